What follows belongs to an exercise in optimizing a design on an open flow for small area and a short achievable clock period; a production flow would make more cautious choices. The RTL was checked by simulation tests, not by an equivalence proof against the original design. Runs are listed by start time; runs that overlapped did not see each other's results, and the first one shown may already differ from the original design. Some runs may be left out. An edit can pass the tests and still lose a function that they never use. No activity file was given, so power comes from the tool's default toggle rates.

--- flow/constraint.sdc ---
create_clock -name core_clock -period 7.0 [get_ports {Clk}]
set_input_delay 1.4000 -clock core_clock [delete_from_list [all_inputs] [get_ports {Clk}]]
set_output_delay 1.4000 -clock core_clock [all_outputs]
set_load 0.01 [all_outputs]
--- flow/design.v ---
`default_nettype none
package mipsPkg;
  typedef enum logic [5:0] {
    OpSpecial = 6'h00,
    OpJal     = 6'h03,
    OpBeq     = 6'h04,
    OpBne     = 6'h05,
    OpAddiu   = 6'h09,
    OpSlti    = 6'h0a,
    OpAndi    = 6'h0c,
    OpOri     = 6'h0d,
    OpLui     = 6'h0f,
    OpLb      = 6'h20,
    OpLh      = 6'h21,
    OpLw      = 6'h23,
    OpLbu     = 6'h24,
    OpLhu     = 6'h25,
    OpSb      = 6'h28,
    OpSh      = 6'h29,
    OpSw      = 6'h2b
  } opcodeT;
  typedef enum logic [5:0] {
    FnSll  = 6'h00,
    FnSrl  = 6'h02,
    FnAddu = 6'h21,
    FnSubu = 6'h23,
    FnAnd  = 6'h24,
    FnOr   = 6'h25,
    FnXor  = 6'h26,
    FnSlt  = 6'h2a,
    FnSltu = 6'h2b
  } functT;
  typedef enum logic [3:0] {
    AluAdd,
    AluSub,
    AluAnd,
    AluOr,
    AluXor,
    AluSlt,
    AluSltu,
    AluSll,
    AluSrl,
    AluLui
  } aluOpT;
  typedef enum logic [1:0] {
    MemByte = 2'd0,
    MemHalf = 2'd1,
    MemWord = 2'd2
  } memSizeT;
  typedef enum logic [1:0] {
    WbAlu  = 2'd0,
    WbMem  = 2'd1,
    WbLink = 2'd2
  } wbSrcT;
  localparam int DataMemWords    = 256;
  localparam int DataMemAddrBits = $clog2(DataMemWords);
endpackage
`default_nettype wire
`default_nettype none
module controlDecoder (
  input  wire                    Clk,
  input  wire                    Reset,
  input  wire                    InstrValid,
  input  wire [31:0]             Instr,
  input  wire [31:0]             RsValue,
  input  wire [31:0]             RtValue,
  input  wire [31:0]             PcPlus4,
  output mipsPkg::aluOpT         AluOp,
  output logic                   AluSrcImm,
  output logic                   MemRead,
  output logic                   MemWrite,
  output mipsPkg::memSizeT       MemSize,
  output logic                   MemUnsigned,
  output logic                   Branch,
  output logic                   BranchNe,
  output logic                   RegWrite,
  output mipsPkg::wbSrcT         WbSrc,
  output logic [31:0]            OperandA,
  output logic [31:0]            OperandB,
  output logic [4:0]             Shamt,
  output logic [31:0]            Imm,
  output logic [31:0]            StoreData,
  output logic [31:0]            PcPlus4Ex,
  output logic [4:0]             WriteReg
);
  mipsPkg::opcodeT  opcode;
  mipsPkg::functT   funct;
  mipsPkg::memSizeT accessSize;
  logic             immZeroExt;
  logic [31:0]      immNext;
  mipsPkg::aluOpT   aluOpNext;
  mipsPkg::memSizeT memSizeNext;
  mipsPkg::wbSrcT   wbSrcNext;
  logic             aluSrcImmNext;
  logic             memReadNext;
  logic             memWriteNext;
  logic             memUnsignedNext;
  logic             branchNext;
  logic             branchNeNext;
  logic             regWriteNext;
  logic [4:0]       writeRegNext;
  assign opcode = mipsPkg::opcodeT'(Instr[31:26]);
  assign funct  = mipsPkg::functT'(Instr[5:0]);
  assign immZeroExt = (opcode == mipsPkg::OpAndi) || (opcode == mipsPkg::OpOri);
  assign immNext    = immZeroExt ? {16'd0, Instr[15:0]} : {{16{Instr[15]}}, Instr[15:0]};
  always_comb begin
    if (Instr[27]) begin
      accessSize = mipsPkg::MemWord;
    end else if (Instr[26]) begin
      accessSize = mipsPkg::MemHalf;
    end else begin
      accessSize = mipsPkg::MemByte;
    end
  end
  always_comb begin
    aluOpNext       = mipsPkg::AluAdd;
    aluSrcImmNext   = 1'b0;
    memReadNext     = 1'b0;
    memWriteNext    = 1'b0;
    memSizeNext     = mipsPkg::MemWord;
    memUnsignedNext = 1'b0;
    branchNext      = 1'b0;
    branchNeNext    = 1'b0;
    regWriteNext    = 1'b0;
    wbSrcNext       = mipsPkg::WbAlu;
    writeRegNext    = Instr[20:16];
    if (InstrValid) begin
      case (opcode)
        mipsPkg::OpSpecial: begin
          writeRegNext = Instr[15:11];
          regWriteNext = 1'b1;
          case (funct)
            mipsPkg::FnAddu: aluOpNext = mipsPkg::AluAdd;
            mipsPkg::FnSubu: aluOpNext = mipsPkg::AluSub;
            mipsPkg::FnAnd:  aluOpNext = mipsPkg::AluAnd;
            mipsPkg::FnOr:   aluOpNext = mipsPkg::AluOr;
            mipsPkg::FnXor:  aluOpNext = mipsPkg::AluXor;
            mipsPkg::FnSlt:  aluOpNext = mipsPkg::AluSlt;
            mipsPkg::FnSltu: aluOpNext = mipsPkg::AluSltu;
            mipsPkg::FnSll:  aluOpNext = mipsPkg::AluSll;
            mipsPkg::FnSrl:  aluOpNext = mipsPkg::AluSrl;
            default:         regWriteNext = 1'b0;
          endcase
        end
        mipsPkg::OpAddiu, mipsPkg::OpSlti, mipsPkg::OpAndi, mipsPkg::OpOri,
        mipsPkg::OpLui: begin
          aluSrcImmNext = 1'b1;
          regWriteNext  = 1'b1;
          case (opcode)
            mipsPkg::OpSlti: aluOpNext = mipsPkg::AluSlt;
            mipsPkg::OpAndi: aluOpNext = mipsPkg::AluAnd;
            mipsPkg::OpOri:  aluOpNext = mipsPkg::AluOr;
            mipsPkg::OpLui:  aluOpNext = mipsPkg::AluLui;
            default:         aluOpNext = mipsPkg::AluAdd;
          endcase
        end
        mipsPkg::OpLb, mipsPkg::OpLh, mipsPkg::OpLw, mipsPkg::OpLbu,
        mipsPkg::OpLhu: begin
          aluSrcImmNext   = 1'b1;
          memReadNext     = 1'b1;
          memSizeNext     = accessSize;
          memUnsignedNext = Instr[28];
          regWriteNext    = 1'b1;
          wbSrcNext       = mipsPkg::WbMem;
        end
        mipsPkg::OpSb, mipsPkg::OpSh, mipsPkg::OpSw: begin
          aluSrcImmNext = 1'b1;
          memWriteNext  = 1'b1;
          memSizeNext   = accessSize;
        end
        mipsPkg::OpBeq, mipsPkg::OpBne: begin
          aluOpNext    = mipsPkg::AluSub;
          branchNext   = 1'b1;
          branchNeNext = (opcode == mipsPkg::OpBne);
        end
        mipsPkg::OpJal: begin
          regWriteNext = 1'b1;
          wbSrcNext    = mipsPkg::WbLink;
          writeRegNext = 5'd31;
        end
        default: begin
        end
      endcase
    end
  end
  always_ff @(posedge Clk or posedge Reset) begin
    if (Reset) begin
      AluOp       <= mipsPkg::AluAdd;
      AluSrcImm   <= 1'b0;
      MemRead     <= 1'b0;
      MemWrite    <= 1'b0;
      MemSize     <= mipsPkg::MemWord;
      MemUnsigned <= 1'b0;
      Branch      <= 1'b0;
      BranchNe    <= 1'b0;
      RegWrite    <= 1'b0;
      WbSrc       <= mipsPkg::WbAlu;
      OperandA    <= '0;
      OperandB    <= '0;
      Shamt       <= '0;
      Imm         <= '0;
      StoreData   <= '0;
      PcPlus4Ex   <= '0;
      WriteReg    <= '0;
    end else begin
      AluOp       <= aluOpNext;
      AluSrcImm   <= aluSrcImmNext;
      MemRead     <= memReadNext;
      MemWrite    <= memWriteNext;
      MemSize     <= memSizeNext;
      MemUnsigned <= memUnsignedNext;
      Branch      <= branchNext;
      BranchNe    <= branchNeNext;
      RegWrite    <= regWriteNext;
      WbSrc       <= wbSrcNext;
      OperandA    <= RsValue;
      OperandB    <= RtValue;
      Shamt       <= Instr[10:6];
      Imm         <= immNext;
      StoreData   <= RtValue;
      PcPlus4Ex   <= PcPlus4;
      WriteReg    <= writeRegNext;
    end
  end
endmodule
`default_nettype wire
`default_nettype none
module aluExecute (
  input  wire mipsPkg::aluOpT AluOp,
  input  wire                 AluSrcImm,
  input  wire [31:0]          OperandA,
  input  wire [31:0]          OperandB,
  input  wire [4:0]           Shamt,
  input  wire [31:0]          Imm,
  input  wire [31:0]          PcPlus4Ex,
  input  wire                 Branch,
  input  wire                 BranchNe,
  output logic [31:0]         AluResult,
  output logic                Zero,
  output logic [31:0]         BranchTarget,
  output logic                BranchTaken
);
  logic [31:0] aluB;
  assign aluB = AluSrcImm ? Imm : OperandB;
  always_comb begin
    case (AluOp)
      mipsPkg::AluAdd:  AluResult = OperandA + aluB;
      mipsPkg::AluSub:  AluResult = OperandA - aluB;
      mipsPkg::AluAnd:  AluResult = OperandA & aluB;
      mipsPkg::AluOr:   AluResult = OperandA | aluB;
      mipsPkg::AluXor:  AluResult = OperandA ^ aluB;
      mipsPkg::AluSlt:  AluResult = {31'd0, $signed(OperandA) < $signed(aluB)};
      mipsPkg::AluSltu: AluResult = {31'd0, OperandA < aluB};
      mipsPkg::AluSll:  AluResult = aluB << Shamt;
      mipsPkg::AluSrl:  AluResult = aluB >> Shamt;
      mipsPkg::AluLui:  AluResult = {aluB[15:0], 16'd0};
      default:          AluResult = '0;
    endcase
  end
  assign Zero = (AluResult == 32'd0);
  assign BranchTarget = PcPlus4Ex + {Imm[29:0], 2'b00};
  assign BranchTaken = Branch && (Zero ^ BranchNe);
endmodule
`default_nettype wire
`default_nettype none
module exMemReg (
  input  wire                   Clk,
  input  wire                   Reset,
  input  wire [31:0]            AluResultIn,
  input  wire                   ZeroIn,
  input  wire [31:0]            BranchTargetIn,
  input  wire                   BranchTakenIn,
  input  wire [31:0]            StoreDataIn,
  input  wire [31:0]            PcPlus4In,
  input  wire [4:0]             WriteRegIn,
  input  wire                   RegWriteIn,
  input  wire                   MemReadIn,
  input  wire                   MemWriteIn,
  input  wire mipsPkg::memSizeT MemSizeIn,
  input  wire                   MemUnsignedIn,
  input  wire mipsPkg::wbSrcT   WbSrcIn,
  output logic [31:0]           AluResultOut,
  output logic                  ZeroOut,
  output logic [31:0]           BranchTargetOut,
  output logic                  BranchTakenOut,
  output logic [31:0]           StoreDataOut,
  output logic [31:0]           PcPlus4Out,
  output logic [4:0]            WriteRegOut,
  output logic                  RegWriteOut,
  output logic                  MemReadOut,
  output logic                  MemWriteOut,
  output mipsPkg::memSizeT      MemSizeOut,
  output logic                  MemUnsignedOut,
  output mipsPkg::wbSrcT        WbSrcOut
);
  always_ff @(posedge Clk or posedge Reset) begin
    if (Reset) begin
      AluResultOut    <= '0;
      ZeroOut         <= 1'b0;
      BranchTargetOut <= '0;
      BranchTakenOut  <= 1'b0;
      StoreDataOut    <= '0;
      PcPlus4Out      <= '0;
      WriteRegOut     <= '0;
      RegWriteOut     <= 1'b0;
      MemReadOut      <= 1'b0;
      MemWriteOut     <= 1'b0;
      MemSizeOut      <= mipsPkg::MemWord;
      MemUnsignedOut  <= 1'b0;
      WbSrcOut        <= mipsPkg::WbAlu;
    end else begin
      AluResultOut    <= AluResultIn;
      ZeroOut         <= ZeroIn;
      BranchTargetOut <= BranchTargetIn;
      BranchTakenOut  <= BranchTakenIn;
      StoreDataOut    <= StoreDataIn;
      PcPlus4Out      <= PcPlus4In;
      WriteRegOut     <= WriteRegIn;
      RegWriteOut     <= RegWriteIn;
      MemReadOut      <= MemReadIn;
      MemWriteOut     <= MemWriteIn;
      MemSizeOut      <= MemSizeIn;
      MemUnsignedOut  <= MemUnsignedIn;
      WbSrcOut        <= WbSrcIn;
    end
  end
endmodule
`default_nettype wire
`default_nettype none
module dataMemStage (
  input  wire                   Clk,
  input  wire                   MemRead,
  input  wire                   MemWrite,
  input  wire mipsPkg::memSizeT MemSize,
  input  wire                   MemUnsigned,
  input  wire [31:0]            Address,
  input  wire [31:0]            StoreData,
  output logic [31:0]           LoadData
);
  logic [31:0]                         mem [mipsPkg::DataMemWords];
  logic [mipsPkg::DataMemAddrBits-1:0] wordIdx;
  logic [3:0]                          byteEn;
  logic [31:0]                         laneData;
  logic [31:0]                         readWord;
  logic [7:0]                          loadByte;
  logic [15:0]                         loadHalf;
  assign wordIdx = Address[mipsPkg::DataMemAddrBits+1:2];
  always_comb begin
    case (MemSize)
      mipsPkg::MemByte: begin
        byteEn   = 4'b0001 << Address[1:0];
        laneData = {4{StoreData[7:0]}};
      end
      mipsPkg::MemHalf: begin
        byteEn   = Address[1] ? 4'b1100 : 4'b0011;
        laneData = {2{StoreData[15:0]}};
      end
      default: begin
        byteEn   = 4'b1111;
        laneData = StoreData;
      end
    endcase
  end
  always_ff @(posedge Clk) begin
    if (MemWrite) begin
      for (int lane = 0; lane < 4; lane++) begin
        if (byteEn[lane]) begin
          mem[wordIdx][8*lane +: 8] <= laneData[8*lane +: 8];
        end
      end
    end
  end
  assign readWord = mem[wordIdx];
  assign loadByte = readWord[{Address[1:0], 3'b000} +: 8];
  assign loadHalf = Address[1] ? readWord[31:16] : readWord[15:0];
  always_comb begin
    LoadData = '0;
    if (MemRead) begin
      case (MemSize)
        mipsPkg::MemByte: LoadData = {{24{!MemUnsigned && loadByte[7]}}, loadByte};
        mipsPkg::MemHalf: LoadData = {{16{!MemUnsigned && loadHalf[15]}}, loadHalf};
        default:          LoadData = readWord;
      endcase
    end
  end
endmodule
`default_nettype wire
`default_nettype none
module memWbResult (
  input  wire                 Clk,
  input  wire                 Reset,
  input  wire                 RegWrite,
  input  wire [4:0]           WriteReg,
  input  wire mipsPkg::wbSrcT WbSrc,
  input  wire [31:0]          AluResult,
  input  wire [31:0]          LoadData,
  input  wire [31:0]          PcPlus4,
  output logic                WbRegWrite,
  output logic [4:0]          WbWriteReg,
  output logic [31:0]         WbData
);
  logic [31:0] resultNext;
  always_comb begin
    case (WbSrc)
      mipsPkg::WbMem:  resultNext = LoadData;
      mipsPkg::WbLink: resultNext = PcPlus4 + 32'd4;
      default:         resultNext = AluResult;
    endcase
  end
  always_ff @(posedge Clk or posedge Reset) begin
    if (Reset) begin
      WbRegWrite <= 1'b0;
      WbWriteReg <= '0;
      WbData     <= '0;
    end else begin
      WbRegWrite <= RegWrite && (WriteReg != 5'd0);
      WbWriteReg <= WriteReg;
      WbData     <= resultNext;
    end
  end
endmodule
`default_nettype wire
`default_nettype none
module mipsExMemPath (
  input  wire         Clk,
  input  wire         Reset,
  input  wire         InstrValid,
  input  wire [31:0]  Instr,
  input  wire [31:0]  RsValue,
  input  wire [31:0]  RtValue,
  input  wire [31:0]  PcPlus4,
  output logic        BranchTaken,
  output logic [31:0] BranchTarget,
  output logic        WbRegWrite,
  output logic [4:0]  WbWriteReg,
  output logic [31:0] WbData
);
  mipsPkg::aluOpT   exAluOp;
  mipsPkg::memSizeT exMemSize;
  mipsPkg::wbSrcT   exWbSrc;
  logic             exAluSrcImm;
  logic             exMemRead;
  logic             exMemWrite;
  logic             exMemUnsigned;
  logic             exBranch;
  logic             exBranchNe;
  logic             exRegWrite;
  logic [31:0]      exOperandA;
  logic [31:0]      exOperandB;
  logic [4:0]       exShamt;
  logic [31:0]      exImm;
  logic [31:0]      exStoreData;
  logic [31:0]      exPcPlus4;
  logic [4:0]       exWriteReg;
  logic [31:0]      exAluResult;
  logic             exZero;
  logic [31:0]      exBranchTarget;
  logic             exBranchTaken;
  mipsPkg::memSizeT memSize;
  mipsPkg::wbSrcT   memWbSrc;
  logic [31:0]      memAluResult;
  logic [31:0]      memStoreData;
  logic [31:0]      memPcPlus4;
  logic [4:0]       memWriteReg;
  logic             memRegWrite;
  logic             memRead;
  logic             memWrite;
  logic             memUnsigned;
  logic [31:0]      memLoadData;
  controlDecoder decode (
    .Clk(Clk), .Reset(Reset), .InstrValid(InstrValid), .Instr(Instr),
    .RsValue(RsValue), .RtValue(RtValue), .PcPlus4(PcPlus4),
    .AluOp(exAluOp), .AluSrcImm(exAluSrcImm), .MemRead(exMemRead),
    .MemWrite(exMemWrite), .MemSize(exMemSize), .MemUnsigned(exMemUnsigned),
    .Branch(exBranch), .BranchNe(exBranchNe), .RegWrite(exRegWrite),
    .WbSrc(exWbSrc), .OperandA(exOperandA), .OperandB(exOperandB),
    .Shamt(exShamt), .Imm(exImm), .StoreData(exStoreData),
    .PcPlus4Ex(exPcPlus4), .WriteReg(exWriteReg)
  );
  aluExecute execute (
    .AluOp(exAluOp), .AluSrcImm(exAluSrcImm), .OperandA(exOperandA),
    .OperandB(exOperandB), .Shamt(exShamt), .Imm(exImm), .PcPlus4Ex(exPcPlus4),
    .Branch(exBranch), .BranchNe(exBranchNe), .AluResult(exAluResult),
    .Zero(exZero), .BranchTarget(exBranchTarget), .BranchTaken(exBranchTaken)
  );
  exMemReg exMem (
    .Clk(Clk), .Reset(Reset),
    .AluResultIn(exAluResult), .ZeroIn(exZero), .BranchTargetIn(exBranchTarget),
    .BranchTakenIn(exBranchTaken), .StoreDataIn(exStoreData), .PcPlus4In(exPcPlus4),
    .WriteRegIn(exWriteReg), .RegWriteIn(exRegWrite), .MemReadIn(exMemRead),
    .MemWriteIn(exMemWrite), .MemSizeIn(exMemSize), .MemUnsignedIn(exMemUnsigned),
    .WbSrcIn(exWbSrc),
    .AluResultOut(memAluResult), .ZeroOut(), .BranchTargetOut(BranchTarget),
    .BranchTakenOut(BranchTaken), .StoreDataOut(memStoreData), .PcPlus4Out(memPcPlus4),
    .WriteRegOut(memWriteReg), .RegWriteOut(memRegWrite), .MemReadOut(memRead),
    .MemWriteOut(memWrite), .MemSizeOut(memSize), .MemUnsignedOut(memUnsigned),
    .WbSrcOut(memWbSrc)
  );
  dataMemStage dataMem (
    .Clk(Clk), .MemRead(memRead), .MemWrite(memWrite), .MemSize(memSize),
    .MemUnsigned(memUnsigned), .Address(memAluResult), .StoreData(memStoreData),
    .LoadData(memLoadData)
  );
  memWbResult memWb (
    .Clk(Clk), .Reset(Reset), .RegWrite(memRegWrite), .WriteReg(memWriteReg),
    .WbSrc(memWbSrc), .AluResult(memAluResult), .LoadData(memLoadData),
    .PcPlus4(memPcPlus4), .WbRegWrite(WbRegWrite), .WbWriteReg(WbWriteReg),
    .WbData(WbData)
  );
endmodule
`default_nettype wire
--- flow/run.sh ---
#!/bin/bash
# synth_recipe.tcl (not shown) runs the flow's synth.tcl, then flattens the netlist and writes it again
# the make line also repeats each setting of config.mk as NAME=value (left out here)
make -C /OpenROAD-flow-scripts/flow DESIGN_CONFIG=/design/flow/config.mk WORK_HOME=/design/flow/orfs CLKGATE_MAP_FILE= SYNTH_SCRIPT=/design/flow/synth_recipe.tcl finish
--- flow/config.mk ---
export PLATFORM = sky130hd
export DESIGN_NAME = mipsExMemPath
export DESIGN_NICKNAME = mipsExMemPath
export VERILOG_FILES = /design/flow/design.v
export SDC_FILE = /design/flow/constraint.sdc
export NUM_CORES = 4
export LEC_CHECK = 0
export CAP_MARGIN = 20
export CORE_MARGIN = 2
export CORE_UTILIZATION = 35
export PLACE_DENSITY = 0.45
export SLEW_MARGIN = 20
export SYNTH_MEMORY_MAX_BITS = 16384
==> results of run 1 <==
-- cells by family after synthesis --
kind of cell / count (synthesis) / share of synthesized area
flops: 8503 / 0.750
mux: 2847 / 0.182
simple gates: 2213 / 0.0274
buf+inv: 1083 / 0.0142
compound gates: 959 / 0.0194
fa+ha+maj: 134 / 0.00502
xor+xnor: 75 / 0.00194
-- power by group through the flow --
stage                     clock network [mW]  registers (mW)  logic, mW
after floorplan                            0            57.5       11.6
after global placement                     0            57.7       22.7
after detailed placement                   0            57.6       22.8
after CTS                               47.4            56.6       22.8
after global routing                    49.2            56.5       23.3
final                                   46.5            56.6       22.7
-- worst reg2reg max path: stages (launching register included) --
cell and delay (ns):
dfrtp_4 0.48, buf_4 0.22, and2_1 0.24, buf_4 0.23
a21oi_1 0.50, buf_4 0.23, ha_1 0.23, or4_4 0.58
or3_1 0.39, a21oi_1 0.16, nor3_1 0.14, o21ai_2 0.27
a2111oi_2 0.15, or4_1 0.54, a2111o_1 0.43, or4_1 0.41
nor4_1 0.26, nand2b_1 0.25, or4_1 0.47, a21boi_1 0.17
-- cell usage in the layout, fill, tap and decap left out, types with 34 or more instances in the layout --
cell,Yosys,routed
o21ai_0,150,141
nor2b_1,38,34
mux2_2,59,43
nor2_1,1259,1194
a211oi_1,44,42
o211ai_1,53,53
dfrtp_1,309,287
clkbuf_1,465,229
nor3_1,81,67
xnor2_1,58,58
clkdlybuf4s50_1,0,196
buf_12,0,120
nor2_2,0,42
nand3_1,74,74
edfxtp_1,8192,8192
inv_1,123,122
clkinv_2,0,140
clkbuf_16,0,934
nand2_1,532,525
a22oi_1,141,141
mux4_2,2645,2645
ha_1,131,131
a21oi_1,213,212
diode_2,0,117
bufinv_16,0,53
nand2b_1,51,49
buf_4,65,586
mux2i_1,143,141
clkinv_1,3,228
-- final cells by class --
| class | count | area (sq um) | area share |
|---|---|---|---|
| repair buffers | 915 | 9070 | 0.0233 |
| inverters | 128 | 492 | 0.00127 |
| clock buffers | 1170 | 24300 | 0.0626 |
| diodes | 117 | 293 | 0.000754 |
| clock inverters | 454 | 3600 | 0.00927 |
| well taps | 12900 | 16100 | 0.0415 |
| flip-flops and latches | 8503 | 254000 | 0.653 |
| multi-input cells | 6228 | 80700 | 0.208 |
-- metrics by stage --
step           instances  setup slack [ns]  instance area, sq um  total power, mW
2_1_floorplan      15800             0.172                339000             69.1
3_3_place_gp       28600             0.471                360000             80.4
3_5_place_dp       28600             0.721                360000             80.4
4_1_cts            30300             0.703                388000              127
5_1_grt            30300             0.333                388000              129
6_report           30400             0.573                388000              126
-- how the worst max path moves through the flow --
stage	startpoint	to	slack (ns)	depth (start not counted)
3_5_place_dp	exMem.AluResultOut[2]$_DFF_PP0_	memWb.WbData[6]$_DFF_PP0_	0.72	13
5_1_grt	decode.AluSrcImm$_DFF_PP0_	exMem.BranchTakenOut$_DFF_PP0_	0.33	19
2_1_floorplan	exMem.StoreDataOut[0]$_DFF_PP0_	dataMem.mem[0][24]$_DFFE_PP_	0.17	2
4_1_cts	decode.AluSrcImm$_DFF_PP0_	exMem.BranchTakenOut$_DFF_PP0_	0.70	19
3_3_place_gp	exMem.AluResultOut[2]$_DFF_PP0_	memWb.WbData[2]$_DFF_PP0_	0.47	13
6_report	decode.AluSrcImm$_DFF_PP0_	exMem.BranchTakenOut$_DFF_PP0_	0.57	19
-- routing by layer --
layer | vias to the layer above | GRT usage | wire length (microns)
li1 | 68100 | - | -
met1 | 94500 | 0.324 | 486000
met2 | 6404 | 0.370 | 546000
met3 | 1460 | 0.0348 | 68400
met4 | 18 | 0.0791 | 42800
met5 | - | 0 | 118
-- registers in the layout (all words and copies together), names as in the netlist, 2 cells and up --
register,count
dataMem.mem,8192
decode.OperandA,32
decode.OperandB,32
decode.PcPlus4Ex,32
exMem.AluResultOut,32
exMem.BranchTargetOut,32
exMem.StoreDataOut,32
memWb.WbData,32
exMem.PcPlus4Out,30
decode.Imm,17
decode.WriteReg,5
exMem.WriteRegOut,5
memWb.WbWriteReg,5
decode.AluOp,4
decode.MemSize,2
decode.WbSrc,2
exMem.MemSizeOut,2
exMem.WbSrcOut,2
==> notes.md, run 1 <==
global route total overflow 0; net switching power of the design 34.8 mW; quantity of gates resized following cts 0; fraction of layout instances using a drive strength above 1 0.274; area delta synth->final 14.8%; Tmin final 6.43 ns; routed wire length 1,140,000 microns; Seq/Total Area, Yosys 0.750; clock buffer count from CTS 924; Leakage Power 120 nW; startpoint of the lowest-slack hold path decode.WriteReg[3]$_DFF_PP0_; most frequent cell after synthesis edfxtp_1; initial standard-cell utilization of the core 0.351; fill count 85,700; post-synth top area share 0.727; endpoints failing setup 0; Die Height 987 microns; Pint 90.9 mW; destination of the worst hold path exMem.WriteRegOut[3]$_DFF_PP0_; pins over their slew limit 0; top cells by area in the synthesized netlist edfxtp_1 (73%), mux4_2 (18%), dfrtp_1 (2.3%), nor2_1 (1.4%), nand2_1 (0.59%); worst reg2reg setup slack 0.57 ns; IO Port Bufs 196; clock tree buffer depth 5; layout net count 17,000; post-synthesis instance total 15,800; status complete, no violations; Maximum Capacitance Violations 0; average wire length per cell after detail routing 37.6 microns; critical path fanouts, max 16; startpoint of the lowest-slack register-to-register path decode.AluSrcImm$_DFF_PP0_; critical setup path kind reg -> reg; worst hold slack after final layout 0.342 ns; total number of placement rows 361; Post-Syn Area 338,000 sq um; synthesized flop and latch total 8,503; clock tree from TritonCTS done; number of synthesized flops with an enable pin 8,192; distinct cell type count after synthesis 90; utilization after layout 0.402; I/O Pins 202; final hold violations 0; first-pass GRT wire length 1,550,000 microns; final critical-path share of the clock period 0.918; proportion of power drawn by flip-flops and latches 0.450; Worst Reg-to-Reg Cells 19; H-tree depth 6; Synthesis Warnings 5; CTS root buf clkbuf_16; DP HPWL 774,000 microns; slowest library cell on the worst path or4_4; global routing usage summed across all routing layers 0.231; cells traversed along the worst timing path buf_4, and2_1, buf_4, a21oi_1, buf_4, ha_1, or4_4, or3_1, a21oi_1, nor3_1, o21ai_2, a2111oi_2, or4_1, a2111o_1, or4_1, nor4_1, nand2b_1, or4_1, a21boi_1; placeable core area 965,000 sq um; list of most frequent post-synthesis cells edfxtp_1 (8,192), mux4_2 (2,645), nor2_1 (1,259); crit-path leading delay family simple AND/OR/NAND/NOR gates; cell accounting for the most synthesized area edfxtp_1; area of the die 975,000 sq um; Hold Path Class reg -> reg; net switching share of the total power 0.277; largest clock skew in the final design 0.120 ns; Tightest Pin Transition 1.42 ns; total number of vias 170,000; via count of the first global-routing pass 171,000; Peak VDD IR 0.213 mV; achievable frequency 0.156 GHz; relative slew slack 0.0534; final weighted congestion of routability-driven global placement 0.903; TritonCTS sink count 8,503; Max stage delay on crit path 0.58 ns; kind of launch point of the worst setup path flop; most used flip-flop cell after synthesis edfxtp_1; largest net degree at the start of global routing 176; buffers and inverters on the worst path 3; syn avg cell area 21.4 sq um; DRT antenna net count 0; type of destination of the critical path flop; combinational share of power 0.180; Pwr per Cell Area 324 nW/um^2; Synth async-reset ratio 0.0366; worst hold path depth 0; final setup TNS 0 ns; Die Span X 987 microns; First DRT Iteration DRCs 21,000; arrival time of data at the critical path endpoint 7.51 ns; Net Count, Synth 16,100; worst-skew pair later-pin latency 1.23 ns; setup repair after global routing missed its margin false; number of hold-repair buffers added at the cts stage 0; clock share of power 0.370; number of antenna violations at the first check in global routing 114; critical path data required time 8.08 ns; buffers inserted during post-CTS setup optimization 0; detail-routed via count per cell 5.61; clock input transition at the sequential cells of the worst setup and hold paths 0.06 ns; router iterations before antenna repair 9; endpoint of the lowest-slack register-to-register path exMem.BranchTakenOut$_DFF_PP0_; Post-route DRC 0
==> run 2: changes to the inputs <==
==> flow/design.v (replaced) <==
`default_nettype none
package mipsPkg;
  localparam int DataMemWords    = 256;
  localparam int DataMemAddrBits = $clog2(DataMemWords);
endpackage
`default_nettype wire
`default_nettype none
module controlDecoder (
  input  wire         Clk,
  input  wire         Reset,
  input  wire         InstrValid,
  input  wire [31:0]  Instr,
  input  wire [31:0]  RsValue,
  input  wire [31:0]  RtValue,
  input  wire [31:0]  PcPlus4,
  output logic [31:0] OperandA,
  output logic [31:0] OperandB,
  output logic [31:0] PcResult,
  output logic [4:0]  Shamt,
  output logic [9:0]  MemAddr,
  output logic [15:0] HiSel,
  output logic [15:0] LoSel,
  output logic        OpAdd,
  output logic        OpAnd,
  output logic        OpOr,
  output logic        OpXor,
  output logic        OpSlt,
  output logic        OpSltu,
  output logic        OpShift,
  output logic        OpPc,
  output logic        SubMode,
  output logic        ShiftRev,
  output logic        Branch,
  output logic        BranchNe,
  output logic        RegWrite,
  output logic [4:0]  WriteReg,
  output logic [3:0]  LaneWe,
  output logic        Load,
  output logic [1:0]  LoadSize,
  output logic        LoadUnsigned
);
  logic [5:0] op;
  logic [5:0] fn;
  assign op = Instr[31:26];
  assign fn = Instr[5:0];
  logic isR, rAddu, rSubu, rAnd, rOr, rXor, rSlt, rSltu, rSll, rSrl, rAny;
  logic iAddiu, iSlti, iAndi, iOri, iLui, iAny;
  logic isLoad, isStore, isBeq, isBne, isJal;
  always_comb begin
    isR    = op == 6'h00;
    rAddu  = isR && fn == 6'h21;
    rSubu  = isR && fn == 6'h23;
    rAnd   = isR && fn == 6'h24;
    rOr    = isR && fn == 6'h25;
    rXor   = isR && fn == 6'h26;
    rSlt   = isR && fn == 6'h2a;
    rSltu  = isR && fn == 6'h2b;
    rSll   = isR && fn == 6'h00;
    rSrl   = isR && fn == 6'h02;
    rAny   = rAddu | rSubu | rAnd | rOr | rXor | rSlt | rSltu | rSll | rSrl;
    iAddiu = op == 6'h09;
    iSlti  = op == 6'h0a;
    iAndi  = op == 6'h0c;
    iOri   = op == 6'h0d;
    iLui   = op == 6'h0f;
    iAny   = iAddiu | iSlti | iAndi | iOri | iLui;
    isLoad = op == 6'h20 || op == 6'h21 || op == 6'h23 || op == 6'h24 || op == 6'h25;
    isStore = op == 6'h28 || op == 6'h29 || op == 6'h2b;
    isBeq  = op == 6'h04;
    isBne  = op == 6'h05;
    isJal  = op == 6'h03;
  end
  logic [31:0] sextImm;
  logic [31:0] storeRep;
  logic [31:0] rtRev;
  logic [31:0] bNext;
  logic [4:0]  shamtNext;
  logic [4:0]  destNext;
  logic [9:0]  addrNext;
  logic [3:0]  laneNext;
  logic [31:0] pcAddend;
  assign sextImm = {{16{Instr[15]}}, Instr[15:0]};
  always_comb begin
    if (Instr[27])      storeRep = RtValue;
    else if (Instr[26]) storeRep = {2{RtValue[15:0]}};
    else                storeRep = {4{RtValue[7:0]}};
  end
  always_comb begin
    for (int i = 0; i < 32; i++) rtRev[i] = RtValue[31-i];
  end
  always_comb begin
    if (iAddiu || iSlti)        bNext = sextImm;
    else if (iAndi || iOri || iLui) bNext = {16'd0, Instr[15:0]};
    else if (isStore)           bNext = storeRep;
    else if (rSrl)              bNext = rtRev;
    else                        bNext = RtValue;
  end
  always_comb begin
    if (iLui)                 shamtNext = 5'd16;
    else if (rSll || rSrl)    shamtNext = Instr[10:6];
    else                      shamtNext = 5'd0;
  end
  always_comb begin
    if (isR)        destNext = Instr[15:11];
    else if (isJal) destNext = 5'd31;
    else            destNext = Instr[20:16];
  end
  assign addrNext = RsValue[9:0] + Instr[9:0];
  always_comb begin
    if (Instr[27])      laneNext = 4'b1111;
    else if (Instr[26]) laneNext = addrNext[1] ? 4'b1100 : 4'b0011;
    else                laneNext = 4'b0001 << addrNext[1:0];
  end
  assign pcAddend = isJal ? 32'd4 : {sextImm[29:0], 2'b00};
  always_ff @(posedge Clk) begin
    OperandA     <= RsValue;
    OperandB     <= bNext;
    PcResult     <= PcPlus4 + pcAddend;
    Shamt        <= shamtNext;
    MemAddr      <= addrNext;
    for (int i = 0; i < 16; i++) begin
      HiSel[i] <= addrNext[9:6] == i[3:0];
      LoSel[i] <= addrNext[5:2] == i[3:0];
    end
    OpAdd        <= rAddu | rSubu | iAddiu;
    OpAnd        <= rAnd | iAndi;
    OpOr         <= rOr | iOri;
    OpXor        <= rXor;
    OpSlt        <= rSlt | iSlti;
    OpSltu       <= rSltu;
    OpShift      <= rSll | rSrl | iLui | isStore;
    OpPc         <= isJal;
    SubMode      <= rSubu | rSlt | rSltu | iSlti | isBeq | isBne;
    ShiftRev     <= rSrl;
    BranchNe     <= isBne;
    WriteReg     <= destNext;
    Load         <= isLoad;
    LoadSize     <= Instr[27:26];
    LoadUnsigned <= Instr[28];
  end
  always_ff @(posedge Clk or posedge Reset) begin
    if (Reset) begin
      Branch   <= 1'b0;
      RegWrite <= 1'b0;
      LaneWe   <= 4'b0;
    end else begin
      Branch   <= InstrValid && (isBeq || isBne);
      RegWrite <= InstrValid && (rAny || iAny || isLoad || isJal) && destNext != 5'd0;
      LaneWe   <= (InstrValid && isStore) ? laneNext : 4'b0;
    end
  end
endmodule
`default_nettype wire
`default_nettype none
module aluExecute (
  input  wire         OpAdd,
  input  wire         OpAnd,
  input  wire         OpOr,
  input  wire         OpXor,
  input  wire         OpSlt,
  input  wire         OpSltu,
  input  wire         OpShift,
  input  wire         OpPc,
  input  wire         OpHold,
  input  wire [31:0]  HoldValue,
  input  wire         SubMode,
  input  wire         ShiftRev,
  input  wire         Branch,
  input  wire         BranchNe,
  input  wire [31:0]  OperandA,
  input  wire [31:0]  OperandB,
  input  wire [31:0]  PcResult,
  input  wire [4:0]   Shamt,
  output logic [31:0] Result,
  output logic        BranchTaken
);
  logic [32:0] sum;
  logic        ltS;
  logic        ltU;
  logic [31:0] shl;
  logic [31:0] shOut;
  assign sum = {1'b0, OperandA} + {1'b0, OperandB ^ {32{SubMode}}} + {32'd0, SubMode};
  assign ltU = !sum[32];
  assign ltS = (OperandA[31] != OperandB[31]) ? OperandA[31] : sum[31];
  assign shl = OperandB << Shamt;
  always_comb begin
    for (int i = 0; i < 32; i++) shOut[i] = ShiftRev ? shl[31-i] : shl[i];
  end
  always_comb begin
    Result = ({32{OpAdd}}   & sum[31:0])
           | ({32{OpAnd}}   & (OperandA & OperandB))
           | ({32{OpOr}}    & (OperandA | OperandB))
           | ({32{OpXor}}   & (OperandA ^ OperandB))
           | ({32{OpSlt}}   & {31'd0, ltS})
           | ({32{OpSltu}}  & {31'd0, ltU})
           | ({32{OpShift}} & shOut)
           | ({32{OpPc}}    & PcResult)
           | ({32{OpHold}}  & HoldValue);
  end
  assign BranchTaken = Branch && ((sum[31:0] == 32'd0) ^ BranchNe);
endmodule
`default_nettype wire
`default_nettype none
module exMemReg (
  input  wire         Clk,
  input  wire         Reset,
  input  wire [31:0]  ResultIn,
  input  wire [31:0]  TargetIn,
  input  wire         BranchTakenIn,
  input  wire [9:0]   MemAddrIn,
  input  wire [31:0]  ReadRawIn,
  input  wire [3:0]   LaneWeIn,
  input  wire         RegWriteIn,
  input  wire [4:0]   WriteRegIn,
  input  wire         LoadIn,
  input  wire [1:0]   LoadSizeIn,
  input  wire         LoadUnsignedIn,
  output logic [31:0] ResultOut,
  output logic [31:0] TargetOut,
  output logic        BranchTakenOut,
  output logic [7:0]  WordAddrOut,
  output logic [31:0] ReadRawOut,
  output logic [3:0]  ForwardOut,
  output logic [3:0]  LaneWeOut,
  output logic        RegWriteOut,
  output logic [4:0]  WriteRegOut,
  output logic [13:0] LoadSelOut
);
  logic [1:0]  off;
  logic        isB, isH, isW, sgn;
  logic [13:0] loadSel;
  logic [3:0]  forward;
  assign forward = (MemAddrIn[9:2] == WordAddrOut) ? LaneWeOut : 4'b0;
  assign off = MemAddrIn[1:0];
  assign isB = LoadIn && LoadSizeIn == 2'b00;
  assign isH = LoadIn && LoadSizeIn == 2'b01;
  assign isW = LoadIn && LoadSizeIn[1];
  assign sgn = !LoadUnsignedIn;
  assign loadSel = {
    !LoadIn,                                          
    isB && off == 2'd3 || isH && off == 2'd2,         
    isB && off == 2'd2,                               
    isB && off == 2'd1 || isH && off == 2'd0,         
    isB && off == 2'd0,                               
    (isB || isH) && sgn,                              
    isB && sgn,                                       
    isW,                                              
    isH && off == 2'd2,                               
    (isH || isW) && off == 2'd0,                      
    isB && off == 2'd3,                               
    (isB || isH) && off == 2'd2,                      
    isB && off == 2'd1,                               
    LoadIn && off == 2'd0                             
  };
  always_ff @(posedge Clk) begin
    ResultOut   <= ResultIn;
    TargetOut   <= TargetIn;
    WordAddrOut <= MemAddrIn[9:2];
    ReadRawOut  <= ReadRawIn;
    ForwardOut  <= forward;
    WriteRegOut <= WriteRegIn;
    LoadSelOut  <= loadSel;
  end
  always_ff @(posedge Clk or posedge Reset) begin
    if (Reset) begin
      BranchTakenOut <= 1'b0;
      LaneWeOut      <= 4'b0;
      RegWriteOut    <= 1'b0;
    end else begin
      BranchTakenOut <= BranchTakenIn;
      LaneWeOut      <= LaneWeIn;
      RegWriteOut    <= RegWriteIn;
    end
  end
endmodule
`default_nettype wire
`default_nettype none
module dataMemStage (
  input  wire         Clk,
  input  wire [7:0]   WriteAddr,
  input  wire [3:0]   LaneWe,
  input  wire [31:0]  StoreData,
  input  wire [15:0]  ReadHiSel,
  input  wire [15:0]  ReadLoSel,
  output logic [31:0] ReadWord
);
  localparam int Words = mipsPkg::DataMemWords;
  logic [Words-1:0][31:0] mem;
  logic [15:0]            wHi;
  logic [15:0]            wLo;
  logic [63:0]            wLoLane;
  logic [15:0][31:0]      group;
  always_comb begin
    for (int i = 0; i < 16; i++) begin
      wHi[i] = WriteAddr[7:4] == i[3:0];
      wLo[i] = WriteAddr[3:0] == i[3:0];
      for (int l = 0; l < 4; l++) wLoLane[4*i+l] = wLo[i] && LaneWe[l];
    end
  end
  for (genvar w = 0; w < Words; w++) begin : gWord
    for (genvar l = 0; l < 4; l++) begin : gLane
      always_ff @(posedge Clk) begin
        if (wHi[w/16] && wLoLane[4*(w%16)+l]) mem[w][8*l +: 8] <= StoreData[8*l +: 8];
      end
    end
  end
  always_comb begin
    for (int h = 0; h < 16; h++) begin
      group[h] = '0;
      for (int j = 0; j < 16; j++) group[h] = group[h] | (mem[16*h+j] & {32{ReadLoSel[j]}});
    end
    ReadWord = '0;
    for (int h = 0; h < 16; h++) ReadWord = ReadWord | (group[h] & {32{ReadHiSel[h]}});
  end
endmodule
`default_nettype wire
`default_nettype none
module memWbResult (
  input  wire         Clk,
  input  wire         Reset,
  input  wire         RegWrite,
  input  wire [4:0]   WriteReg,
  input  wire [13:0]  LoadSel,
  input  wire [31:0]  Result,
  input  wire [31:0]  ReadRaw,
  input  wire [3:0]   Forward,
  output logic        WbRegWrite,
  output logic [4:0]  WbWriteReg,
  output logic [31:0] WbData
);
  logic        sign;
  logic [31:0] ReadWord;
  always_comb begin
    for (int l = 0; l < 4; l++)
      ReadWord[8*l +: 8] = Forward[l] ? Result[8*l +: 8] : ReadRaw[8*l +: 8];
  end
  logic [31:0] dataNext;
  assign sign = (LoadSel[9] & ReadWord[7]) | (LoadSel[10] & ReadWord[15])
              | (LoadSel[11] & ReadWord[23]) | (LoadSel[12] & ReadWord[31]);
  always_comb begin
    dataNext[7:0]   = ({8{LoadSel[13]}} & Result[7:0])
                    | ({8{LoadSel[0]}}  & ReadWord[7:0])
                    | ({8{LoadSel[1]}}  & ReadWord[15:8])
                    | ({8{LoadSel[2]}}  & ReadWord[23:16])
                    | ({8{LoadSel[3]}}  & ReadWord[31:24]);
    dataNext[15:8]  = ({8{LoadSel[13]}} & Result[15:8])
                    | ({8{LoadSel[4]}}  & ReadWord[15:8])
                    | ({8{LoadSel[5]}}  & ReadWord[31:24])
                    | {8{LoadSel[7] & sign}};
    dataNext[31:16] = ({16{LoadSel[13]}} & Result[31:16])
                    | ({16{LoadSel[6]}}  & ReadWord[31:16])
                    | {16{LoadSel[8] & sign}};
  end
  always_ff @(posedge Clk) begin
    WbWriteReg <= WriteReg;
    WbData     <= dataNext;
  end
  always_ff @(posedge Clk or posedge Reset) begin
    if (Reset) WbRegWrite <= 1'b0;
    else       WbRegWrite <= RegWrite;
  end
endmodule
`default_nettype wire
`default_nettype none
module mipsExMemPath (
  input  wire         Clk,
  input  wire         Reset,
  input  wire         InstrValid,
  input  wire [31:0]  Instr,
  input  wire [31:0]  RsValue,
  input  wire [31:0]  RtValue,
  input  wire [31:0]  PcPlus4,
  output logic        BranchTaken,
  output logic [31:0] BranchTarget,
  output logic        WbRegWrite,
  output logic [4:0]  WbWriteReg,
  output logic [31:0] WbData
);
  logic [31:0] exA, exB, exPc;
  logic [4:0]  exShamt;
  logic [9:0]  exAddr;
  logic [15:0] exHiSel, exLoSel;
  logic        exOpAdd, exOpAnd, exOpOr, exOpXor, exOpSlt, exOpSltu, exOpShift, exOpPc;
  logic        exSub, exShiftRev;
  logic        exBranch, exBranchNe, exRegWrite, exLoad, exLoadUnsigned;
  logic [4:0]  exWriteReg;
  logic [3:0]  exLaneWe;
  logic [1:0]  exLoadSize;
  logic [31:0] exResult;
  logic        exTaken;
  logic [31:0] exReadWord;
  logic [31:0] memResult;
  logic [7:0]  memWordAddr;
  logic [31:0] memReadRaw;
  logic [3:0]  memForward;
  logic [3:0]  memLaneWe;
  logic        memRegWrite;
  logic [4:0]  memWriteReg;
  logic [13:0] memLoadSel;
  controlDecoder decode (
    .Clk(Clk), .Reset(Reset), .InstrValid(InstrValid), .Instr(Instr),
    .RsValue(RsValue), .RtValue(RtValue), .PcPlus4(PcPlus4),
    .OperandA(exA), .OperandB(exB), .PcResult(exPc), .Shamt(exShamt), .MemAddr(exAddr),
    .HiSel(exHiSel), .LoSel(exLoSel),
    .OpAdd(exOpAdd), .OpAnd(exOpAnd), .OpOr(exOpOr), .OpXor(exOpXor), .OpSlt(exOpSlt),
    .OpSltu(exOpSltu), .OpShift(exOpShift), .OpPc(exOpPc), .SubMode(exSub),
    .ShiftRev(exShiftRev), .Branch(exBranch), .BranchNe(exBranchNe),
    .RegWrite(exRegWrite), .WriteReg(exWriteReg), .LaneWe(exLaneWe), .Load(exLoad),
    .LoadSize(exLoadSize), .LoadUnsigned(exLoadUnsigned)
  );
  aluExecute execute (
    .OpAdd(exOpAdd), .OpAnd(exOpAnd), .OpOr(exOpOr), .OpXor(exOpXor), .OpSlt(exOpSlt),
    .OpSltu(exOpSltu), .OpShift(exOpShift), .OpPc(exOpPc), .OpHold(exLoad),
    .HoldValue(memResult), .SubMode(exSub),
    .ShiftRev(exShiftRev), .Branch(exBranch), .BranchNe(exBranchNe),
    .OperandA(exA), .OperandB(exB), .PcResult(exPc), .Shamt(exShamt),
    .Result(exResult), .BranchTaken(exTaken)
  );
  exMemReg exMem (
    .Clk(Clk), .Reset(Reset),
    .ResultIn(exResult), .TargetIn(exPc), .BranchTakenIn(exTaken), .MemAddrIn(exAddr),
    .ReadRawIn(exReadWord), .LaneWeIn(exLaneWe), .RegWriteIn(exRegWrite),
    .WriteRegIn(exWriteReg), .LoadIn(exLoad),
    .LoadSizeIn(exLoadSize), .LoadUnsignedIn(exLoadUnsigned),
    .ResultOut(memResult), .TargetOut(BranchTarget), .BranchTakenOut(BranchTaken),
    .WordAddrOut(memWordAddr), .ReadRawOut(memReadRaw), .ForwardOut(memForward),
    .LaneWeOut(memLaneWe), .RegWriteOut(memRegWrite), .WriteRegOut(memWriteReg),
    .LoadSelOut(memLoadSel)
  );
  dataMemStage dataMem (
    .Clk(Clk), .WriteAddr(memWordAddr), .LaneWe(memLaneWe), .StoreData(memResult),
    .ReadHiSel(exHiSel), .ReadLoSel(exLoSel), .ReadWord(exReadWord)
  );
  memWbResult memWb (
    .Clk(Clk), .Reset(Reset), .RegWrite(memRegWrite), .WriteReg(memWriteReg),
    .LoadSel(memLoadSel), .Result(memResult), .ReadRaw(memReadRaw), .Forward(memForward),
    .WbRegWrite(WbRegWrite), .WbWriteReg(WbWriteReg), .WbData(WbData)
  );
endmodule
`default_nettype wire
--- a/flow/config.mk
+++ b/flow/config.mk
@@ -8,6 +8,9 @@
 export CAP_MARGIN = 20
 export CORE_MARGIN = 2
 export CORE_UTILIZATION = 35
+export CTS_CLUSTER_DIAMETER = 90
+export CTS_CLUSTER_SIZE = 26
 export PLACE_DENSITY = 0.45
+export SETUP_SLACK_MARGIN = 3.4
 export SLEW_MARGIN = 20
 export SYNTH_MEMORY_MAX_BITS = 16384
==> run 2 against run 1 <==
  * Still clean
  * Clock-buffer cell count down 661
  * Cell count shrank 0.87%
  * Clock skew decreased by 0.050 ns
  * Die area is 7.2% lower
  * Clock power is 35% lower
  * Register-to-register slack better by 2.6 ns
  * Power is 18% lower
  * Worst setup slack gained 2.5 ns
  * Combinational power shrank 34%
  * Critical path type is now in -> reg
  * Critical endpoint is now decode.PcResult[29]$_DFF_P_
  * Largest cell class unchanged
==> notes.md, run 2 <==
arrival time of data at the critical path endpoint 5.00 ns (was 7.51 ns); distinct cell type count after synthesis 87 (was 90); post-synth top area share 0.784 (was 0.727); kind of launch point of the worst setup path input pin (was flop); cell accounting for the most synthesized area edfxtp_1 (unchanged); average wire length per cell after detail routing 36.5 microns (was 37.6 microns); post-route total power 103 mW (was 126 mW); global routing usage summed across all routing layers 0.235 (was 0.231); clock tree from TritonCTS done (unchanged); Leakage Power 91.7 nW (was 120 nW); endpoints failing setup 0 (unchanged); H-tree depth 5 (was 6); commonest cells after routing, fill and taps aside edfxtp_1 (8,192), a22oi_1 (1,860), a221oi_1 (1,185) (was edfxtp_1 (8,192), mux4_2 (2,645), nor2_1 (1,194)); fraction of layout instances using a drive strength above 1 0.113 (was 0.274); detail-routed via count per cell 5.96 (was 5.61); cells traversed along the worst timing path buf_8, nor4_4, nand3_4, buf_12, buf_16, and2_4, ha_4, a21o_1, a2111oi_4, o31ai_2, a21bo_2, a41o_1, o41a_1, a41o_1, buf_4, buf_6, a21o_1, a21oi_2, xnor2_1 (was buf_4, and2_1, buf_4, a21oi_1, buf_4, ha_1, or4_4, or3_1, a21oi_1, nor3_1, o21ai_2, a2111oi_2, or4_1, a2111o_1, or4_1, nor4_1, nand2b_1, or4_1, a21boi_1); initial standard-cell utilization of the core 0.351 (about the same); area of the die 904,000 sq um (was 975,000 sq um); IO Port Bufs 196 (unchanged); total number of vias 180,000 (was 170,000); number of antenna violations at the first check in global routing 85 (was 114); TritonCTS sink count 8,532 (was 8,503); setup repair after global routing missed its margin true (was false); routed wire length 1,100,000 microns (was 1,140,000 microns); global route total overflow 0 (unchanged); Tmin final 3.95 ns (was 6.43 ns); Synth async-reset ratio 0.00152 (was 0.0366); critical path fanouts, max 6 (was 16); syn avg cell area 17.6 sq um (was 21.4 sq um); router iterations before antenna repair 9 (unchanged); final critical-path share of the clock period 0.565 (was 0.918); list of most frequent post-synthesis cells edfxtp_1 (8,192), a22oi_1 (1,864), nor2_1 (1,204) (was edfxtp_1 (8,192), mux4_2 (2,645), nor2_1 (1,259)); status complete, no violations (unchanged); Die Height 951 microns (was 987 microns); Max stage delay on crit path 0.36 ns (was 0.58 ns); most used flip-flop cell after synthesis edfxtp_1 (unchanged); Tightest Pin Transition 1.36 ns (was 1.42 ns); critical path data required time 8.05 ns (was 8.08 ns); worst hold slack after final layout 0.330 ns (was 0.342 ns); achievable frequency 0.253 GHz (was 0.156 GHz); I/O Pins 202 (unchanged); final weighted congestion of routability-driven global placement 0.829 (was 0.903); post-layout worst setup margin 3.05 ns (was 0.573 ns); area delta synth->final 11.1% (was 14.8%); Maximum Capacitance Violations 0 (unchanged); most common cell after layout, fill and taps aside edfxtp_1 (unchanged); largest clock skew in the final design 0.0695 ns (was 0.120 ns); type of destination of the critical path flop (unchanged); placeable core area 893,000 sq um (was 965,000 sq um); Seq/Total Area, Yosys 0.806 (was 0.750); Net Count, Synth 18,100 (was 16,100); Largest Register dataMem.mem (unchanged); Pwr per Cell Area 295 nW/um^2 (was 324 nW/um^2); number of synthesized flops with an enable pin 8,192 (unchanged); CTS root buf clkbuf_16 (unchanged); layout net count 18,100 (was 17,000); worst-skew pair later-pin latency 1.15 ns (was 1.23 ns); clock buffer count from CTS 421 (was 924); first-pass GRT wire length 1,500,000 microns (was 1,550,000 microns); final hold violations 0 (unchanged); Post-route DRC 0 (unchanged); First DRT Iteration DRCs 23,200 (was 21,000); Die Span X 951 microns (was 987 microns); post-synthesis instance total 17,900 (was 15,800); relative slew slack 0.0953 (was 0.0534); DP HPWL 663,000 microns (was 774,000 microns); critical setup path kind in -> reg (was reg -> reg); DRT antenna net count 0 (unchanged); synthesized flop and latch total 8,532 (was 8,503); clock tree buffer depth 4 (was 5); Largest register FFs 8,192 (unchanged); pins over their slew limit 0 (unchanged); total number of placement rows 347 (was 361); top cells by area in the synthesized netlist edfxtp_1 (78%), a22oi_1 (4.5%), a221oi_1 (3.4%), a22o_1 (3.3%), dfxtp_1 (2.1%) (was edfxtp_1 (73%), mux4_2 (18%), dfrtp_1 (2.3%), nor2_1 (1.4%), nand2_1 (0.59%)); via count of the first global-routing pass 171,000 (about the same); largest net degree at the start of global routing 188 (was 176); Synthesis Warnings 5 (unchanged); clock input transition at the sequential cells of the worst setup and hold paths 0.10 ns (was 0.06 ns); final setup TNS 0 ns (unchanged); Hold Path Class reg -> reg (unchanged); most frequent cell after synthesis edfxtp_1 (unchanged); Peak VDD IR 0.241 mV (was 0.213 mV); slowest library cell on the worst path a2111oi_4 (was or4_4); worst-case setup slack after placement 0.889 ns (was 0.721 ns); Post-Syn Area 314,000 sq um (was 338,000 sq um)
==> run 2: critical path, delay by kind of cell <==
family / cells / cell delay, ns
xor+xnor: 1 / 0.13
compound gates: 9 / 2.00
simple gates: 3 / 0.64
fa+ha+maj: 1 / 0.21
buf+inv: 5 / 0.63
==> run 2: per-layer routing <==
layer  global-route usage  part of all wire  wire [microns]  vias up
li1                     -                 -               -    74200
met2                0.366              0.46          503000     6935
met1                0.351              0.45          493000    97600
met5                    0          0.000075              82        -
met4               0.0542             0.026           28300       12
met3               0.0294             0.069           75900      995
==> run 2: kinds of logic (layout without fill, tap and decap cells) <==
kind of cell	after synthesis	in the layout	synth area share
xor gates and xnor gates	97	97	0.00271
AOI/OAI and AO/OA	4978	4978	0.126
other	0	121	0
muxes	100	100	0.00408
adders and majority gates	136	136	0.00549
buffers and inverters	1364	1632	0.0163
DFF	8532	8532	0.806
and+or+nand+nor	2673	2674	0.0398
==> run 2: cell type report <==
type | instances | area [sq um]
multi-input cells | 7985 | 58400
repair inverters | 1 | 7.51
repair buffers | 766 | 7670
inverters | 121 | 458
well taps | 11900 | 14800
flip-flops and latches | 8532 | 253000
fillers | 81200 | 544000
clock inverters | 235 | 2760
clock buffers | 509 | 11200
diodes | 121 | 303
==> run 2: power breakdown <==
group	switching (mW)	internal, mW
sequential	1.25	56.2
combinational	10.3	4.71
clock	17.4	12.9
==> run 2: path summary, 6_finish.rpt <==
path                                         startpoint                             end  slack [ns]  depth (start not counted)
min reg2reg                exMem.WriteRegOut[0]$_DFF_P_     memWb.WbWriteReg[0]$_DFF_P_        0.33                          0
min                        exMem.WriteRegOut[0]$_DFF_P_     memWb.WbWriteReg[0]$_DFF_P_        0.33                          0
max                                           Instr[30]     decode.PcResult[29]$_DFF_P_        3.05                         19
max reg2reg                     decode.LoSel[9]$_DFF_P_    exMem.ReadRawOut[10]$_DFF_P_        3.18                          8
min in group asynchronous                         Reset         decode.Branch$_DFF_PP0_        0.85                          2
max in group asynchronous                         Reset  exMem.BranchTakenOut$_DFF_PP0_        5.45                          2
==> run 2: metrics by stage <==
step | util | cells | cell area, sq um
after detailed placement | 0.371 | 29200 | 332000
final | 0.390 | 30100 | 349000
after floorplan | - | 17900 | 314000
after global placement | 0.371 | 29200 | 332000
after CTS | 0.389 | 30000 | 347000
after global routing | 0.390 | 30100 | 349000
==> run 2: what timing repair did <==
item	CTS	global route
pin swaps	50	38
hold buffers	0	0
endpoints found under the setup margin	2572	2978
gates resized for setup	507	220
setup buffers	47	21
gates cloned	2	2
==> run 3: changes to the inputs <==
--- a/flow/design.v
+++ b/flow/design.v
@@ -15,7 +15,7 @@
   input  wire [31:0]  PcPlus4,
   output logic [31:0] OperandA,
   output logic [31:0] OperandB,
-  output logic [31:0] PcResult,
+  output logic [31:0] PcResult,    
   output logic [4:0]  Shamt,
   output logic [9:0]  MemAddr,
   output logic [15:0] HiSel,
@@ -27,11 +27,9 @@
   output logic        OpSlt,
   output logic        OpSltu,
   output logic        OpShift,
-  output logic        OpPc,
   output logic        SubMode,
   output logic        ShiftRev,
-  output logic        Branch,
-  output logic        BranchNe,
+  output logic        BranchTaken,
   output logic        RegWrite,
   output logic [4:0]  WriteReg,
   output logic [3:0]  LaneWe,
@@ -78,7 +76,7 @@
   logic [4:0]  destNext;
   logic [9:0]  addrNext;
   logic [3:0]  laneNext;
-  logic [31:0] pcAddend;
+  logic [31:0] aNext;
   assign sextImm = {{16{Instr[15]}}, Instr[15:0]};
   always_comb begin
     if (Instr[27])      storeRep = RtValue;
@@ -89,7 +87,8 @@
     for (int i = 0; i < 32; i++) rtRev[i] = RtValue[31-i];
   end
   always_comb begin
-    if (iAddiu || iSlti)        bNext = sextImm;
+    if (isJal)                  bNext = 32'd4;
+    else if (iAddiu || iSlti)   bNext = sextImm;
     else if (iAndi || iOri || iLui) bNext = {16'd0, Instr[15:0]};
     else if (isStore)           bNext = storeRep;
     else if (rSrl)              bNext = rtRev;
@@ -111,28 +110,26 @@
     else if (Instr[26]) laneNext = addrNext[1] ? 4'b1100 : 4'b0011;
     else                laneNext = 4'b0001 << addrNext[1:0];
   end
-  assign pcAddend = isJal ? 32'd4 : {sextImm[29:0], 2'b00};
+  assign aNext = isJal ? PcPlus4 : RsValue;
   always_ff @(posedge Clk) begin
-    OperandA     <= RsValue;
+    OperandA     <= aNext;
     OperandB     <= bNext;
-    PcResult     <= PcPlus4 + pcAddend;
+    PcResult     <= PcPlus4 + {sextImm[29:0], 2'b00};
     Shamt        <= shamtNext;
     MemAddr      <= addrNext;
     for (int i = 0; i < 16; i++) begin
       HiSel[i] <= addrNext[9:6] == i[3:0];
       LoSel[i] <= addrNext[5:2] == i[3:0];
     end
-    OpAdd        <= rAddu | rSubu | iAddiu;
+    OpAdd        <= rAddu | rSubu | iAddiu | isJal;
     OpAnd        <= rAnd | iAndi;
     OpOr         <= rOr | iOri;
     OpXor        <= rXor;
     OpSlt        <= rSlt | iSlti;
     OpSltu       <= rSltu;
     OpShift      <= rSll | rSrl | iLui | isStore;
-    OpPc         <= isJal;
-    SubMode      <= rSubu | rSlt | rSltu | iSlti | isBeq | isBne;
+    SubMode      <= rSubu | rSlt | rSltu | iSlti;
     ShiftRev     <= rSrl;
-    BranchNe     <= isBne;
     WriteReg     <= destNext;
     Load         <= isLoad;
     LoadSize     <= Instr[27:26];
@@ -140,11 +137,11 @@
   end
   always_ff @(posedge Clk or posedge Reset) begin
     if (Reset) begin
-      Branch   <= 1'b0;
+      BranchTaken <= 1'b0;
       RegWrite <= 1'b0;
       LaneWe   <= 4'b0;
     end else begin
-      Branch   <= InstrValid && (isBeq || isBne);
+      BranchTaken <= InstrValid && (isBeq && RsValue == RtValue || isBne && RsValue != RtValue);
       RegWrite <= InstrValid && (rAny || iAny || isLoad || isJal) && destNext != 5'd0;
       LaneWe   <= (InstrValid && isStore) ? laneNext : 4'b0;
     end
@@ -160,19 +157,14 @@
   input  wire         OpSlt,
   input  wire         OpSltu,
   input  wire         OpShift,
-  input  wire         OpPc,
   input  wire         OpHold,
   input  wire [31:0]  HoldValue,
   input  wire         SubMode,
   input  wire         ShiftRev,
-  input  wire         Branch,
-  input  wire         BranchNe,
   input  wire [31:0]  OperandA,
   input  wire [31:0]  OperandB,
-  input  wire [31:0]  PcResult,
   input  wire [4:0]   Shamt,
-  output logic [31:0] Result,
-  output logic        BranchTaken
+  output logic [31:0] Result
 );
   logic [32:0] sum;
   logic        ltS;
@@ -194,10 +186,8 @@
            | ({32{OpSlt}}   & {31'd0, ltS})
            | ({32{OpSltu}}  & {31'd0, ltU})
            | ({32{OpShift}} & shOut)
-           | ({32{OpPc}}    & PcResult)
            | ({32{OpHold}}  & HoldValue);
   end
-  assign BranchTaken = Branch && ((sum[31:0] == 32'd0) ^ BranchNe);
 endmodule
 `default_nettype wire
 `default_nettype none
@@ -208,6 +198,8 @@
   input  wire [31:0]  TargetIn,
   input  wire         BranchTakenIn,
   input  wire [9:0]   MemAddrIn,
+  input  wire [15:0]  HiSelIn,
+  input  wire [15:0]  LoSelIn,
   input  wire [31:0]  ReadRawIn,
   input  wire [3:0]   LaneWeIn,
   input  wire         RegWriteIn,
@@ -218,10 +210,10 @@
   output logic [31:0] ResultOut,
   output logic [31:0] TargetOut,
   output logic        BranchTakenOut,
-  output logic [7:0]  WordAddrOut,
+  output logic [15:0] WriteHiNOut,
+  output logic [63:0] WriteLoLaneNOut,
   output logic [31:0] ReadRawOut,
   output logic [3:0]  ForwardOut,
-  output logic [3:0]  LaneWeOut,
   output logic        RegWriteOut,
   output logic [4:0]  WriteRegOut,
   output logic [13:0] LoadSelOut
@@ -230,7 +222,20 @@
   logic        isB, isH, isW, sgn;
   logic [13:0] loadSel;
   logic [3:0]  forward;
-  assign forward = (MemAddrIn[9:2] == WordAddrOut) ? LaneWeOut : 4'b0;
+  logic [63:0] loLane;
+  logic        hiMatch;
+  always_comb begin
+    for (int j = 0; j < 16; j++)
+      for (int l = 0; l < 4; l++) loLane[4*j+l] = LoSelIn[j] && LaneWeIn[l];
+  end
+  assign hiMatch = |(HiSelIn & ~WriteHiNOut);
+  always_comb begin
+    for (int l = 0; l < 4; l++) begin
+      forward[l] = 1'b0;
+      for (int j = 0; j < 16; j++) forward[l] = forward[l] | (LoSelIn[j] && !WriteLoLaneNOut[4*j+l]);
+      forward[l] = forward[l] && hiMatch;
+    end
+  end
   assign off = MemAddrIn[1:0];
   assign isB = LoadIn && LoadSizeIn == 2'b00;
   assign isH = LoadIn && LoadSizeIn == 2'b01;
@@ -255,7 +260,7 @@
   always_ff @(posedge Clk) begin
     ResultOut   <= ResultIn;
     TargetOut   <= TargetIn;
-    WordAddrOut <= MemAddrIn[9:2];
+    WriteHiNOut <= ~HiSelIn;
     ReadRawOut  <= ReadRawIn;
     ForwardOut  <= forward;
     WriteRegOut <= WriteRegIn;
@@ -264,11 +269,11 @@
   always_ff @(posedge Clk or posedge Reset) begin
     if (Reset) begin
       BranchTakenOut <= 1'b0;
-      LaneWeOut      <= 4'b0;
+      WriteLoLaneNOut <= '1;
       RegWriteOut    <= 1'b0;
     end else begin
       BranchTakenOut <= BranchTakenIn;
-      LaneWeOut      <= LaneWeIn;
+      WriteLoLaneNOut <= ~loLane;
       RegWriteOut    <= RegWriteIn;
     end
   end
@@ -277,8 +282,8 @@
 `default_nettype none
 module dataMemStage (
   input  wire         Clk,
-  input  wire [7:0]   WriteAddr,
-  input  wire [3:0]   LaneWe,
+  input  wire [15:0]  WriteHiN,
+  input  wire [63:0]  WriteLoLaneN,
   input  wire [31:0]  StoreData,
   input  wire [15:0]  ReadHiSel,
   input  wire [15:0]  ReadLoSel,
@@ -286,21 +291,11 @@
 );
   localparam int Words = mipsPkg::DataMemWords;
   logic [Words-1:0][31:0] mem;
-  logic [15:0]            wHi;
-  logic [15:0]            wLo;
-  logic [63:0]            wLoLane;
   logic [15:0][31:0]      group;
-  always_comb begin
-    for (int i = 0; i < 16; i++) begin
-      wHi[i] = WriteAddr[7:4] == i[3:0];
-      wLo[i] = WriteAddr[3:0] == i[3:0];
-      for (int l = 0; l < 4; l++) wLoLane[4*i+l] = wLo[i] && LaneWe[l];
-    end
-  end
   for (genvar w = 0; w < Words; w++) begin : gWord
     for (genvar l = 0; l < 4; l++) begin : gLane
       always_ff @(posedge Clk) begin
-        if (wHi[w/16] && wLoLane[4*(w%16)+l]) mem[w][8*l +: 8] <= StoreData[8*l +: 8];
+        if (!(WriteHiN[w/16] || WriteLoLaneN[4*(w%16)+l])) mem[w][8*l +: 8] <= StoreData[8*l +: 8];
       end
     end
   end
@@ -380,20 +375,19 @@
   logic [4:0]  exShamt;
   logic [9:0]  exAddr;
   logic [15:0] exHiSel, exLoSel;
-  logic        exOpAdd, exOpAnd, exOpOr, exOpXor, exOpSlt, exOpSltu, exOpShift, exOpPc;
+  logic        exOpAdd, exOpAnd, exOpOr, exOpXor, exOpSlt, exOpSltu, exOpShift;
   logic        exSub, exShiftRev;
-  logic        exBranch, exBranchNe, exRegWrite, exLoad, exLoadUnsigned;
+  logic        exTaken, exRegWrite, exLoad, exLoadUnsigned;
   logic [4:0]  exWriteReg;
   logic [3:0]  exLaneWe;
   logic [1:0]  exLoadSize;
   logic [31:0] exResult;
-  logic        exTaken;
   logic [31:0] exReadWord;
   logic [31:0] memResult;
-  logic [7:0]  memWordAddr;
+  logic [15:0] memWriteHiN;
+  logic [63:0] memWriteLoLaneN;
   logic [31:0] memReadRaw;
   logic [3:0]  memForward;
-  logic [3:0]  memLaneWe;
   logic        memRegWrite;
   logic [4:0]  memWriteReg;
   logic [13:0] memLoadSel;
@@ -403,32 +397,33 @@
     .OperandA(exA), .OperandB(exB), .PcResult(exPc), .Shamt(exShamt), .MemAddr(exAddr),
     .HiSel(exHiSel), .LoSel(exLoSel),
     .OpAdd(exOpAdd), .OpAnd(exOpAnd), .OpOr(exOpOr), .OpXor(exOpXor), .OpSlt(exOpSlt),
-    .OpSltu(exOpSltu), .OpShift(exOpShift), .OpPc(exOpPc), .SubMode(exSub),
-    .ShiftRev(exShiftRev), .Branch(exBranch), .BranchNe(exBranchNe),
+    .OpSltu(exOpSltu), .OpShift(exOpShift), .SubMode(exSub),
+    .ShiftRev(exShiftRev), .BranchTaken(exTaken),
     .RegWrite(exRegWrite), .WriteReg(exWriteReg), .LaneWe(exLaneWe), .Load(exLoad),
     .LoadSize(exLoadSize), .LoadUnsigned(exLoadUnsigned)
   );
   aluExecute execute (
     .OpAdd(exOpAdd), .OpAnd(exOpAnd), .OpOr(exOpOr), .OpXor(exOpXor), .OpSlt(exOpSlt),
-    .OpSltu(exOpSltu), .OpShift(exOpShift), .OpPc(exOpPc), .OpHold(exLoad),
+    .OpSltu(exOpSltu), .OpShift(exOpShift), .OpHold(exLoad),
     .HoldValue(memResult), .SubMode(exSub),
-    .ShiftRev(exShiftRev), .Branch(exBranch), .BranchNe(exBranchNe),
-    .OperandA(exA), .OperandB(exB), .PcResult(exPc), .Shamt(exShamt),
-    .Result(exResult), .BranchTaken(exTaken)
+    .ShiftRev(exShiftRev),
+    .OperandA(exA), .OperandB(exB), .Shamt(exShamt),
+    .Result(exResult)
   );
   exMemReg exMem (
     .Clk(Clk), .Reset(Reset),
     .ResultIn(exResult), .TargetIn(exPc), .BranchTakenIn(exTaken), .MemAddrIn(exAddr),
+    .HiSelIn(exHiSel), .LoSelIn(exLoSel),
     .ReadRawIn(exReadWord), .LaneWeIn(exLaneWe), .RegWriteIn(exRegWrite),
     .WriteRegIn(exWriteReg), .LoadIn(exLoad),
     .LoadSizeIn(exLoadSize), .LoadUnsignedIn(exLoadUnsigned),
     .ResultOut(memResult), .TargetOut(BranchTarget), .BranchTakenOut(BranchTaken),
-    .WordAddrOut(memWordAddr), .ReadRawOut(memReadRaw), .ForwardOut(memForward),
-    .LaneWeOut(memLaneWe), .RegWriteOut(memRegWrite), .WriteRegOut(memWriteReg),
+    .WriteHiNOut(memWriteHiN), .WriteLoLaneNOut(memWriteLoLaneN), .ReadRawOut(memReadRaw), .ForwardOut(memForward),
+    .RegWriteOut(memRegWrite), .WriteRegOut(memWriteReg),
     .LoadSelOut(memLoadSel)
   );
   dataMemStage dataMem (
-    .Clk(Clk), .WriteAddr(memWordAddr), .LaneWe(memLaneWe), .StoreData(memResult),
+    .Clk(Clk), .WriteHiN(memWriteHiN), .WriteLoLaneN(memWriteLoLaneN), .StoreData(memResult),
     .ReadHiSel(exHiSel), .ReadLoSel(exLoSel), .ReadWord(exReadWord)
   );
   memWbResult memWb (
--- a/flow/config.mk
+++ b/flow/config.mk
@@ -11,6 +11,6 @@
 export CTS_CLUSTER_DIAMETER = 90
 export CTS_CLUSTER_SIZE = 26
 export PLACE_DENSITY = 0.45
-export SETUP_SLACK_MARGIN = 3.4
+export SETUP_SLACK_MARGIN = 3.5
 export SLEW_MARGIN = 20
 export SYNTH_MEMORY_MAX_BITS = 16384
==> run 3 against run 2 <==
  * Fmax up 10%
  * Combinational power fell by 47%
  * Flip-flop and latch count grew 58
  * Hold slack worse by 0.013 ns
  * Non-clock buffer count increased by 95
  * Sequential share of layout area is 0.39 points higher
  * Register-to-register slack gained 0.23 ns
  * First-iteration DRC count is 1.3% higher
  * Power down 8.2%
==> notes.md, run 3 <==
First DRT Iteration DRCs 23,500 (was 23,200); total number of vias 183,000 (was 180,000); footprint of the multi-input gates 57,200 sq um (was 58,400 sq um); Peak VDD IR 0.216 mV (was 0.241 mV); Tightest Pin Transition 1.24 ns (was 1.36 ns); Pint 70.0 mW (was 73.8 mW); arrival time of data at the critical path endpoint 4.56 ns (was 5.00 ns); fill count 82,500 (was 81,200); combinational share of power 0.084 (was 0.146); setup repair after global routing missed its margin true (unchanged); number of synthesized flops with an enable pin 8,192 (unchanged); DP HPWL 695,000 microns (was 663,000 microns); worst hold slack after final layout 0.317 ns (was 0.330 ns); status complete, no violations (unchanged); average wire length per cell after detail routing 38.1 microns (was 36.5 microns); critical path data required time 7.98 ns (was 8.05 ns); proportion of power drawn by flip-flops and latches 0.608 (was 0.559); Tmin final 3.59 ns (was 3.95 ns); Max stage delay on crit path 0.69 ns (was 0.36 ns); via count of the first global-routing pass 174,000 (was 171,000); M1 WL 505,000 microns (was 493,000 microns); total number of placement rows 349 (was 347); achievable frequency 0.279 GHz (was 0.253 GHz); critical path fanouts, max 43 (was 6); Seq/Total Area, Yosys 0.804 (was 0.806); Die Height 955 microns (was 951 microns); clock tree buffer depth 4 (unchanged); pins over their slew limit 0 (unchanged); area of the die 912,000 sq um (was 904,000 sq um); synthesized flop and latch total 8,590 (was 8,532); TritonCTS sink count 8,590 (was 8,532); kind of launch point of the worst setup path flop (was input pin); distinct cell type count after synthesis 88 (was 87); net switching share of the total power 0.258 (was 0.282); routed wire length 1,150,000 microns (was 1,100,000 microns); slowest library cell on the worst path a22oi_1 (was a2111oi_4); area delta synth->final 10.3% (was 11.1%); net switching power of the design 24.3 mW (was 28.9 mW); buffers and inverters on the worst path 3 (was 5); H-tree depth 5 (unchanged); I/O Pins 202 (unchanged); final hold violations 0 (unchanged); most frequent cell after synthesis edfxtp_1 (unchanged); clock tree from TritonCTS done (unchanged); routed wl met3 80,200 microns (was 75,900 microns); Synth async-reset ratio 0.00850 (was 0.00152); length of routed met2 wiring 535,000 microns (was 503,000 microns); relative slew slack 0.173 (was 0.0953); Net Count, Synth 18,200 (was 18,100); Largest Register dataMem.mem (unchanged); Pwr per Cell Area 270 nW/um^2 (was 295 nW/um^2); utilization after layout 0.387 (was 0.390); CTS root buf clkbuf_16 (unchanged); Leakage Power 122 nW (was 91.7 nW); fraction of layout instances using a drive strength above 1 0.0935 (was 0.113); clock buffer count from CTS 407 (was 421); global route total overflow 0 (unchanged); number of hold-repair buffers added at the cts stage 0 (unchanged); cells traversed along the worst timing path buf_12, buf_6, buf_4, a22o_1, a221oi_1, nand4_1, a22oi_1, nand4_1 (was buf_8, nor4_4, nand3_4, buf_12, buf_16, and2_4, ha_4, a21o_1, a2111oi_4, o31ai_2, a21bo_2, a41o_1, o41a_1, a41o_1, buf_4, buf_6, a21o_1, a21oi_2, xnor2_1); final critical-path share of the clock period 0.512 (was 0.565); placeable core area 902,000 sq um (was 893,000 sq um); Hold Path Class reg -> reg (unchanged); Synthesis Warnings 5 (unchanged); largest net degree at the start of global routing 209 (was 188); final setup TNS 0 ns (unchanged); cell accounting for the most synthesized area edfxtp_1 (unchanged); DRT antenna net count 0 (unchanged); commonest cells after routing, fill and taps aside edfxtp_1 (8,192), a22oi_1 (1,464), a221oi_1 (1,401) (was edfxtp_1 (8,192), a22oi_1 (1,860), a221oi_1 (1,185)); list of most frequent post-synthesis cells edfxtp_1 (8,192), a22oi_1 (1,474), a221oi_1 (1,428) (was edfxtp_1 (8,192), a22oi_1 (1,864), nor2_1 (1,204)); detail-routed via count per cell 6.04 (was 5.96); type of destination of the critical path flop (unchanged); most common cell after layout, fill and taps aside edfxtp_1 (unchanged); library cell appearing most often on the critical path nand4_1; clock share of power 0.308 (was 0.295); most used flip-flop cell after synthesis edfxtp_1 (unchanged); critical setup path kind reg -> reg (was in -> reg); Die Span X 955 microns (was 951 microns); post-synthesis instance total 18,000 (was 17,900); Largest register FFs 8,192 (unchanged); number of antenna violations at the first check in global routing 95 (was 85); worst-skew pair later-pin latency 1.12 ns (was 1.15 ns); post-synth top area share 0.777 (was 0.784); initial standard-cell utilization of the core 0.351 (about the same); FF/Latch Area 255,000 sq um (was 253,000 sq um); final weighted congestion of routability-driven global placement 0.846 (was 0.829); syn avg cell area 17.6 sq um (about the same); Post-route DRC 0 (unchanged); Post-Syn Area 316,000 sq um (was 314,000 sq um); worst reg2reg setup slack 3.41 ns (was 3.18 ns); clock input transition at the sequential cells of the worst setup and hold paths 0.10 ns (about the same); first-pass GRT wire length 1,560,000 microns (was 1,500,000 microns); global routing usage summed across all routing layers 0.243 (was 0.235); top cells by area in the synthesized netlist edfxtp_1 (78%), a221oi_1 (4.0%), a22o_1 (3.8%), a22oi_1 (3.5%), dfxtp_1 (2.1%) (was edfxtp_1 (78%), a22oi_1 (4.5%), a221oi_1 (3.4%), a22o_1 (3.3%), dfxtp_1 (2.1%)); Top Registers dataMem.mem: 8192 flops, exMem.WriteLoLaneNOut: 64 flops; Maximum Capacitance Violations 0 (unchanged); crit-path leading delay family compound AO/OA/AOI/OAI gates (unchanged); largest clock skew in the final design 0.0602 ns (was 0.0695 ns); router iterations before antenna repair 9 (unchanged); uppermost signal routing layer after detailed routing met5 (unchanged); layout net count 18,200 (was 18,100); endpoints failing setup 0 (unchanged); IO Port Bufs 196 (unchanged)
run 3: changes by cell type after synthesis, sizes merged, moves of 42 or more:
cell and delta:
dfstp +64, a221oi +227, nand3 -84, a22o +199
nand2 +105, buf +134, clkbuf -67, a22oi -390
xor2 +42
run 3: layout make-up:
cell class	instances	area share
sequential	8590	0.730
multi-input combinational	7949	0.164
tap	11900	0.0428
clock buffer	512	0.0310
timing repair buffer	861	0.0243
clock inverter	169	0.00543
inverter	129	0.00140
antenna	189	0.00135
run 3: final timing paths:
path                                             startpoint                                  end  depth (start not counted)
worst max-delay path                decode.LoSel[8]$_DFF_P_         exMem.ReadRawOut[25]$_DFF_P_                          8
worst min-delay path            decode.PcResult[17]$_DFF_P_          exMem.TargetOut[17]$_DFF_P_                          0
worst max register to register      decode.LoSel[8]$_DFF_P_         exMem.ReadRawOut[25]$_DFF_P_                          8
worst min register to register  decode.PcResult[17]$_DFF_P_          exMem.TargetOut[17]$_DFF_P_                          0
max in group asynchronous                             Reset  exMem.WriteLoLaneNOut[63]$_DFF_PP1_                          3
min in group asynchronous                             Reset          exMem.RegWriteOut$_DFF_PP0_                          2
run 3: worst reg2reg max path, stage by stage (launching register included):
cell,delay [ns]
dfxtp_4,0.52
buf_12,0.32
buf_6,0.45
buf_4,0.30
a22o_1,0.23
a221oi_1,0.33
nand4_1,0.39
a22oi_1,0.70
nand4_1,0.22
run 3: logic make-up (layout without fill, tap and decap cells):
logic type	Yosys count	in the layout	synth area share
adders and majority gates	136	136	0.00545
buffers and inverters	1439	1671	0.0174
and+or+nand+nor	2562	2562	0.0373
other	0	189	0
DFF	8590	8590	0.804
AOI/OAI and AO/OA	5007	5007	0.127
xor gates and xnor gates	131	131	0.00363
muxes	113	113	0.00512
run 3: power groups by stage:
stage / Combinational (mW) / Clock (mW) / Sequential [mW]
6_report: 7.93 / 29.0 / 57.4
5_1_grt: 8.16 / 31.0 / 57.4
4_1_cts: 7.83 / 29.4 / 57.4
3_5_place_dp: 7.67 / 0 / 58.6
3_3_place_gp: 7.65 / 0 / 58.6
2_1_floorplan: 3.09 / 0 / 58.2
run 3: per-stage QoR:
stage / instances / instance area [sq um] / setup WS, ns / total power, mW
final: 30300 / 349000 / 3.41 / 94.3
after global routing: 30300 / 349000 / 3.45 / 96.5
after CTS: 30100 / 348000 / 3.43 / 94.6
after detailed placement: 29400 / 335000 / 2.09 / 66.3
after global placement: 29400 / 334000 / 2.05 / 66.2
after floorplan: 18000 / 317000 / 3.53 / 61.3
run 3: repair_timing:
action,4_1_cts,5_1_grt
hold endpoints to repair,0,0
setup buffers,26,9
pin swaps,12,10
gates cloned,0,1
resized for setup,156,39
endpoints found under the setup margin,72,42
run 3: per-layer routing:
| metal | global-route usage | vias to the layer above |
|---|---|---|
| li1 | - | 74500 |
| met1 | 0.358 | 100000 |
| met2 | 0.389 | 7661 |
| met3 | 0.0284 | 1140 |
| met4 | 0.0591 | 14 |
| met5 | 0 | - |
==> run 4: changes to the inputs <==
--- a/flow/design.v
+++ b/flow/design.v
@@ -14,12 +14,12 @@
   input  wire [31:0]  RtValue,
   input  wire [31:0]  PcPlus4,
   output logic [31:0] OperandA,
-  output logic [31:0] OperandB,
+  output logic [31:0] OperandB,    
   output logic [31:0] PcResult,    
   output logic [4:0]  Shamt,
   output logic [9:0]  MemAddr,
   output logic [15:0] HiSel,
-  output logic [15:0] LoSel,
+  output logic [63:0] LoSelQ,      
   output logic        OpAdd,
   output logic        OpAnd,
   output logic        OpOr,
@@ -77,6 +77,7 @@
   logic [9:0]  addrNext;
   logic [3:0]  laneNext;
   logic [31:0] aNext;
+  logic        subNext;
   assign sextImm = {{16{Instr[15]}}, Instr[15:0]};
   always_comb begin
     if (Instr[27])      storeRep = RtValue;
@@ -110,16 +111,19 @@
     else if (Instr[26]) laneNext = addrNext[1] ? 4'b1100 : 4'b0011;
     else                laneNext = 4'b0001 << addrNext[1:0];
   end
+  assign subNext = rSubu || rSlt || rSltu || iSlti;
   assign aNext = isJal ? PcPlus4 : RsValue;
   always_ff @(posedge Clk) begin
     OperandA     <= aNext;
-    OperandB     <= bNext;
+    OperandB     <= bNext ^ {32{subNext}};
     PcResult     <= PcPlus4 + {sextImm[29:0], 2'b00};
     Shamt        <= shamtNext;
     MemAddr      <= addrNext;
     for (int i = 0; i < 16; i++) begin
       HiSel[i] <= addrNext[9:6] == i[3:0];
-      LoSel[i] <= addrNext[5:2] == i[3:0];
+    end
+    for (int q = 0; q < 4; q++) begin
+      for (int i = 0; i < 16; i++) LoSelQ[16*q+i] <= addrNext[9:8] == q[1:0] && addrNext[5:2] == i[3:0];
     end
     OpAdd        <= rAddu | rSubu | iAddiu | isJal;
     OpAnd        <= rAnd | iAndi;
@@ -128,7 +132,7 @@
     OpSlt        <= rSlt | iSlti;
     OpSltu       <= rSltu;
     OpShift      <= rSll | rSrl | iLui | isStore;
-    SubMode      <= rSubu | rSlt | rSltu | iSlti;
+    SubMode      <= subNext;
     ShiftRev     <= rSrl;
     WriteReg     <= destNext;
     Load         <= isLoad;
@@ -171,9 +175,9 @@
   logic        ltU;
   logic [31:0] shl;
   logic [31:0] shOut;
-  assign sum = {1'b0, OperandA} + {1'b0, OperandB ^ {32{SubMode}}} + {32'd0, SubMode};
+  assign sum = {1'b0, OperandA} + {1'b0, OperandB} + {32'd0, SubMode};
   assign ltU = !sum[32];
-  assign ltS = (OperandA[31] != OperandB[31]) ? OperandA[31] : sum[31];
+  assign ltS = (OperandA[31] == OperandB[31]) ? OperandA[31] : sum[31];
   assign shl = OperandB << Shamt;
   always_comb begin
     for (int i = 0; i < 32; i++) shOut[i] = ShiftRev ? shl[31-i] : shl[i];
@@ -199,8 +203,8 @@
   input  wire         BranchTakenIn,
   input  wire [9:0]   MemAddrIn,
   input  wire [15:0]  HiSelIn,
-  input  wire [15:0]  LoSelIn,
-  input  wire [31:0]  ReadRawIn,
+  input  wire [63:0]  LoSelQIn,
+  input  wire [127:0] ReadPartIn,
   input  wire [3:0]   LaneWeIn,
   input  wire         RegWriteIn,
   input  wire [4:0]   WriteRegIn,
@@ -212,17 +216,21 @@
   output logic        BranchTakenOut,
   output logic [15:0] WriteHiNOut,
   output logic [63:0] WriteLoLaneNOut,
-  output logic [31:0] ReadRawOut,
-  output logic [3:0]  ForwardOut,
+  output logic [127:0] ReadPartOut,
   output logic        RegWriteOut,
   output logic [4:0]  WriteRegOut,
-  output logic [13:0] LoadSelOut
+  output logic [31:0] LoadSelOut
 );
   logic [1:0]  off;
   logic        isB, isH, isW, sgn;
-  logic [13:0] loadSel;
+  logic [31:0] loadSel;
   logic [3:0]  forward;
   logic [63:0] loLane;
+  logic [15:0] LoSelIn;
+  always_comb begin
+    for (int j = 0; j < 16; j++)
+      LoSelIn[j] = LoSelQIn[j] | LoSelQIn[16+j] | LoSelQIn[32+j] | LoSelQIn[48+j];
+  end
   logic        hiMatch;
   always_comb begin
     for (int j = 0; j < 16; j++)
@@ -241,28 +249,49 @@
   assign isH = LoadIn && LoadSizeIn == 2'b01;
   assign isW = LoadIn && LoadSizeIn[1];
   assign sgn = !LoadUnsignedIn;
-  assign loadSel = {
-    !LoadIn,                                          
-    isB && off == 2'd3 || isH && off == 2'd2,         
-    isB && off == 2'd2,                               
-    isB && off == 2'd1 || isH && off == 2'd0,         
-    isB && off == 2'd0,                               
-    (isB || isH) && sgn,                              
-    isB && sgn,                                       
-    isW,                                              
-    isH && off == 2'd2,                               
-    (isH || isW) && off == 2'd0,                      
-    isB && off == 2'd3,                               
-    (isB || isH) && off == 2'd2,                      
-    isB && off == 2'd1,                               
-    LoadIn && off == 2'd0                             
-  };
+  logic [3:0] lk;     
+  logic       h1;     
+  logic       h3;     
+  logic       w;      
+  logic [3:0] sk;     
+  logic       x1;     
+  logic       x2;     
+  logic [7:0] memSel;    
+  logic [7:0] resSel;
+  logic [3:0] extMem1, extRes1, extMem2, extRes2;
+  always_comb begin
+    lk[0] = LoadIn && off == 2'd0;
+    lk[1] = isB && off == 2'd1;
+    lk[2] = (isB || isH) && off == 2'd2;
+    lk[3] = isB && off == 2'd3;
+    h1    = (isH || isW) && off == 2'd0;
+    h3    = isH && off == 2'd2;
+    w     = isW;
+    sk[0] = isB && off == 2'd0;
+    sk[1] = isB && off == 2'd1 || isH && off == 2'd0;
+    sk[2] = isB && off == 2'd2;
+    sk[3] = isB && off == 2'd3 || isH && off == 2'd2;
+    x1    = isB && sgn;
+    x2    = (isB || isH) && sgn;
+    memSel = {w && !forward[3], w && !forward[2], h3 && !forward[3], h1 && !forward[1],
+              lk[3] && !forward[3], lk[2] && !forward[2], lk[1] && !forward[1],
+              lk[0] && !forward[0]};
+    resSel = {!LoadIn || w && forward[3], !LoadIn || w && forward[2], h3 && forward[3],
+              !LoadIn || h1 && forward[1], lk[3] && forward[3], lk[2] && forward[2],
+              lk[1] && forward[1], !LoadIn || lk[0] && forward[0]};
+    for (int k = 0; k < 4; k++) begin
+      extMem1[k] = x1 && sk[k] && !forward[k];
+      extRes1[k] = x1 && sk[k] && forward[k];
+      extMem2[k] = x2 && sk[k] && !forward[k];
+      extRes2[k] = x2 && sk[k] && forward[k];
+    end
+  end
+  assign loadSel = {extRes2, extMem2, extRes1, extMem1, resSel, memSel};
   always_ff @(posedge Clk) begin
     ResultOut   <= ResultIn;
     TargetOut   <= TargetIn;
     WriteHiNOut <= ~HiSelIn;
-    ReadRawOut  <= ReadRawIn;
-    ForwardOut  <= forward;
+    ReadPartOut <= ReadPartIn;
     WriteRegOut <= WriteRegIn;
     LoadSelOut  <= loadSel;
   end
@@ -286,8 +315,8 @@
   input  wire [63:0]  WriteLoLaneN,
   input  wire [31:0]  StoreData,
   input  wire [15:0]  ReadHiSel,
-  input  wire [15:0]  ReadLoSel,
-  output logic [31:0] ReadWord
+  input  wire [63:0]  ReadLoSelQ,
+  output logic [3:0][31:0] ReadPart
 );
   localparam int Words = mipsPkg::DataMemWords;
   logic [Words-1:0][31:0] mem;
@@ -302,10 +331,13 @@
   always_comb begin
     for (int h = 0; h < 16; h++) begin
       group[h] = '0;
-      for (int j = 0; j < 16; j++) group[h] = group[h] | (mem[16*h+j] & {32{ReadLoSel[j]}});
+      for (int j = 0; j < 16; j++)
+        group[h] = group[h] | (mem[16*h+j] & {32{ReadLoSelQ[16*(h/4)+j]}});
+    end
+    for (int q = 0; q < 4; q++) begin
+      ReadPart[q] = '0;
+      for (int i = 0; i < 4; i++) ReadPart[q] = ReadPart[q] | (group[4*q+i] & {32{ReadHiSel[4*q+i]}});
     end
-    ReadWord = '0;
-    for (int h = 0; h < 16; h++) ReadWord = ReadWord | (group[h] & {32{ReadHiSel[h]}});
   end
 endmodule
 `default_nettype wire
@@ -315,36 +347,40 @@
   input  wire         Reset,
   input  wire         RegWrite,
   input  wire [4:0]   WriteReg,
-  input  wire [13:0]  LoadSel,
+  input  wire [31:0]  LoadSel,
   input  wire [31:0]  Result,
-  input  wire [31:0]  ReadRaw,
-  input  wire [3:0]   Forward,
+  input  wire [127:0] ReadPart,
   output logic        WbRegWrite,
   output logic [4:0]  WbWriteReg,
   output logic [31:0] WbData
 );
-  logic        sign;
-  logic [31:0] ReadWord;
-  always_comb begin
-    for (int l = 0; l < 4; l++)
-      ReadWord[8*l +: 8] = Forward[l] ? Result[8*l +: 8] : ReadRaw[8*l +: 8];
-  end
+  logic [31:0] mw;       
+  logic [31:0] rw;       
+  logic [7:0]  ms;
+  logic [7:0]  rs;
+  logic [3:0]  em1, er1, em2, er2;
+  logic        sign1;
+  logic        sign2;
   logic [31:0] dataNext;
-  assign sign = (LoadSel[9] & ReadWord[7]) | (LoadSel[10] & ReadWord[15])
-              | (LoadSel[11] & ReadWord[23]) | (LoadSel[12] & ReadWord[31]);
-  always_comb begin
-    dataNext[7:0]   = ({8{LoadSel[13]}} & Result[7:0])
-                    | ({8{LoadSel[0]}}  & ReadWord[7:0])
-                    | ({8{LoadSel[1]}}  & ReadWord[15:8])
-                    | ({8{LoadSel[2]}}  & ReadWord[23:16])
-                    | ({8{LoadSel[3]}}  & ReadWord[31:24]);
-    dataNext[15:8]  = ({8{LoadSel[13]}} & Result[15:8])
-                    | ({8{LoadSel[4]}}  & ReadWord[15:8])
-                    | ({8{LoadSel[5]}}  & ReadWord[31:24])
-                    | {8{LoadSel[7] & sign}};
-    dataNext[31:16] = ({16{LoadSel[13]}} & Result[31:16])
-                    | ({16{LoadSel[6]}}  & ReadWord[31:16])
-                    | {16{LoadSel[8] & sign}};
+  assign mw = ReadPart[31:0] | ReadPart[63:32] | ReadPart[95:64] | ReadPart[127:96];
+  assign rw = Result;
+  assign {er2, em2, er1, em1, rs, ms} = LoadSel;
+  always_comb begin
+    sign1 = 1'b0;
+    sign2 = 1'b0;
+    for (int k = 0; k < 4; k++) begin
+      sign1 = sign1 | (em1[k] & mw[8*k+7]) | (er1[k] & rw[8*k+7]);
+      sign2 = sign2 | (em2[k] & mw[8*k+7]) | (er2[k] & rw[8*k+7]);
+    end
+    dataNext[7:0]   = ({8{ms[0]}} & mw[7:0])   | ({8{rs[0]}} & rw[7:0])
+                    | ({8{ms[1]}} & mw[15:8])  | ({8{rs[1]}} & rw[15:8])
+                    | ({8{ms[2]}} & mw[23:16]) | ({8{rs[2]}} & rw[23:16])
+                    | ({8{ms[3]}} & mw[31:24]) | ({8{rs[3]}} & rw[31:24]);
+    dataNext[15:8]  = ({8{ms[4]}} & mw[15:8])  | ({8{rs[4]}} & rw[15:8])
+                    | ({8{ms[5]}} & mw[31:24]) | ({8{rs[5]}} & rw[31:24])
+                    | {8{sign1}};
+    dataNext[23:16] = ({8{ms[6]}} & mw[23:16]) | ({8{rs[6]}} & rw[23:16]) | {8{sign2}};
+    dataNext[31:24] = ({8{ms[7]}} & mw[31:24]) | ({8{rs[7]}} & rw[31:24]) | {8{sign2}};
   end
   always_ff @(posedge Clk) begin
     WbWriteReg <= WriteReg;
@@ -374,7 +410,8 @@
   logic [31:0] exA, exB, exPc;
   logic [4:0]  exShamt;
   logic [9:0]  exAddr;
-  logic [15:0] exHiSel, exLoSel;
+  logic [15:0] exHiSel;
+  logic [63:0] exLoSelQ;
   logic        exOpAdd, exOpAnd, exOpOr, exOpXor, exOpSlt, exOpSltu, exOpShift;
   logic        exSub, exShiftRev;
   logic        exTaken, exRegWrite, exLoad, exLoadUnsigned;
@@ -382,20 +419,19 @@
   logic [3:0]  exLaneWe;
   logic [1:0]  exLoadSize;
   logic [31:0] exResult;
-  logic [31:0] exReadWord;
+  logic [127:0] exReadPart;
   logic [31:0] memResult;
   logic [15:0] memWriteHiN;
   logic [63:0] memWriteLoLaneN;
-  logic [31:0] memReadRaw;
-  logic [3:0]  memForward;
+  logic [127:0] memReadPart;
   logic        memRegWrite;
   logic [4:0]  memWriteReg;
-  logic [13:0] memLoadSel;
+  logic [31:0] memLoadSel;
   controlDecoder decode (
     .Clk(Clk), .Reset(Reset), .InstrValid(InstrValid), .Instr(Instr),
     .RsValue(RsValue), .RtValue(RtValue), .PcPlus4(PcPlus4),
     .OperandA(exA), .OperandB(exB), .PcResult(exPc), .Shamt(exShamt), .MemAddr(exAddr),
-    .HiSel(exHiSel), .LoSel(exLoSel),
+    .HiSel(exHiSel), .LoSelQ(exLoSelQ),
     .OpAdd(exOpAdd), .OpAnd(exOpAnd), .OpOr(exOpOr), .OpXor(exOpXor), .OpSlt(exOpSlt),
     .OpSltu(exOpSltu), .OpShift(exOpShift), .SubMode(exSub),
     .ShiftRev(exShiftRev), .BranchTaken(exTaken),
@@ -413,22 +449,22 @@
   exMemReg exMem (
     .Clk(Clk), .Reset(Reset),
     .ResultIn(exResult), .TargetIn(exPc), .BranchTakenIn(exTaken), .MemAddrIn(exAddr),
-    .HiSelIn(exHiSel), .LoSelIn(exLoSel),
-    .ReadRawIn(exReadWord), .LaneWeIn(exLaneWe), .RegWriteIn(exRegWrite),
+    .HiSelIn(exHiSel), .LoSelQIn(exLoSelQ),
+    .ReadPartIn(exReadPart), .LaneWeIn(exLaneWe), .RegWriteIn(exRegWrite),
     .WriteRegIn(exWriteReg), .LoadIn(exLoad),
     .LoadSizeIn(exLoadSize), .LoadUnsignedIn(exLoadUnsigned),
     .ResultOut(memResult), .TargetOut(BranchTarget), .BranchTakenOut(BranchTaken),
-    .WriteHiNOut(memWriteHiN), .WriteLoLaneNOut(memWriteLoLaneN), .ReadRawOut(memReadRaw), .ForwardOut(memForward),
+    .WriteHiNOut(memWriteHiN), .WriteLoLaneNOut(memWriteLoLaneN), .ReadPartOut(memReadPart),
     .RegWriteOut(memRegWrite), .WriteRegOut(memWriteReg),
     .LoadSelOut(memLoadSel)
   );
   dataMemStage dataMem (
     .Clk(Clk), .WriteHiN(memWriteHiN), .WriteLoLaneN(memWriteLoLaneN), .StoreData(memResult),
-    .ReadHiSel(exHiSel), .ReadLoSel(exLoSel), .ReadWord(exReadWord)
+    .ReadHiSel(exHiSel), .ReadLoSelQ(exLoSelQ), .ReadPart(exReadPart)
   );
   memWbResult memWb (
     .Clk(Clk), .Reset(Reset), .RegWrite(memRegWrite), .WriteReg(memWriteReg),
-    .LoadSel(memLoadSel), .Result(memResult), .ReadRaw(memReadRaw), .Forward(memForward),
+    .LoadSel(memLoadSel), .Result(memResult), .ReadPart(memReadPart),
     .WbRegWrite(WbRegWrite), .WbWriteReg(WbWriteReg), .WbData(WbData)
   );
 endmodule
--- a/flow/config.mk
+++ b/flow/config.mk
@@ -11,6 +11,6 @@
 export CTS_CLUSTER_DIAMETER = 90
 export CTS_CLUSTER_SIZE = 26
 export PLACE_DENSITY = 0.45
-export SETUP_SLACK_MARGIN = 3.5
+export SETUP_SLACK_MARGIN = 3.85
 export SLEW_MARGIN = 20
 export SYNTH_MEMORY_MAX_BITS = 16384
==> run 4 against run 3 <==
  * Global-route usage increased by 0.32 points
  * Hold slack improved by 0.0098 ns
  * Critical path depth decreased by 2
  * Worst setup slack improved by 0.31 ns
  * Largest power group unchanged
==> notes.md, run 4 <==
most used flip-flop cell after synthesis edfxtp_1 (unchanged); total number of vias 186,000 (was 183,000); setup repair after global routing missed its margin true (unchanged); clock tree from TritonCTS done (unchanged); relative slew slack 0.170 (was 0.173); Tmin final 3.27 ns (was 3.59 ns); worst reg2reg setup slack 3.73 ns (was 3.41 ns); DP HPWL 695,000 microns (about the same); Largest register FFs 8,192 (unchanged); most common cell after layout, fill and taps aside edfxtp_1 (unchanged); cells traversed along the worst timing path buf_12, a22o_1, a221oi_1, nand3_1, o21ai_0, nand4_1 (was buf_12, buf_6, buf_4, a22o_1, a221oi_1, nand4_1, a22oi_1, nand4_1); routed wire length 1,180,000 microns (was 1,150,000 microns); Top Registers dataMem.mem: 8192 flops, exMem.ReadPartOut: 128 flops (was dataMem.mem: 8192 flops, exMem.WriteLoLaneNOut: 64 flops); cell accounting for the most synthesized area edfxtp_1 (unchanged); critical path fanouts, max 69 (was 43); synthesized flop and latch total 8,748 (was 8,590); pins over their slew limit 0 (unchanged); Hold Path Class reg -> reg (unchanged); top cells by area in the synthesized netlist edfxtp_1 (77%), a22oi_1 (5.0%), dfxtp_1 (3.0%), a221oi_1 (2.9%), a22o_1 (2.8%) (was edfxtp_1 (78%), a221oi_1 (4.0%), a22o_1 (3.8%), a22oi_1 (3.5%), dfxtp_1 (2.1%)); number of antenna violations at the first check in global routing 111 (was 95); final weighted congestion of routability-driven global placement 0.873 (was 0.846); Pwr per Cell Area 269 nW/um^2 (was 270 nW/um^2); initial standard-cell utilization of the core 0.351 (about the same); post-synth top area share 0.770 (was 0.777); final hold violations 0 (unchanged); slowest library cell on the worst path nand4_1 (was a22oi_1); Die Span X 959 microns (was 955 microns); Peak VDD IR 0.220 mV (was 0.216 mV); fill count 83,000 (was 82,500); CTS root buf clkbuf_16 (unchanged); Worst Reg-to-Reg Cells 6 (was 8); status complete, no violations (unchanged); number of hold-repair buffers added at the cts stage 0 (unchanged); first-pass GRT wire length 1,590,000 microns (was 1,560,000 microns); achievable frequency 0.306 GHz (was 0.279 GHz); detail-routed via count per cell 6.04 (about the same); clock buffer count from CTS 431 (was 407); critical path data required time 7.77 ns (was 7.98 ns); endpoints failing setup 0 (unchanged); largest net degree at the start of global routing 193 (was 209); placeable core area 909,000 sq um (was 902,000 sq um); clock input transition at the sequential cells of the worst setup and hold paths 0.10 ns (about the same); startpoint of the lowest-slack hold path decode.PcResult[16]$_DFF_P_ (was decode.PcResult[17]$_DFF_P_); fraction of layout instances using a drive strength above 1 0.0941 (was 0.0935); final critical-path share of the clock period 0.468 (was 0.512); Leakage Power 122 nW (about the same); count of non-filler cells in the finished layout 30,800 (was 30,300); largest clock skew in the final design 0.0783 ns (was 0.0602 ns); number of synthesized flops with an enable pin 8,192 (unchanged); DRT antenna net count 0 (unchanged); TritonCTS sink count 8,748 (was 8,590); footprint of the multi-input gates 57,200 sq um (about the same); layout net count 18,500 (was 18,200); total number of placement rows 350 (was 349); Post-route DRC 0 (unchanged); FF/Latch Area 258,000 sq um (was 255,000 sq um); Synth async-reset ratio 0.00834 (was 0.00850); global route total overflow 0 (unchanged); via count of the first global-routing pass 178,000 (was 174,000); area delta synth->final 10.3% (about the same); most frequent cell after synthesis edfxtp_1 (unchanged); I/O Pins 202 (unchanged); Die Height 959 microns (was 955 microns); worst-skew pair later-pin latency 1.14 ns (was 1.12 ns); type of destination of the critical path flop (unchanged); Synthesis Warnings 5 (unchanged); Post-Syn Area 319,000 sq um (was 316,000 sq um); distinct cell type count after synthesis 88 (unchanged); commonest cells after routing, fill and taps aside edfxtp_1 (8,192), a22oi_1 (2,132), nor2_1 (1,118) (was edfxtp_1 (8,192), a22oi_1 (1,464), a221oi_1 (1,401)); startpoint of the lowest-slack register-to-register path decode.LoSelQ[48]$_DFF_P_ (was decode.LoSel[8]$_DFF_P_); Max stage delay on crit path 0.62 ns (was 0.69 ns); Tightest Pin Transition 1.24 ns (about the same); router iterations before antenna repair 6 (was 9); crit path from decode.LoSelQ[48]$_DFF_P_ (was decode.LoSel[8]$_DFF_P_); Seq/Total Area, Yosys 0.807 (was 0.804); First DRT Iteration DRCs 25,700 (was 23,500); final setup TNS 0 ns (unchanged); IO Port Bufs 196 (unchanged); destination of the worst hold path exMem.TargetOut[16]$_DFF_P_ (was exMem.TargetOut[17]$_DFF_P_); global routing usage summed across all routing layers 0.247 (was 0.243); arrival time of data at the critical path endpoint 4.04 ns (was 4.56 ns); worst hold path depth 0 (unchanged); critical setup path kind reg -> reg (unchanged); syn avg cell area 17.3 sq um (was 17.6 sq um); area of the die 920,000 sq um (was 912,000 sq um); list of most frequent post-synthesis cells edfxtp_1 (8,192), a22oi_1 (2,138), nor2_1 (1,220) (was edfxtp_1 (8,192), a22oi_1 (1,474), a221oi_1 (1,428)); clock tree buffer depth 4 (unchanged); worst hold slack after final layout 0.327 ns (was 0.317 ns); endpoint of the lowest-slack register-to-register path exMem.ReadPartOut[125]$_DFF_P_ (was exMem.ReadRawOut[25]$_DFF_P_); H-tree depth 5 (unchanged); average wire length per cell after detail routing 38.3 microns (was 38.1 microns); Largest Register dataMem.mem (unchanged); Maximum Capacitance Violations 0 (unchanged); post-synthesis instance total 18,500 (was 18,000); kind of launch point of the worst setup path flop (unchanged); placed insts 30,000 (was 29,400); Net Count, Synth 18,700 (was 18,200)
## run 4: cell types whose count changed after synthesis, moves of 38 or more
cell      before   now
a22o_1      1366  1029
nand3_1      301   597
buf_1        358   316
nand4_1      559   487
a221oi_1    1428  1040
nor2_1      1163  1220
clkbuf_1     900   966
mux2_2        43     5
dfxtp_1      325   483
a22oi_1     1474  2138
o21ai_0      332   449
or4_1          4    50
## run 4: power breakdown
part	total [mW]	switching [mW]	leakage [nW]	internal, mW
Clock	31.4	18.0	7.03	13.4
Sequential	58.5	0.899	94.4	57.6
Combinational	4.77	3.77	20.4	0.995
Total	94.7	22.7	122	72.0
## run 4: worst max-delay path: cells and delay by family (launching register included)
kind / cells / cell delay (ns)
flops: 1 / 0.53
compound gates: 3 / 1.12
simple gates: 2 / 0.82
buf+inv: 1 / 0.34
## run 4: layout make-up
| type | count | share of cell area |
|---|---|---|
| sequential | 8748 | 0.733 |
| multi-input combinational | 8276 | 0.162 |
| tap | 12100 | 0.0431 |
| clock buffer | 534 | 0.0326 |
| timing repair buffer | 703 | 0.0188 |
| clock inverter | 245 | 0.00878 |
| inverter | 126 | 0.00135 |
| antenna | 43 | 0.000305 |
## run 4: metrics by stage
| step | util | power [mW] | setup WS (ns) | cell area (sq um) |
|---|---|---|---|---|
| after floorplan | - | 61.3 | 3.64 | 320000 |
| after global placement | 0.371 | 64.3 | 1.45 | 337000 |
| after detailed placement | 0.371 | 64.3 | 1.41 | 337000 |
| after CTS | 0.387 | 95.0 | 3.66 | 352000 |
| after global routing | 0.388 | 97.0 | 3.72 | 352000 |
| final | 0.388 | 94.7 | 3.73 | 352000 |
## run 4: worst max-delay path by stage
stage / to / cells past startpoint
global route: decode.PcResult[31]$_DFF_P_ / 11
detailed placement: decode.OperandB[19]$_DFF_P_ / 9
floorplan: decode.HiSel[2]$_DFF_P_ / 9
CTS: WbData[10] / 1
global placement: decode.OperandB[19]$_DFF_P_ / 9
finish: exMem.ReadPartOut[125]$_DFF_P_ / 6
## run 4: timing repair
item / 4_1_cts / 5_1_grt
pin swaps: 12 / 13
setup endpoints to repair: 233 / 141
endpoints found under the hold margin: 0 / 0
resized for setup: 483 / 51
setup buffers: 3 / 8
## run 4: kinds of logic after synthesis
| kind of cell | count (synthesis) | synth area share |
|---|---|---|
| mux | 64 | 0.00317 |
| compound gates | 5112 | 0.124 |
| xor+xnor | 120 | 0.00329 |
| buf+inv | 1431 | 0.0170 |
| fa+ha+maj | 106 | 0.00425 |
| simple gates | 2874 | 0.0417 |
| flops | 8748 | 0.807 |
## run 4: per-layer routing
layer  up-vias  track usage  part of all wire  wire [microns]
li1      75500            -                 -               -
met1    101000        0.352              0.43          504000
met2      8252        0.393              0.46          547000
met3      1403       0.0400             0.077           91000
met4        18       0.0674             0.033           38600
met5         -            0          0.000094             111

-- port drivers added, routing unchanged --
The results above use ideal ports. As a check the final layouts listed here were re-extracted and re-timed, cells and wires unchanged. Step 1 assumes that a clkbuf_16 drives the clock port and a buf_2 every other input. Step 2 times the ports against the registers' clock, not the clock port: input delays grow and output delays shrink by t, the midpoint of the rising clock arrivals with the driver on. a / b / c = ideal / step 1 / step 2; a / b = the first two.
| run | shift t [ns] | setup WS [ns] | hold slack, ns | worst slew at a driven data input, ns |
|---|---|---|---|---|
| run 1 | 1.298 | 0.573 / 0.573 / 0.573 | 0.342 / 0.342 / 0.342 | 0.13 |
| run 2 | 1.250 | 3.048 / 3.140 / 1.891 | 0.330 / 0.330 / 0.330 | 0.07 |
| run 3 | 1.262 | 3.415 / 3.415 / 2.368 | 0.317 / 0.317 / 0.317 | 0.13 |
| run 4 | 1.252 | 3.727 / 3.609 / 2.648 | 0.327 / 0.327 / 0.327 | 0.08 |
After both steps setup and hold are still met in every run listed. The setup slack of run 2, which loses most, moves by +0.092 ns with the drivers and by -1.157 ns with both steps.
